This is an optimization exercise on Yosys and OpenROAD, whose aim is small area, a short achievable clock period and few clock cycles, not a production implementation.
Only simulation tests tie the RTL to the original design; equivalence was not proved.
Runs are listed by start time; runs that overlapped did not see each other's results, and the first one shown may already differ from the original design.
Some runs may be left out. An edit can pass the tests and still lose a function that they never use.

==> design/flow/design.v <==
package cachePkg;
	localparam int DataWidth = 16;	 
	localparam int NumWays   = 4;	 
	localparam int WayBits   = 2;	 
	typedef enum logic [3:0] {
		sInvalidate,	 
		sIdle,
		sLookup,	 
		sHitDtack,
		sFillRequest,	 
		sCasWait,
		sBurstFill,
		sFillDtack,
		sWriteThrough
	} cacheState_t;
	function automatic logic [WayBits-1:0] wayIndex(input logic [NumWays-1:0] ways);
		logic [WayBits-1:0] idx;
		idx = '0;
		for (int w = 0; w < NumWays; w++)
			if (ways[w]) idx = w[WayBits-1:0];	 
		wayIndex = idx;
	endfunction
endpackage
`timescale 1ns/100ps
module plruPolicy #(
	parameter int SetBits = 3
) (
	input  logic                         Clock,
	input  logic                         Reset_L,
	input  logic [SetBits-1:0]           setIndex,
	input  logic [cachePkg::NumWays-1:0] hitWays,
	input  logic                         lruHitUpdate,
	input  logic                         lruFill,
	input  logic                         lruClear,
	output logic [cachePkg::WayBits-1:0] victimWay
);
	localparam int NumSets = 1 << SetBits;
	logic [2:0]                   lruMem [NumSets];
	logic [2:0]                   curBits, newBits;
	logic [cachePkg::WayBits-1:0] usedWay;
	assign curBits   = lruMem[setIndex];
	assign victimWay = curBits[0] ? {1'b1, curBits[2]} : {1'b0, curBits[1]};
	assign usedWay   = lruFill ? victimWay : cachePkg::wayIndex(hitWays);
	always_comb begin
		newBits    = curBits;
		newBits[0] = ~usedWay[1];
		if (usedWay[1])
			newBits[2] = ~usedWay[0];
		else
			newBits[1] = ~usedWay[0];
	end
	always_ff @(posedge Clock or negedge Reset_L) begin
		if (!Reset_L) begin
			for (int s = 0; s < NumSets; s++)
				lruMem[s] <= '0;
		end else if (lruClear)
			lruMem[setIndex] <= '0;
		else if (lruHitUpdate || lruFill)
			lruMem[setIndex] <= newBits;
	end
endmodule
`timescale 1ns/100ps
module tagStore #(
	parameter int AddrWidth = 32,
	parameter int SetBits   = 3,
	parameter int WordBits  = 3
) (
	input  logic                         Clock,
	input  logic                         Reset_L,
	input  logic [SetBits-1:0]           setIndex,
	input  logic [AddrWidth-1:0]         cpuAddr,
	input  logic [cachePkg::NumWays-1:0] tagWe,
	input  logic [cachePkg::NumWays-1:0] validWe,
	input  logic                         validIn,
	input  logic                         tagClear,	 
	output logic [cachePkg::NumWays-1:0] hitWays
);
	localparam int TagWidth = AddrWidth - SetBits - WordBits - 1;
	localparam int NumSets  = 1 << SetBits;
	logic [TagWidth-1:0] tagMem   [cachePkg::NumWays][NumSets];
	logic [NumSets-1:0]  validMem [cachePkg::NumWays];	 
	logic [TagWidth-1:0] cpuTag, tagIn;
	assign cpuTag = cpuAddr[AddrWidth-1:AddrWidth-TagWidth];
	assign tagIn  = tagClear ? '0 : cpuTag;
	always_ff @(posedge Clock) begin
		for (int w = 0; w < cachePkg::NumWays; w++)
			if (tagWe[w])
				tagMem[w][setIndex] <= tagIn;
	end
	always_ff @(posedge Clock or negedge Reset_L) begin
		if (!Reset_L) begin
			for (int w = 0; w < cachePkg::NumWays; w++)
				validMem[w] <= '0;
		end else begin
			for (int w = 0; w < cachePkg::NumWays; w++)
				if (validWe[w])
					validMem[w][setIndex] <= validIn;
		end
	end
	always_comb begin
		for (int w = 0; w < cachePkg::NumWays; w++)
			hitWays[w] = validMem[w][setIndex] && (tagMem[w][setIndex] == cpuTag);
	end
endmodule
`timescale 1ns/100ps
module dataStore #(
	parameter int SetBits  = 3,
	parameter int WordBits = 3
) (
	input  logic                           Clock,
	input  logic [SetBits-1:0]             setIndex,
	input  logic [WordBits-1:0]            wordIndex,
	input  logic [cachePkg::NumWays-1:0]   dataWe,
	input  logic [cachePkg::WayBits-1:0]   readWay,
	input  logic [cachePkg::DataWidth-1:0] dramReadData,
	output logic [cachePkg::DataWidth-1:0] cpuReadData
);
	localparam int Depth = 1 << (SetBits + WordBits);	 
	logic [cachePkg::DataWidth-1:0] dataMem [cachePkg::NumWays][Depth];
	logic [SetBits+WordBits-1:0]    wordAddr;
	assign wordAddr = {setIndex, wordIndex};
	always_ff @(posedge Clock) begin
		for (int w = 0; w < cachePkg::NumWays; w++)
			if (dataWe[w])
				dataMem[w][wordAddr] <= dramReadData;	 
	end
	assign cpuReadData = dataMem[readWay][wordAddr];
endmodule
`timescale 1ns/100ps
module cacheSequencer #(
	parameter int AddrWidth  = 32,
	parameter int SetBits    = 3,
	parameter int WordBits   = 3,
	parameter int CasLatency = 2
) (
	input  logic                           Clock,
	input  logic                           Reset_L,
	input  logic [AddrWidth-1:0]           cpuAddr,
	input  logic                           as_L,
	input  logic                           we_L,
	input  logic                           uds_L,
	input  logic                           lds_L,
	input  logic                           dramSelectCpu,
	input  logic                           dramDtack_L,
	input  logic                           dramCas_L,
	input  logic                           dramRas_L,
	input  logic [cachePkg::NumWays-1:0]   hitWays,
	input  logic [cachePkg::WayBits-1:0]   victimWay,
	output logic                           dtack_L,
	output logic                           dramSelect_L,
	output logic [AddrWidth-1:0]           dramAddr,
	output logic                           dramUds_L,
	output logic                           dramLds_L,
	output logic                           dramWe_L,
	output logic                           dramAs_L,
	output logic [SetBits-1:0]             setIndex,
	output logic [WordBits-1:0]            wordIndex,
	output logic [cachePkg::WayBits-1:0]   readWay,
	output logic [cachePkg::NumWays-1:0]   tagWe,
	output logic [cachePkg::NumWays-1:0]   validWe,
	output logic                           validIn,
	output logic                           tagClear,
	output logic [cachePkg::NumWays-1:0]   dataWe,
	output logic                           lruHitUpdate,
	output logic                           lruFill,
	output logic                           lruClear
);
	localparam int CntBits   = (SetBits > WordBits) ? SetBits : WordBits;	 
	localparam int NumSets   = 1 << SetBits;
	localparam int LineWords = 1 << WordBits;
	cachePkg::cacheState_t        state, nextState;
	logic [CntBits-1:0]           count;		 
	logic [cachePkg::WayBits-1:0] victimReg;	 
	logic [cachePkg::NumWays-1:0] victimMask;
	logic                         cpuGone;		 
	assign cpuGone    = as_L || !dramSelectCpu;
	assign victimMask = {{(cachePkg::NumWays-1){1'b0}}, 1'b1} << victimReg;
	always_ff @(posedge Clock or negedge Reset_L) begin
		if (!Reset_L) begin
			state <= cachePkg::sInvalidate;	 
			count <= '0;
		end else begin
			state <= nextState;
			if (nextState != state)
				count <= '0;
			else
				count <= count + 1'b1;	 
		end
	end
	always_ff @(posedge Clock) begin
		if (state == cachePkg::sLookup)
			victimReg <= victimWay;	 
	end
	always_comb begin
		nextState    = state;
		dtack_L      = 1'b1;
		dramSelect_L = 1'b1;
		dramAddr     = {cpuAddr[AddrWidth-1:WordBits+1], {(WordBits+1){1'b0}}};	 
		dramUds_L    = uds_L;
		dramLds_L    = lds_L;
		dramWe_L     = we_L;
		dramAs_L     = as_L;
		setIndex     = cpuAddr[SetBits+WordBits:WordBits+1];
		wordIndex    = cpuAddr[WordBits:1];
		readWay      = cachePkg::wayIndex(hitWays);
		tagWe        = '0;
		validWe      = '0;
		validIn      = 1'b0;
		tagClear     = 1'b0;
		dataWe       = '0;
		lruHitUpdate = 1'b0;
		lruFill      = 1'b0;
		lruClear     = 1'b0;
		case (state)
			cachePkg::sInvalidate: begin
				setIndex = count[SetBits-1:0];	 
				tagWe    = '1;
				validWe  = '1;
				tagClear = 1'b1;
				lruClear = 1'b1;
				if (count == NumSets - 1)
					nextState = cachePkg::sIdle;
			end
			cachePkg::sIdle: begin
				if (!as_L && dramSelectCpu) begin
					if (we_L)
						nextState = cachePkg::sLookup;
					else begin
						validWe   = hitWays;	 
						nextState = cachePkg::sWriteThrough;
					end
				end
			end
			cachePkg::sLookup: begin
				dramUds_L = 1'b0;	 
				dramLds_L = 1'b0;
				if (|hitWays) begin
					dtack_L      = 1'b0;
					lruHitUpdate = 1'b1;
					nextState    = cachePkg::sHitDtack;
				end else begin
					dramSelect_L = 1'b0;	 
					lruFill      = 1'b1;	 
					nextState    = cachePkg::sFillRequest;
				end
			end
			cachePkg::sHitDtack: begin
				dtack_L = 1'b0;
				if (cpuGone)
					nextState = cachePkg::sIdle;
			end
			cachePkg::sFillRequest: begin
				dramSelect_L = 1'b0;
				dramUds_L    = 1'b0;
				dramLds_L    = 1'b0;
				if (!dramCas_L && dramRas_L)	 
					nextState = cachePkg::sCasWait;
			end
			cachePkg::sCasWait: begin
				dramSelect_L = 1'b0;
				dramUds_L    = 1'b0;
				dramLds_L    = 1'b0;
				if (count == CasLatency - 2)
					nextState = cachePkg::sBurstFill;
			end
			cachePkg::sBurstFill: begin
				dramSelect_L = 1'b0;
				dramUds_L    = 1'b0;
				dramLds_L    = 1'b0;
				wordIndex    = count[WordBits-1:0];
				dataWe       = victimMask;
				if (count == LineWords - 1) begin
					tagWe     = victimMask;	 
					validWe   = victimMask;
					validIn   = 1'b1;
					nextState = cachePkg::sFillDtack;
				end
			end
			cachePkg::sFillDtack: begin
				dtack_L   = 1'b0;
				readWay   = victimReg;
				dramUds_L = 1'b0;
				dramLds_L = 1'b0;
				if (cpuGone)
					nextState = cachePkg::sIdle;
			end
			cachePkg::sWriteThrough: begin
				dramSelect_L = 1'b0;
				dramAddr     = cpuAddr;	 
				dtack_L      = dramDtack_L;
				if (cpuGone)
					nextState = cachePkg::sIdle;
			end
			default: nextState = cachePkg::sIdle;
		endcase
	end
endmodule
`timescale 1ns/100ps
module cacheTop #(
	parameter int AddrWidth  = 32,
	parameter int SetBits    = 3,
	parameter int WordBits   = 3,
	parameter int CasLatency = 2
) (
	input  logic                           Clock,
	input  logic                           Reset_L,
	input  logic [AddrWidth-1:0]           cpuAddr,
	input  logic [cachePkg::DataWidth-1:0] cpuWriteData,
	output logic [cachePkg::DataWidth-1:0] cpuReadData,
	input  logic                           as_L,
	input  logic                           uds_L,
	input  logic                           lds_L,
	input  logic                           we_L,
	input  logic                           dramSelectCpu,	 
	output logic                           dtack_L,
	output logic                           dramSelect_L,
	output logic [AddrWidth-1:0]           dramAddr,
	output logic [cachePkg::DataWidth-1:0] dramWriteData,
	output logic                           dramUds_L,
	output logic                           dramLds_L,
	output logic                           dramWe_L,
	output logic                           dramAs_L,
	input  logic [cachePkg::DataWidth-1:0] dramReadData,
	input  logic                           dramDtack_L,
	input  logic                           dramCas_L,
	input  logic                           dramRas_L
);
	logic [SetBits-1:0]           setIndex;
	logic [WordBits-1:0]          wordIndex;
	logic [cachePkg::WayBits-1:0] readWay, victimWay;
	logic [cachePkg::NumWays-1:0] hitWays, tagWe, validWe, dataWe;
	logic                         validIn, tagClear;
	logic                         lruHitUpdate, lruFill, lruClear;
	assign dramWriteData = cpuWriteData;	 
	cacheSequencer #(
		.AddrWidth(AddrWidth), .SetBits(SetBits),
		.WordBits(WordBits), .CasLatency(CasLatency)
	) seq0 (.*);
	tagStore #(
		.AddrWidth(AddrWidth), .SetBits(SetBits), .WordBits(WordBits)
	) tags0 (.*);
	dataStore #(.SetBits(SetBits), .WordBits(WordBits)) data0 (.*);
	plruPolicy #(.SetBits(SetBits)) lru0 (.*);
endmodule
==> design/flow/run.sh <==
#!/bin/bash
# synth_recipe.tcl (not shown) runs the flow's synth.tcl, then flattens the netlist and writes it again
# the make line also repeats each setting of config.mk as NAME=value (left out here)
make -C /OpenROAD-flow-scripts/flow DESIGN_CONFIG=/design/flow/config.mk WORK_HOME=/design/flow/orfs CLKGATE_MAP_FILE= SYNTH_SCRIPT=/design/flow/synth_recipe.tcl finish
==> design/flow/config.mk <==
export PLATFORM = sky130hd
export DESIGN_NAME = cacheTop
export DESIGN_NICKNAME = cacheTop
export VERILOG_FILES = /design/flow/design.v
export SDC_FILE = /design/flow/constraint.sdc
export NUM_CORES = 4
export LEC_CHECK = 0
export CAP_MARGIN = 20
export CORE_MARGIN = 2
export CORE_UTILIZATION = 40
export SLEW_MARGIN = 20
==> design/flow/constraint.sdc <==
create_clock -name core_clock -period 8.5 [get_ports {Clock}]
set_input_delay 1.7000 -clock core_clock [delete_from_list [all_inputs] [get_ports {Clock}]]
set_output_delay 1.7000 -clock core_clock [all_outputs]
set_load 0.01 [all_outputs]
==> impl_metrics.py, run 1 <==
metrics = {
    "synth": {
        "yosys.area_share.simple": 0.0673,
        "ys.warnings.count": 6,
        "async_reset_ff_frac": 0.0127,
        "synth-seq-cells": 4961,
        "synthXorXnorAreaFrac": 0.00356,
        "seq_area_frac_synth": 0.746,
        "yosysTopAreaCellShare": 0.738,
        "yosys-mux-area-fraction": 0.136,
        "syn_inst": 11000,
        "synth-compound-area-share": 0.0268,
        "synth_edf_count": 4898,
        "synth_fp_nets": 11100,
        "netlist_area_um2": 199000,
        "synth_comb_area_leader": "multiplexers",
        "synth_flop_cell": "edfxtp_1",
        "ys_types": 86,
        "synthAdderAreaFrac": 0.000691,
        "yosys.area.top_type": "edfxtp_1",
        "yosys-top-cells-area": "edfxtp_1, mux4_2, nand2_1, nand3_1, mux2i_1",
        "avgSynthCellArea_um2": 18.1,
    },
    "finish": {
        "multiInputGateArea_um2": 47600,
        "area_growth_pct": 15.1,
        "mostFrequentLayoutCells": "edfxtp_1, nand2_1, mux4_2, nand3_1, buf_4",
        "final_nets": 11600,
        "fin_area_um2": 229000,
        "drive_gt1_frac": 0.228,
        "final_cells": 18600,
        "final_common_cell": "edfxtp_1",
        "regArea_um2": 149000,
        "fillers": 41400,
    },
    "sta": {
        "whs_ns": 0.492,
        "setup_viol": 0,
        "fmax_mhz": 119,
        "finalHoldViolCount": 0,
        "layout_min_cycle_time_ns": 8.42,
        "finalCritPeriodShare": 0.990,
        "worst-slew-pin-transition_ns": 1.25,
        "clock_skew_ns": 0.0481,
        "rsz0062_at_grt": "true",
        "setup_ws_ns": 0.0829,
        "max_slew_margin": 0.168,
        "maxSlewViolCount": 0,
    },
    "critical_path": {
        "worstReg2RegEnd": "tags0.validMem[0][1]",
        "cp_slowest_cell": "o41a_2",
        "crit_chain": "o41a_2, a21o_4, buf_4, buf_4, mux4_2, mux2i_2, xor2_1, nand2_1, nor4_1, nand3_2, a31oi_4, buf_12, mux2i_1, mux2i_4, buf_4, clkdlybuf4s50_1",
        "path_buf_inv": 5,
        "arrival_ns": 6.72,
        "crit_fanout": 28,
        "end_kind": "output port",
        "critical-path-top-delay-family": "multiplexers",
        "reg2reg_from": "seq0.state[1]",
        "startpoint_type": "flip-flop",
        "crit_type": "flip-flop to output port",
        "worst_path_most_repeated_cell": "buf_4",
        "startpoint": "seq0.state[0]",
        "required_ns": 6.80,
        "worst-r2r-setup-slack_ns": 2.72,
        "ff2ff_path_depth": 16,
        "critPathMaxStageDelay_ns": 0.68,
    },
    "drt": {
        "drc_errors": 0,
        "drtPass1Iterations": 6,
        "via_count": 110000,
        "wirelength_mm": 573,
        "ant_nets": 0,
        "via_per_inst": 5.90,
        "drt_iter0_drc": 14100,
        "post_drt_wl_per_cell_um": 30.8,
    },
    "placed_design": {
        "place_area_um2": 212000,
        "dp_cells": 17600,
        "port-buffer-count": 111,
        "gp_congestion": 0.861,
        "dpl.hpwl_mm": 337,
        "place_ws_ns": -0.541,
    },
    "cts": {
        "cts_hold_buffers": 0,
        "clk_latency_ns": 1.06,
        "root_buffer": "clkbuf_16",
        "cts_buffers": 524,
        "clk_pin_slew_ns": 0.06,
        "cts_buffer_depth": 4,
        "htree_num_levels": 6,
        "cts.sinks": 4961,
        "cts_tree": "done",
    },
    "global_routing": {
        "gr-usage-all-layers": 0.222,
        "grt_antenna_before_repair": 18,
        "grt.overflow.total": 0,
        "grt_max_degree": 177,
        "grt_pass1_wl_mm": 811,
        "grt_pass1_vias": 110000,
    },
    "outcome": {
        "outcome": "complete, no violations",
    },
    "floorplan": {
        "core_um2": 497000,
        "die_x_um": 710,
        "dieHeight_um": 710,
        "start_util": 0.401,
        "io_pins": 144,
        "dieArea_um2": 504000,
        "rows": 259,
    },
    "worst_hold_path": {
        "holdPathEnd": "lru0.lruMem[3][1]",
        "hp-class": "flip-flop to flip-flop",
        "worstHoldStart": "lru0.lruMem[3][1]",
        "hold_depth": 2,
    },
    "run": {
        "maxCapViolations": 0,
    },
}
-- final cells by class --
type / instances / share of cell area
diodes: 3 / 0.0000327
clock inverters: 280 / 0.0116
repair buffers: 796 / 0.0333
flip-flops and latches: 4961 / 0.648
multi-input cells: 5150 / 0.207
clock buffers: 656 / 0.0610
well taps: 6655 / 0.0363
inverters: 107 / 0.00182
-- per-stage QoR --
stage / setup TNS [ns] / util
2_1_floorplan: 0 / -
3_3_place_gp: -3.43 / 0.426
3_5_place_dp: -3.83 / 0.426
4_1_cts: -0.257 / 0.461
5_1_grt: -0.0850 / 0.462
6_report: 0 / 0.462
-- flip-flops by register name, indices dropped and copies added (netlist names) --
name and cells:
lru0.lruMem 24, tags0.tagMem 800, seq0.state 4, tags0.validMem 32, data0.dataMem 4096, seq0.victimReg 2, seq0.count 3
-- what timing repair did --
action	in CTS	in global routing
gates resized for setup	32	14
pin swaps	3	1
setup endpoints to repair	18	11
setup buffers	9	7
cloned	7	5
-- layer usage --
metal,global-route usage,up-vias,part of all wire
li1,-,45100,-
met1,0.299,58100,0.39
met2,0.363,5502,0.48
met3,0.0400,973,0.090
met4,0.0803,2,0.040
met5,0,-,0.000023
-- logic make-up after synthesis --
family / Yosys count
AOI/OAI and AO/OA: 765
muxes: 1347
and+or+nand+nor: 2939
adders and majority gates: 11
DFF: 4961
xor gates and xnor gates: 81
buffers and inverters: 896
-- cells in the mapped netlist, types with 5 or more instances --
master	instances
buf_1	85
a221oi_1	17
a32oi_1	25
nand3b_1	42
a22o_1	26
mux2i_1	230
mux4_2	1074
and3_1	90
inv_1	102
nand4_1	68
and2_1	34
a211oi_1	252
nor2b_1	24
a21o_1	6
o2bb2ai_1	11
a32o_1	7
a21oi_1	150
ha_1	11
a41oi_1	14
nor3_1	58
buf_4	68
o32ai_1	18
o2111ai_1	5
nor3b_1	100
xnor2_1	63
nor4_1	52
o21a_1	5
a31oi_1	71
buf_2	195
dfrtp_1	63
o21ai_0	38
edfxtp_1	4898
nor2_1	320
nand3_1	718
o22ai_1	31
nand2_1	1389
o31ai_1	9
clkbuf_1	435
a22oi_1	46
o21ai_1	7
mux2_2	36
buf_6	6
nand2b_1	11
xor2_1	18
-- worst min-delay path: stages, from the launching register on --
cell     delay [ns]
dfrtp_1        0.35
nand2_1        0.05
o31ai_1        0.06
-- worst max-delay path by stage --
stage	to	slack, ns	cells after the start
2_1_floorplan	cpuReadData[10]	1.79	17
3_5_place_dp	cpuReadData[15]	-0.54	16
4_1_cts	cpuReadData[15]	-0.09	16
5_1_grt	cpuReadData[15]	-0.05	17
6_report	cpuReadData[6]	0.08	16
3_3_place_gp	cpuReadData[15]	-0.48	16
Testbench counts, summed over its fixed seeds: cycles 132,148.
Power of run 1 is not shown: the default activity estimate is doubtful for this run.
==> run 2: changes to the inputs <==
==> design/flow/design.v (replaced) <==
package cachePkg;
	localparam int DataWidth = 16;	 
	localparam int NumWays   = 4;	 
	localparam int WayBits   = 2;	 
endpackage
`timescale 1ns/100ps
module plruPolicy #(
	parameter int SetBits = 3
) (
	input  logic                         Clock,
	input  logic                         Reset_L,
	input  logic [SetBits-1:0]           rdSet,
	output logic [cachePkg::WayBits-1:0] victimWay,
	input  logic                         updEn,
	input  logic [SetBits-1:0]           updSet,
	input  logic [cachePkg::WayBits-1:0] updWay
);
	localparam int NumSets = 1 << SetBits;
	logic [2:0] lruMem [NumSets];
	logic [2:0] curBits;
	assign curBits   = lruMem[rdSet];
	assign victimWay = curBits[0] ? {1'b1, curBits[2]} : {1'b0, curBits[1]};
	always_ff @(posedge Clock or negedge Reset_L) begin
		if (!Reset_L) begin
			for (int s = 0; s < NumSets; s++)
				lruMem[s] <= '0;
		end else if (updEn) begin
			lruMem[updSet][0] <= ~updWay[1];
			if (updWay[1])
				lruMem[updSet][2] <= ~updWay[0];
			else
				lruMem[updSet][1] <= ~updWay[0];
		end
	end
endmodule
`timescale 1ns/100ps
module tagStore #(
	parameter int SetBits  = 3,
	parameter int TagWidth = 25
) (
	input  logic                         Clock,
	input  logic                         Reset_L,
	input  logic [SetBits-1:0]           rdSet,
	input  logic [TagWidth-1:0]          rdTag,
	output logic [cachePkg::NumWays-1:0] hitWays,
	input  logic                         allocEn,
	input  logic [SetBits-1:0]           allocSet,
	input  logic [cachePkg::WayBits-1:0] allocWay,
	input  logic [TagWidth-1:0]          allocTag,
	input  logic [cachePkg::NumWays-1:0] invWays,
	input  logic [SetBits-1:0]           invSet
);
	localparam int NumSets = 1 << SetBits;
	logic [TagWidth-1:0] tagMem   [cachePkg::NumWays][NumSets];
	logic [NumSets-1:0]  validMem [cachePkg::NumWays];
	always_ff @(posedge Clock) begin
		if (allocEn)
			tagMem[allocWay][allocSet] <= allocTag;
	end
	always_ff @(posedge Clock or negedge Reset_L) begin
		if (!Reset_L) begin
			for (int w = 0; w < cachePkg::NumWays; w++)
				validMem[w] <= '0;
		end else begin
			for (int w = 0; w < cachePkg::NumWays; w++) begin
				if (invWays[w])
					validMem[w][invSet] <= 1'b0;
				if (allocEn && allocWay == w)
					validMem[w][allocSet] <= 1'b1;
			end
		end
	end
	always_comb begin
		for (int w = 0; w < cachePkg::NumWays; w++)
			hitWays[w] = validMem[w][rdSet] && (tagMem[w][rdSet] == rdTag);
	end
endmodule
`timescale 1ns/100ps
module dataStore #(
	parameter int SetBits  = 3,
	parameter int WordBits = 3
) (
	input  logic                           Clock,
	input  logic [SetBits-1:0]             rdSet,
	input  logic [WordBits-1:0]            rdWord,
	input  logic [cachePkg::NumWays-1:0]   rdWays,	 
	output logic [cachePkg::DataWidth-1:0] rdData,
	input  logic                           wrEn,
	input  logic [cachePkg::WayBits-1:0]   wrWay,
	input  logic [SetBits-1:0]             wrSet,
	input  logic [WordBits-1:0]            wrWord,
	input  logic [cachePkg::DataWidth-1:0] wrData
);
	localparam int Depth = 1 << (SetBits + WordBits);	 
	logic [cachePkg::DataWidth-1:0] dataMem [cachePkg::NumWays][Depth];
	logic [SetBits+WordBits-1:0]    rdAddr, wrAddr;
	logic [cachePkg::DataWidth-1:0] wayData [cachePkg::NumWays];
	assign rdAddr = {rdSet, rdWord};
	assign wrAddr = {wrSet, wrWord};
	always_ff @(posedge Clock) begin
		if (wrEn)
			dataMem[wrWay][wrAddr] <= wrData;
	end
	always_comb begin
		rdData = '0;
		for (int w = 0; w < cachePkg::NumWays; w++) begin
			wayData[w] = dataMem[w][rdAddr];
			rdData     = rdData | (wayData[w] & {cachePkg::DataWidth{rdWays[w]}});
		end
	end
endmodule
`timescale 1ns/100ps
module cacheSequencer #(
	parameter int AddrWidth  = 32,
	parameter int SetBits    = 3,
	parameter int WordBits   = 3,
	parameter int CasLatency = 2
) (
	input  logic                           Clock,
	input  logic                           Reset_L,
	input  logic [AddrWidth-1:0]           cpuAddr,
	input  logic [cachePkg::DataWidth-1:0] cpuWriteData,
	input  logic                           as_L,
	input  logic                           we_L,
	input  logic                           uds_L,
	input  logic                           lds_L,
	input  logic                           dramSelectCpu,
	input  logic [cachePkg::DataWidth-1:0] dramReadData,
	input  logic                           dramDtack_L,
	input  logic                           dramCas_L,
	input  logic                           dramRas_L,
	input  logic [cachePkg::NumWays-1:0]   hitWays,
	input  logic [cachePkg::WayBits-1:0]   victimWay,
	input  logic [cachePkg::DataWidth-1:0] rdData,
	output logic [cachePkg::DataWidth-1:0] cpuReadData,
	output logic                           dtack_L,
	output logic                           dramSelect_L,
	output logic [AddrWidth-1:0]           dramAddr,
	output logic [cachePkg::DataWidth-1:0] dramWriteData,
	output logic                           dramUds_L,
	output logic                           dramLds_L,
	output logic                           dramWe_L,
	output logic                           dramAs_L,
	output logic                           allocEn,
	output logic [SetBits-1:0]             allocSet,
	output logic [cachePkg::WayBits-1:0]   allocWay,
	output logic [cachePkg::NumWays-1:0]   invWays,
	output logic [SetBits-1:0]             invSet,
	output logic                           lruEn,
	output logic [SetBits-1:0]             lruSet,
	output logic [cachePkg::WayBits-1:0]   lruWay,
	output logic                           wrEn,
	output logic [cachePkg::WayBits-1:0]   wrWay,
	output logic [SetBits-1:0]             wrSet,
	output logic [WordBits-1:0]            wrWord
);
	typedef enum logic [2:0] {
		dIdle,
		dFillReq,	 
		dFillGap,	 
		dFillData,	 
		dWrReq,		 
		dWrRel		 
	} dramState_t;
	localparam int LineWords = 1 << WordBits;
	dramState_t                 dstate, dnext;
	logic [WordBits-1:0]        cnt;
	logic [SetBits-1:0]         fillSet;
	logic [cachePkg::WayBits-1:0] fillWay;
	logic                       acked;		 
	logic                       dtackQ;
	logic [SetBits-1:0]         set;
	logic [WordBits-1:0]        word;
	logic                       cpuReq, hit, fillActive, fillLine, inData;
	logic                       wordWritten, capture, readAck, readMiss, writeIssue, writeAck;
	logic [cachePkg::WayBits-1:0] hitWay;
	assign set  = cpuAddr[SetBits+WordBits:WordBits+1];
	assign word = cpuAddr[WordBits:1];
	assign cpuReq     = !as_L && dramSelectCpu && !acked;
	assign hit        = |hitWays;
	assign hitWay     = {hitWays[3] | hitWays[2], hitWays[3] | hitWays[1]};
	assign fillActive = (dstate == dFillReq) || (dstate == dFillGap) || (dstate == dFillData);
	assign inData     = (dstate == dFillData);
	assign fillLine   = fillActive && (set == fillSet) && hitWays[fillWay];
	assign wordWritten = inData && (cnt > word);
	assign capture    = fillLine && inData && (cnt == word);
	assign readAck    = cpuReq && we_L && hit && (!fillLine || wordWritten || capture);
	assign readMiss   = cpuReq && we_L && !hit && (dstate == dIdle);
	assign writeIssue = cpuReq && !we_L && (dstate == dIdle);
	assign writeAck   = (dstate == dWrReq) && !dramDtack_L;
	always_comb begin
		dnext = dstate;
		case (dstate)
			dIdle:     if (readMiss) dnext = dFillReq;
			           else if (writeIssue) dnext = dWrReq;
			dFillReq:  if (!dramCas_L && dramRas_L) dnext = (CasLatency > 1) ? dFillGap : dFillData;
			dFillGap:  if (cnt == WordBits'(CasLatency - 2)) dnext = dFillData;
			dFillData: if (cnt == WordBits'(LineWords - 1)) dnext = dIdle;
			dWrReq:    if (!dramDtack_L) dnext = dWrRel;
			dWrRel:    if (dramDtack_L) dnext = dIdle;
			default:   dnext = dIdle;
		endcase
	end
	always_ff @(posedge Clock or negedge Reset_L) begin
		if (!Reset_L) begin
			dstate       <= dIdle;
			dtackQ       <= 1'b1;
			acked        <= 1'b0;
			dramSelect_L <= 1'b1;
			allocEn      <= 1'b0;
			invWays      <= '0;
			lruEn        <= 1'b0;
		end else begin
			dstate       <= dnext;
			acked        <= readAck || writeAck || (acked && !as_L);
			dtackQ       <= !(readAck || writeAck || (acked && !as_L));
			dramSelect_L <= !((dnext == dFillReq) || (dnext == dWrReq));
			allocEn      <= readMiss;
			invWays      <= writeIssue ? hitWays : '0;
			lruEn        <= readMiss || readAck;
		end
	end
	always_ff @(posedge Clock) begin
		if (dnext != dstate)
			cnt <= '0;
		else
			cnt <= cnt + 1'b1;
		if (readMiss) begin
			fillSet <= set;
			fillWay <= victimWay;
		end
		allocSet <= set;
		allocWay <= victimWay;
		invSet   <= set;
		lruSet   <= set;
		lruWay   <= readMiss ? victimWay : hitWay;
		if (readAck)
			cpuReadData <= capture ? dramReadData : rdData;
		if (dstate == dIdle) begin
			dramAddr      <= we_L ? {cpuAddr[AddrWidth-1:WordBits+1], {(WordBits+1){1'b0}}} : cpuAddr;
			dramWriteData <= cpuWriteData;
			dramUds_L     <= we_L ? 1'b0 : uds_L;
			dramLds_L     <= we_L ? 1'b0 : lds_L;
			dramWe_L      <= we_L;
			dramAs_L      <= we_L;
		end
	end
	assign dtack_L = dtackQ;
	assign wrEn   = inData;
	assign wrWay  = fillWay;
	assign wrSet  = fillSet;
	assign wrWord = cnt;
endmodule
`timescale 1ns/100ps
module cacheTop #(
	parameter int AddrWidth  = 32,
	parameter int SetBits    = 3,
	parameter int WordBits   = 3,
	parameter int CasLatency = 2
) (
	input  logic                           Clock,
	input  logic                           Reset_L,
	input  logic [AddrWidth-1:0]           cpuAddr,
	input  logic [cachePkg::DataWidth-1:0] cpuWriteData,
	output logic [cachePkg::DataWidth-1:0] cpuReadData,
	input  logic                           as_L,
	input  logic                           uds_L,
	input  logic                           lds_L,
	input  logic                           we_L,
	input  logic                           dramSelectCpu,	 
	output logic                           dtack_L,
	output logic                           dramSelect_L,
	output logic [AddrWidth-1:0]           dramAddr,
	output logic [cachePkg::DataWidth-1:0] dramWriteData,
	output logic                           dramUds_L,
	output logic                           dramLds_L,
	output logic                           dramWe_L,
	output logic                           dramAs_L,
	input  logic [cachePkg::DataWidth-1:0] dramReadData,
	input  logic                           dramDtack_L,
	input  logic                           dramCas_L,
	input  logic                           dramRas_L
);
	localparam int TagWidth = AddrWidth - SetBits - WordBits - 1;
	logic [cachePkg::NumWays-1:0]   hitWays, invWays;
	logic [cachePkg::WayBits-1:0]   victimWay, allocWay, lruWay, wrWay;
	logic [SetBits-1:0]             allocSet, invSet, lruSet, wrSet;
	logic [WordBits-1:0]            wrWord;
	logic                           allocEn, lruEn, wrEn;
	logic [cachePkg::DataWidth-1:0] rdData;
	cacheSequencer #(
		.AddrWidth(AddrWidth), .SetBits(SetBits),
		.WordBits(WordBits), .CasLatency(CasLatency)
	) seq0 (.*);
	tagStore #(.SetBits(SetBits), .TagWidth(TagWidth)) tags0 (
		.Clock, .Reset_L,
		.rdSet(cpuAddr[SetBits+WordBits:WordBits+1]),
		.rdTag(cpuAddr[AddrWidth-1:AddrWidth-TagWidth]),
		.hitWays,
		.allocEn, .allocSet, .allocWay,
		.allocTag(cpuAddr[AddrWidth-1:AddrWidth-TagWidth]),	 
		.invWays, .invSet
	);
	dataStore #(.SetBits(SetBits), .WordBits(WordBits)) data0 (
		.Clock,
		.rdSet(cpuAddr[SetBits+WordBits:WordBits+1]),
		.rdWord(cpuAddr[WordBits:1]),
		.rdWays(hitWays),
		.rdData,
		.wrEn, .wrWay, .wrSet, .wrWord,
		.wrData(dramReadData)
	);
	plruPolicy #(.SetBits(SetBits)) lru0 (
		.Clock, .Reset_L,
		.rdSet(cpuAddr[SetBits+WordBits:WordBits+1]),
		.victimWay,
		.updEn(lruEn), .updSet(lruSet), .updWay(lruWay)
	);
endmodule
==> impl_metrics.py, run 2 <==
metrics = {
    "finish": {
        "regArea_um2": 151000,
        "final_common_cell": "edfxtp_1",
        "area_growth_pct": 14.7,
        "top_register": "data0.dataMem",
        "fillers": 39600,
        "reg_top3": "data0.dataMem (4096), tags0.tagMem (800)",
        "mostFrequentLayoutCells": "edfxtp_1, mux4_2, clkbuf_16, buf_4, nand2_1",
        "final_nets": 9227,
        "final_cells": 16000,
        "drive_gt1_frac": 0.301,
        "largest_reg_flops": 4096,
        "multiInputGateArea_um2": 42000,
    },
    "floorplan": {
        "start_util": 0.401,
        "dieHeight_um": 701,
        "core_um2": 485000,
        "dieArea_um2": 492000,
        "rows": 256,
        "die_x_um": 701,
        "io_pins": 144,
    },
    "global_routing": {
        "gr-usage-all-layers": 0.205,
        "grt.overflow.total": 0,
        "grt_antenna_before_repair": 22,
        "grt_pass1_vias": 94700,
        "grt_pass1_wl_mm": 724,
        "grt_max_degree": 180,
    },
    "critical_path": {
        "startpoint_type": "input pin",
        "crit_type": "input pin to flip-flop",
        "crit_fanout": 43,
        "end_kind": "flip-flop",
        "arrival_ns": 7.13,
        "required_ns": 9.13,
    },
    "sta": {
        "finalHoldViolCount": 0,
        "maxSlewViolCount": 0,
        "max_slew_margin": 0.211,
        "rsz0062_at_grt": "false",
        "tns_ns": 0,
        "fmax_mhz": 154,
        "layout_min_cycle_time_ns": 6.51,
        "clock_skew_ns": 0.0854,
        "worst-slew-pin-transition_ns": 1.18,
        "setup_viol": 0,
        "finalCritPeriodShare": 0.766,
    },
    "drt": {
        "via_count": 93300,
        "drt_iter0_drc": 12200,
        "via_per_inst": 5.83,
        "drtPass1Iterations": 5,
        "ant_nets": 0,
        "post_drt_wl_per_cell_um": 32.0,
        "wirelength_mm": 512,
        "drc_errors": 0,
    },
    "synth": {
        "yosys-top-cells-area": "edfxtp_1, mux4_2, mux2i_1, dfrtp_1, nor2_1",
        "synth_edf_count": 4968,
        "seq_area_frac_synth": 0.777,
        "yosysTopAreaCellShare": 0.767,
        "async_reset_ff_frac": 0.0135,
        "netlist_area_um2": 194000,
        "avgSynthCellArea_um2": 22.8,
        "synth.most_common_cell": "edfxtp_1",
        "ys_types": 79,
        "synth_flop_cell": "edfxtp_1",
        "synth_fp_nets": 8600,
        "syn_inst": 8511,
        "yosys.area.top_type": "edfxtp_1",
        "synth-seq-cells": 5046,
        "ys.warnings.count": 7,
        "yosys-top-cells-count": "edfxtp_1, mux4_2, nor2_1",
    },
    "cts": {
        "cts.sinks": 5046,
        "cts_hold_buffers": 0,
        "root_buffer": "clkbuf_16",
        "cts_resized": 0,
        "cts_buffers": 529,
        "clk_pin_slew_ns": 0.06,
        "htree_num_levels": 6,
        "cts_tree": "done",
        "cts_setup_buffers": 0,
        "cts_buffer_depth": 4,
        "clk_latency_ns": 1.08,
    },
    "placed_design": {
        "gp_congestion": 0.812,
        "port-buffer-count": 143,
        "dpl.hpwl_mm": 297,
        "dp_cells": 15100,
    },
    "worst_hold_path": {
        "hp-class": "flip-flop to flip-flop",
    },
    "run": {
        "maxCapViolations": 0,
    },
    "outcome": {
        "outcome": "complete, no violations",
    },
}
## run 2: logic make-up after synthesis
logic type / count (synthesis) / share of synthesized area
xor+xnor: 91 / 0.00410
compound gates: 425 / 0.0149
flops: 5046 / 0.777
buf+inv: 496 / 0.0115
mux: 1661 / 0.174
fa+ha+maj: 15 / 0.000965
simple gates: 777 / 0.0172
## run 2: layout make-up
| class | count | share of cell area |
|---|---|---|
| flip-flops and latches | 5046 | 0.677 |
| multi-input cells | 2969 | 0.188 |
| clock buffers | 671 | 0.0628 |
| well taps | 6450 | 0.0362 |
| repair buffers | 573 | 0.0232 |
| clock inverters | 265 | 0.0118 |
| inverters | 19 | 0.000393 |
| diodes | 10 | 0.000112 |
## run 2: through the flow
| step | setup WS, ns | instance area, um2 | util | hold WS, ns |
|---|---|---|---|---|
| 2_1_floorplan | 2.97 | 194000 | - | 0.443 |
| 3_3_place_gp | 1.10 | 206000 | 0.425 | 0.459 |
| 3_5_place_dp | 1.14 | 206000 | 0.425 | 0.467 |
| 4_1_cts | 2.21 | 223000 | 0.459 | 0.480 |
| 5_1_grt | 1.89 | 223000 | 0.460 | 0.512 |
| 6_report | 1.99 | 223000 | 0.460 | 0.478 |
## run 2: metal layers
metal	vias up	part of all wire	global-route usage
li1	37400	-	-
met3	711	0.081	0.0358
met2	4167	0.48	0.331
met1	51000	0.41	0.290
met5	-	0.000025	0
met4	2	0.029	0.0569
## run 2: worst paths after layout
path | start | end | slack (ns) | cells past startpoint
worst min register to register | tags0.validMem[0][0] | tags0.validMem[0][0] | 0.48 | 2
min in group asynchronous | Reset_L | tags0.validMem[2][6] | 0.75 | 1
worst max register to register | tags0.tagMem[27][7] | seq0.cpuReadData[6] | 3.85 | 9
worst min-delay path | tags0.validMem[0][0] | tags0.validMem[0][0] | 0.48 | 2
worst max-delay path | cpuAddr[6] | seq0.cpuReadData[6] | 1.99 | 13
max in group asynchronous | Reset_L | lru0.lruMem[5][2] | 7.10 | 1
## run 2: critical path, stage by stage
cell	delay [ns]
clkbuf_8	0.27
buf_4	0.34
nor2_4	0.92
buf_4	0.40
a22oi_1	0.16
a21oi_1	0.18
o22a_1	0.18
nand4_1	0.21
nor4_2	0.60
buf_4	0.24
nand3_1	0.52
nand4_1	0.46
and3_1	0.85
Testbench counts for the RTL of run 2, summed over its fixed seeds: cycles 123,073.
Power of run 2 is not shown: the default activity estimate is doubtful for this run.
==> run 3: changes to the inputs <==
--- a/design/flow/design.v
+++ b/design/flow/design.v
@@ -40,6 +40,8 @@
 ) (
 	input  logic                         Clock,
 	input  logic                         Reset_L,
+	input  logic [SetBits-1:0]           phase,
+	input  logic [(1<<SetBits)-1:0]      posSel,	 
 	input  logic [SetBits-1:0]           rdSet,
 	input  logic [TagWidth-1:0]          rdTag,
 	output logic [cachePkg::NumWays-1:0] hitWays,
@@ -51,11 +53,33 @@
 	input  logic [SetBits-1:0]           invSet
 );
 	localparam int NumSets = 1 << SetBits;
-	logic [TagWidth-1:0] tagMem   [cachePkg::NumWays][NumSets];
+	logic [TagWidth-1:0] tagRing  [cachePkg::NumWays][NumSets];
 	logic [NumSets-1:0]  validMem [cachePkg::NumWays];
+	logic                pend;	 
+	logic [TagWidth-1:0] pendTag;
+	logic [SetBits-1:0]  pendSet;
+	logic [cachePkg::WayBits-1:0] pendWay;
+	logic                pendWr;
+	assign pendWr = pend && (phase == pendSet);
+	always_ff @(posedge Clock or negedge Reset_L) begin
+		if (!Reset_L)
+			pend <= 1'b0;
+		else if (allocEn)
+			pend <= 1'b1;
+		else if (pendWr)
+			pend <= 1'b0;
+	end
 	always_ff @(posedge Clock) begin
-		if (allocEn)
-			tagMem[allocWay][allocSet] <= allocTag;
+		if (allocEn) begin
+			pendTag <= allocTag;
+			pendSet <= allocSet;
+			pendWay <= allocWay;
+		end
+		for (int w = 0; w < cachePkg::NumWays; w++) begin
+			for (int p = 1; p < NumSets; p++)
+				tagRing[w][p] <= tagRing[w][p-1];
+			tagRing[w][0] <= (pendWr && pendWay == w) ? pendTag : tagRing[w][NumSets-1];
+		end
 	end
 	always_ff @(posedge Clock or negedge Reset_L) begin
 		if (!Reset_L) begin
@@ -70,9 +94,20 @@
 			end
 		end
 	end
+	logic [NumSets-1:0] setSel;
+	logic [NumSets-1:0] match [cachePkg::NumWays];
+	logic               pendHere, pendEq, validHere;
 	always_comb begin
-		for (int w = 0; w < cachePkg::NumWays; w++)
-			hitWays[w] = validMem[w][rdSet] && (tagMem[w][rdSet] == rdTag);
+		for (int s = 0; s < NumSets; s++)
+			setSel[s] = (rdSet == s);
+		pendHere = pend && (rdSet == pendSet);
+		pendEq   = (pendTag == rdTag);
+		for (int w = 0; w < cachePkg::NumWays; w++) begin
+			for (int p = 0; p < NumSets; p++)
+				match[w][p] = (tagRing[w][p] == rdTag);
+			validHere  = |(validMem[w] & setSel);
+			hitWays[w] = validHere && ((pendHere && pendWay == w) ? pendEq : |(match[w] & posSel));
+		end
 	end
 endmodule
 `timescale 1ns/100ps
@@ -81,32 +116,67 @@
 	parameter int WordBits = 3
 ) (
 	input  logic                           Clock,
+	input  logic                           Reset_L,
+	output logic [SetBits-1:0]             phase,	 
+	output logic [(1<<SetBits)-1:0]        posSel,	 
 	input  logic [SetBits-1:0]             rdSet,
 	input  logic [WordBits-1:0]            rdWord,
-	input  logic [cachePkg::NumWays-1:0]   rdWays,	 
-	output logic [cachePkg::DataWidth-1:0] rdData,
-	input  logic                           wrEn,
-	input  logic [cachePkg::WayBits-1:0]   wrWay,
-	input  logic [SetBits-1:0]             wrSet,
-	input  logic [WordBits-1:0]            wrWord,
-	input  logic [cachePkg::DataWidth-1:0] wrData
+	output logic [cachePkg::NumWays-1:0][cachePkg::DataWidth-1:0] rdData,	 
+	output logic [cachePkg::DataWidth-1:0] stData,	 
+	input  logic                           stLoad,
+	input  logic [WordBits-1:0]            stWord,
+	input  logic [cachePkg::DataWidth-1:0] stIn,
+	input  logic                           ringWr,
+	input  logic [cachePkg::WayBits-1:0]   ringWay,
+	input  logic [(1<<WordBits)-1:0]       ringWords
 );
-	localparam int Depth = 1 << (SetBits + WordBits);	 
-	logic [cachePkg::DataWidth-1:0] dataMem [cachePkg::NumWays][Depth];
-	logic [SetBits+WordBits-1:0]    rdAddr, wrAddr;
-	logic [cachePkg::DataWidth-1:0] wayData [cachePkg::NumWays];
-	assign rdAddr = {rdSet, rdWord};
-	assign wrAddr = {wrSet, wrWord};
+	localparam int NumSets   = 1 << SetBits;
+	localparam int LineWords = 1 << WordBits;
+	logic [cachePkg::DataWidth-1:0] ring    [cachePkg::NumWays][LineWords][NumSets];
+	logic [cachePkg::DataWidth-1:0] staging [LineWords];
+	logic [SetBits-1:0]             placeSet [NumSets];	 
+	logic [LineWords-1:0]           wordSel;
+	always_ff @(posedge Clock or negedge Reset_L) begin
+		if (!Reset_L) begin
+			phase <= '0;
+			for (int p = 0; p < NumSets; p++)
+				placeSet[p] <= SetBits'(NumSets - 1 - p);
+		end else begin
+			phase <= phase + 1'b1;
+			for (int p = 0; p < NumSets; p++)
+				placeSet[p] <= placeSet[p] + 1'b1;
+		end
+	end
 	always_ff @(posedge Clock) begin
-		if (wrEn)
-			dataMem[wrWay][wrAddr] <= wrData;
+		if (stLoad)
+			staging[stWord] <= stIn;
+	end
+	always_ff @(posedge Clock) begin
+		for (int w = 0; w < cachePkg::NumWays; w++)
+			for (int k = 0; k < LineWords; k++) begin
+				for (int p = 1; p < NumSets; p++)
+					ring[w][k][p] <= ring[w][k][p-1];
+				ring[w][k][0] <= (ringWr && ringWay == w && ringWords[k]) ? staging[k] : ring[w][k][NumSets-1];
+			end
 	end
 	always_comb begin
-		rdData = '0;
+		for (int p = 0; p < NumSets; p++)
+			posSel[p] = (rdSet == placeSet[p]);
+		for (int k = 0; k < LineWords; k++)
+			wordSel[k] = (rdWord == k);
 		for (int w = 0; w < cachePkg::NumWays; w++) begin
-			wayData[w] = dataMem[w][rdAddr];
-			rdData     = rdData | (wayData[w] & {cachePkg::DataWidth{rdWays[w]}});
+			rdData[w] = '0;
+			for (int p = 0; p < NumSets; p++) begin
+				logic [cachePkg::DataWidth-1:0] atPlace;
+				atPlace = '0;
+				for (int k = 0; k < LineWords; k++)
+					atPlace = atPlace | (ring[w][k][p] & {cachePkg::DataWidth{wordSel[k]}});
+				rdData[w] = rdData[w] | (atPlace & {cachePkg::DataWidth{posSel[p]}});
+			end
 		end
+		stData = '0;
+		for (int k = 0; k < LineWords; k++)
+			stData = stData | (staging[k] & {cachePkg::DataWidth{wordSel[k]}});
 	end
 endmodule
 `timescale 1ns/100ps
@@ -131,7 +201,9 @@
 	input  logic                           dramRas_L,
 	input  logic [cachePkg::NumWays-1:0]   hitWays,
 	input  logic [cachePkg::WayBits-1:0]   victimWay,
-	input  logic [cachePkg::DataWidth-1:0] rdData,
+	input  logic [cachePkg::NumWays-1:0][cachePkg::DataWidth-1:0] rdData,	 
+	input  logic [cachePkg::DataWidth-1:0] stData,	 
+	input  logic [SetBits-1:0]             phase,	 
 	output logic [cachePkg::DataWidth-1:0] cpuReadData,
 	output logic                           dtack_L,
 	output logic                           dramSelect_L,
@@ -149,10 +221,11 @@
 	output logic                           lruEn,
 	output logic [SetBits-1:0]             lruSet,
 	output logic [cachePkg::WayBits-1:0]   lruWay,
-	output logic                           wrEn,
-	output logic [cachePkg::WayBits-1:0]   wrWay,
-	output logic [SetBits-1:0]             wrSet,
-	output logic [WordBits-1:0]            wrWord
+	output logic                           stLoad,
+	output logic [WordBits-1:0]            stWord,
+	output logic                           ringWr,
+	output logic [cachePkg::WayBits-1:0]   ringWay,
+	output logic [(1<<WordBits)-1:0]       ringWords
 );
 	typedef enum logic [2:0] {
 		dIdle,
@@ -168,11 +241,16 @@
 	logic [SetBits-1:0]         fillSet;
 	logic [cachePkg::WayBits-1:0] fillWay;
 	logic                       acked;		 
+	logic [SetBits-1:0]         stSet;
+	logic [cachePkg::WayBits-1:0] stWay;
+	logic [LineWords-1:0]       stValid;	 
+	logic [LineWords-1:0]       stDirty;	 
+	logic                       fillOk;
 	logic                       dtackQ;
 	logic [SetBits-1:0]         set;
 	logic [WordBits-1:0]        word;
-	logic                       cpuReq, hit, fillActive, fillLine, inData;
-	logic                       wordWritten, capture, readAck, readMiss, writeIssue, writeAck;
+	logic                       cpuReq, hit, fillActive, inData;
+	logic                       readAck, readMiss, writeIssue, writeAck;
 	logic [cachePkg::WayBits-1:0] hitWay;
 	assign set  = cpuAddr[SetBits+WordBits:WordBits+1];
 	assign word = cpuAddr[WordBits:1];
@@ -181,11 +259,27 @@
 	assign hitWay     = {hitWays[3] | hitWays[2], hitWays[3] | hitWays[1]};
 	assign fillActive = (dstate == dFillReq) || (dstate == dFillGap) || (dstate == dFillData);
 	assign inData     = (dstate == dFillData);
-	assign fillLine   = fillActive && (set == fillSet) && hitWays[fillWay];
-	assign wordWritten = inData && (cnt > word);
-	assign capture    = fillLine && inData && (cnt == word);
-	assign readAck    = cpuReq && we_L && hit && (!fillLine || wordWritten || capture);
-	assign readMiss   = cpuReq && we_L && !hit && (dstate == dIdle);
+	logic [cachePkg::NumWays-1:0] wayReady;
+	always_comb
+		for (int w = 0; w < cachePkg::NumWays; w++)
+			wayReady[w] = !(fillActive && set == fillSet && fillWay == w) || (inData && cnt >= word);
+	assign readAck    = cpuReq && we_L && |(hitWays & wayReady);
+	logic [cachePkg::DataWidth-1:0] wayWord [cachePkg::NumWays];
+	logic [cachePkg::DataWidth-1:0] readWord;
+	always_comb begin
+		readWord = '0;
+		for (int w = 0; w < cachePkg::NumWays; w++) begin
+			if (fillActive && set == fillSet && fillWay == w && inData && cnt == word)
+				wayWord[w] = dramReadData;
+			else if (set == stSet && stWay == w && stValid[word])
+				wayWord[w] = stData;
+			else
+				wayWord[w] = rdData[w];
+			readWord = readWord | (wayWord[w] & {cachePkg::DataWidth{hitWays[w]}});
+		end
+	end
+	assign fillOk     = !(|stDirty) || (SetBits'(stSet - phase) <= SetBits'(5));
+	assign readMiss   = cpuReq && we_L && !hit && (dstate == dIdle) && fillOk;
 	assign writeIssue = cpuReq && !we_L && (dstate == dIdle);
 	assign writeAck   = (dstate == dWrReq) && !dramDtack_L;
 	always_comb begin
@@ -221,11 +315,11 @@
 		end
 	end
 	always_ff @(posedge Clock) begin
-		if (dnext != dstate)
-			cnt <= '0;
-		else
+		if (dstate == dFillData || (dstate == dFillGap && dnext == dFillGap))
 			cnt <= cnt + 1'b1;
-		if (readMiss) begin
+		else
+			cnt <= '0;
+		if (dstate == dIdle) begin	 
 			fillSet <= set;
 			fillWay <= victimWay;
 		end
@@ -233,23 +327,45 @@
 		allocWay <= victimWay;
 		invSet   <= set;
 		lruSet   <= set;
-		lruWay   <= readMiss ? victimWay : hitWay;
-		if (readAck)
-			cpuReadData <= capture ? dramReadData : rdData;
-		if (dstate == dIdle) begin
-			dramAddr      <= we_L ? {cpuAddr[AddrWidth-1:WordBits+1], {(WordBits+1){1'b0}}} : cpuAddr;
-			dramWriteData <= cpuWriteData;
-			dramUds_L     <= we_L ? 1'b0 : uds_L;
-			dramLds_L     <= we_L ? 1'b0 : lds_L;
-			dramWe_L      <= we_L;
-			dramAs_L      <= we_L;
-		end
+		lruWay   <= hit ? hitWay : victimWay;
+		cpuReadData <= readWord;
+		dramAddr      <= we_L ? {cpuAddr[AddrWidth-1:WordBits+1], {(WordBits+1){1'b0}}} : cpuAddr;
+		dramWriteData <= cpuWriteData;
+		dramUds_L     <= we_L ? 1'b0 : uds_L;
+		dramLds_L     <= we_L ? 1'b0 : lds_L;
+		dramWe_L      <= we_L;
+		dramAs_L      <= we_L;
 	end
 	assign dtack_L = dtackQ;
-	assign wrEn   = inData;
-	assign wrWay  = fillWay;
-	assign wrSet  = fillSet;
-	assign wrWord = cnt;
+	assign stLoad    = inData;
+	assign stWord    = cnt;
+	assign ringWr    = (phase == stSet);
+	assign ringWay   = stWay;
+	assign ringWords = stValid;
+	always_ff @(posedge Clock or negedge Reset_L) begin
+		if (!Reset_L) begin
+			stValid <= '0;
+			stDirty <= '0;
+		end else begin
+			if (ringWr)
+				stDirty <= '0;
+			if (inData) begin
+				if (cnt == '0) begin	 
+					stValid <= LineWords'(1);
+					stDirty <= LineWords'(1);
+				end else begin
+					stValid[cnt] <= 1'b1;
+					stDirty[cnt] <= 1'b1;
+				end
+			end
+		end
+	end
+	always_ff @(posedge Clock) begin
+		if (inData && cnt == '0) begin
+			stSet <= fillSet;
+			stWay <= fillWay;
+		end
+	end
 endmodule
 `timescale 1ns/100ps
 module cacheTop #(
@@ -283,17 +399,22 @@
 );
 	localparam int TagWidth = AddrWidth - SetBits - WordBits - 1;
 	logic [cachePkg::NumWays-1:0]   hitWays, invWays;
-	logic [cachePkg::WayBits-1:0]   victimWay, allocWay, lruWay, wrWay;
-	logic [SetBits-1:0]             allocSet, invSet, lruSet, wrSet;
-	logic [WordBits-1:0]            wrWord;
-	logic                           allocEn, lruEn, wrEn;
-	logic [cachePkg::DataWidth-1:0] rdData;
+	logic [cachePkg::WayBits-1:0]   victimWay, allocWay, lruWay;
+	logic [SetBits-1:0]             allocSet, invSet, lruSet;
+	logic [WordBits-1:0]            stWord;
+	logic                           allocEn, lruEn, stLoad, ringWr;
+	logic [cachePkg::WayBits-1:0]   ringWay;
+	logic [(1<<WordBits)-1:0]       ringWords;
+	logic [SetBits-1:0]             phase;
+	logic [(1<<SetBits)-1:0]        posSel;
+	logic [cachePkg::NumWays-1:0][cachePkg::DataWidth-1:0] rdData;
+	logic [cachePkg::DataWidth-1:0] stData;
 	cacheSequencer #(
 		.AddrWidth(AddrWidth), .SetBits(SetBits),
 		.WordBits(WordBits), .CasLatency(CasLatency)
 	) seq0 (.*);
 	tagStore #(.SetBits(SetBits), .TagWidth(TagWidth)) tags0 (
-		.Clock, .Reset_L,
+		.Clock, .Reset_L, .phase, .posSel,
 		.rdSet(cpuAddr[SetBits+WordBits:WordBits+1]),
 		.rdTag(cpuAddr[AddrWidth-1:AddrWidth-TagWidth]),
 		.hitWays,
@@ -302,13 +423,12 @@
 		.invWays, .invSet
 	);
 	dataStore #(.SetBits(SetBits), .WordBits(WordBits)) data0 (
-		.Clock,
+		.Clock, .Reset_L, .phase, .posSel,
 		.rdSet(cpuAddr[SetBits+WordBits:WordBits+1]),
 		.rdWord(cpuAddr[WordBits:1]),
-		.rdWays(hitWays),
-		.rdData,
-		.wrEn, .wrWay, .wrSet, .wrWord,
-		.wrData(dramReadData)
+		.rdData, .stData,
+		.stLoad, .stWord, .stIn(dramReadData),
+		.ringWr, .ringWay, .ringWords
 	);
 	plruPolicy #(.SetBits(SetBits)) lru0 (
 		.Clock, .Reset_L,
--- a/design/flow/config.mk
+++ b/design/flow/config.mk
@@ -8,4 +8,5 @@
 export CAP_MARGIN = 20
 export CORE_MARGIN = 2
 export CORE_UTILIZATION = 40
+export SETUP_SLACK_MARGIN = 5
 export SLEW_MARGIN = 20
==> impl_metrics.py, run 3 <==
metrics = {
    "sta": {
        "fmax_mhz": 255,
        "layout_min_cycle_time_ns": 3.92,
        "finalHoldViolCount": 0,
        "tns_ns": 0,
        "finalCritPeriodShare": 0.461,
        "setup_ws_ns": 4.58,
        "max_slew_margin": 0.258,
        "clock_skew_ns": 0.104,
        "rsz0062_at_grt": "true",
        "setup_viol": 0,
        "maxSlewViolCount": 0,
        "worst-slew-pin-transition_ns": 1.11,
    },
    "critical_path": {
        "crit_type": "input pin to flip-flop",
        "worstReg2RegEnd": "seq0.lruEn",
        "crit_fanout": 6,
        "worst-r2r-setup-slack_ns": 4.91,
        "end_kind": "flip-flop",
        "reg2reg_from": "tags0.pendTag[6]",
        "arrival_ns": 4.80,
        "required_ns": 9.37,
        "ff2ff_path_depth": 12,
        "startpoint_type": "input pin",
    },
    "worst_hold_path": {
        "holdPathEnd": "data0.ring[253][6]",
        "hold_depth": 0,
        "worstHoldStart": "data0.ring[252][6]",
        "hp-class": "flip-flop to flip-flop",
    },
    "global_routing": {
        "grt_antenna_before_repair": 49,
        "gr-usage-all-layers": 0.275,
        "grt.overflow.total": 0,
        "grt_pass1_vias": 104000,
        "grt_max_degree": 122,
        "grt_pass1_wl_mm": 777,
    },
    "synth": {
        "synth.most_common_cell": "dfxtp_1",
        "synth-seq-cells": 5250,
        "synth_fp_nets": 11500,
        "yosys-top-cells-area": "dfxtp_1, a22oi_1, mux2_2, edfxtp_1, xnor2_1",
        "netlist_area_um2": 154000,
        "syn_inst": 11400,
        "yosysTopAreaCellShare": 0.647,
        "yosys.area.top_type": "dfxtp_1",
        "async_reset_ff_frac": 0.0213,
        "ys.warnings.count": 11,
        "yosys-top-cells-count": "dfxtp_1, a22oi_1, mux2_2",
        "ys_types": 75,
        "synth_flop_cell": "dfxtp_1",
        "synth_edf_count": 168,
        "avgSynthCellArea_um2": 13.5,
        "seq_area_frac_synth": 0.698,
    },
    "floorplan": {
        "core_um2": 383000,
        "io_pins": 144,
        "rows": 227,
        "die_x_um": 624,
        "dieArea_um2": 389000,
        "start_util": 0.402,
        "dieHeight_um": 624,
    },
    "finish": {
        "fillers": 32300,
        "top_register": "data0.ring",
        "final_nets": 11900,
        "mostFrequentLayoutCells": "dfxtp_1, a22oi_1, mux2_2, clkbuf_16, xnor2_1",
        "final_common_cell": "dfxtp_1",
        "reg_top3": "data0.ring (4096), tags0.tagRing (800), data0.staging (128)",
        "drive_gt1_frac": 0.197,
        "area_growth_pct": 20.8,
        "largest_reg_flops": 4096,
    },
    "drt": {
        "ant_nets": 0,
        "drt_iter0_drc": 13300,
        "via_per_inst": 5.98,
        "drc_errors": 0,
        "drtPass1Iterations": 10,
        "via_count": 103000,
        "post_drt_wl_per_cell_um": 32.5,
        "wirelength_mm": 562,
    },
    "cts": {
        "root_buffer": "clkbuf_16",
        "cts_buffer_depth": 4,
        "clk_pin_slew_ns": 0.07,
        "htree_num_levels": 5,
        "cts_tree": "done",
        "cts.sinks": 5250,
        "clk_latency_ns": 1.07,
        "cts_buffers": 485,
    },
    "placed_design": {
        "dpl.hpwl_mm": 298,
        "place_ws_ns": 2.28,
        "gp_congestion": 0.919,
        "port-buffer-count": 143,
    },
    "run": {
        "maxCapViolations": 0,
    },
    "outcome": {
        "outcome": "complete, no violations",
    },
}
run 3: kinds of logic (layout without fill, tap and decap cells):
logic type                 Yosys count  in the layout  synth area share
AOI/OAI and AO/OA                 2852           2852             0.143
xor gates and xnor gates           872            872            0.0497
adders and majority gates           28             28           0.00233
and+or+nand+nor                    966            973            0.0347
other                                0             40                 0
buffers and inverters              777           1603            0.0256
muxes                              633            633            0.0467
DFF                               5250           5250             0.698
run 3: how the worst max path moves through the flow:
stage                           start              endpoint  slack (ns)  cells past startpoint
final                     cpuAddr[14]            seq0.lruEn        4.58                     12
after detailed placement   cpuAddr[5]  seq0.cpuReadData[14]        2.28                     11
after floorplan            cpuAddr[3]  seq0.cpuReadData[10]        4.50                     13
after global routing      cpuAddr[14]            seq0.lruEn        4.69                     12
after global placement     cpuAddr[5]   seq0.cpuReadData[8]        2.34                     11
after CTS                 cpuAddr[14]            seq0.lruEn        4.78                     12
run 3: area by class of cell:
type                    count  area, um2  share of cell area
flip-flops and latches   5250     107000               0.578
multi-input cells        5358      44900               0.241
clock buffers             715      14500              0.0782
repair buffers            674      10100              0.0546
well taps                5038       6300              0.0339
clock inverters           182       2380              0.0128
inverters                  32        128            0.000687
diodes                     40        100            0.000539
run 3: per-layer routing:
layer  share of wire  routed length [um]  track usage  up-vias
met5         0.00039                 221     0.000617        -
met4           0.063               35400        0.158       28
met3            0.11               60400       0.0746     1657
met2            0.44              247000        0.420     6625
met1            0.39              219000        0.349    51800
li1                -                   -            -    43200
run 3: worst max-delay path: stages:
cell and delay [ns]:
buf_12 0.12, buf_12 0.14, xor2_2 0.18, nor4_2 0.05, nand4_1 0.20, nor4_2 0.07, or4_4 0.55, o31ai_4 0.61
buf_12 0.22, clkinvlp_4 0.26, o21a_1 0.29, or3_1 0.37
run 3: repair_timing:
action	CTS	global route
setup buffers	193	40
endpoints found under the setup margin	122	23
cloned	85	24
pin swaps	78	102
gates resized for setup	638	172
hold buffers	0	0
run 3: metrics by stage:
| step | instances | utilization | hold slack (ns) | area [um2] |
|---|---|---|---|---|
| after global placement | 16000 | 0.418 | 0.329 | 160000 |
| final | 17300 | 0.486 | 0.283 | 186000 |
| after floorplan | 11400 | - | 0.323 | 155000 |
| after CTS | 17200 | 0.481 | 0.288 | 184000 |
| after detailed placement | 16000 | 0.419 | 0.330 | 160000 |
| after global routing | 17300 | 0.486 | 0.295 | 186000 |
Testbench counts for the RTL of run 3, summed over its fixed seeds: cycles 123,485.
Power of run 3 is not shown: the default activity estimate is doubtful for this run.
==> run 4: changes to the inputs <==
--- a/design/flow/config.mk
+++ b/design/flow/config.mk
@@ -8,5 +8,8 @@
 export CAP_MARGIN = 20
 export CORE_MARGIN = 2
 export CORE_UTILIZATION = 40
+export CTS_BUF_LIST = sky130_fd_sc_hd__clkbuf_16
+export CTS_CLUSTER_DIAMETER = 60
+export CTS_CLUSTER_SIZE = 30
 export SETUP_SLACK_MARGIN = 5
 export SLEW_MARGIN = 20
==> impl_metrics.py, run 4 <==
metrics = {
    "synth": {
        "syn_inst": 11400,
        "yosys-top-cells-area": "dfxtp_1, a22oi_1, mux2_2, edfxtp_1, xnor2_1",
        "ys_types": 75,
        "yosysTopAreaCellShare": 0.647,
        "synth_flop_cell": "dfxtp_1",
        "synth-compound-area-share": 0.143,
        "avgSynthCellArea_um2": 13.5,
        "synth_comb_area_leader": "compound AO/OA/AOI/OAI gates",
        "async_reset_ff_frac": 0.0213,
        "yosys.area_share.simple": 0.0347,
        "ys.warnings.count": 11,
        "synth_edf_count": 168,
        "synth_fp_nets": 11500,
        "yosys-top-cells-count": "dfxtp_1, a22oi_1, mux2_2",
        "yosys-mux-area-fraction": 0.0467,
        "yosys.area.top_type": "dfxtp_1",
        "netlist_area_um2": 154000,
        "synthAdderAreaFrac": 0.00233,
        "seq_area_frac_synth": 0.698,
        "synth.most_common_cell": "dfxtp_1",
        "synthXorXnorAreaFrac": 0.0497,
        "synth-seq-cells": 5250,
    },
    "cts": {
        "htree_num_levels": 5,
        "cts_tree": "done",
        "cts_buffer_depth": 4,
        "cts_buffers": 338,
        "clk_pin_slew_ns": 0.11,
        "clk_latency_ns": 1.03,
        "root_buffer": "clkbuf_16",
        "cts.sinks": 5250,
    },
    "finish": {
        "utilization": 0.475,
        "top_register": "data0.ring",
        "area_growth_pct": 18.3,
        "largest_reg_flops": 4096,
        "mostFrequentLayoutCells": "dfxtp_1, a22oi_1, mux2_2, xnor2_1, clkbuf_16",
        "reg_top3": "data0.ring (4096), tags0.tagRing (800), data0.staging (128)",
        "final_nets": 11800,
        "drive_gt1_frac": 0.190,
        "final_cells": 17100,
        "final_common_cell": "dfxtp_1",
        "fin_area_um2": 182000,
    },
    "sta": {
        "layout_min_cycle_time_ns": 3.84,
        "finalCritPeriodShare": 0.452,
        "max_slew_margin": 0.267,
        "maxSlewViolCount": 0,
        "worst-slew-pin-transition_ns": 1.10,
        "setup_viol": 0,
        "clock_skew_ns": 0.0986,
        "rsz0062_at_grt": "true",
        "tns_ns": 0,
        "finalHoldViolCount": 0,
        "fmax_mhz": 260,
    },
    "critical_path": {
        "cp_slowest_cell": "or4_1",
        "crit_type": "input pin to flip-flop",
        "path_buf_inv": 5,
        "critical-path-top-delay-family": "simple AND/OR/NAND/NOR gates",
        "crit_chain": "buf_12, buf_12, and3b_4, buf_12, buf_12, buf_16, a22o_1, a221oi_1, a31oi_1, nor4_1, a31oi_1, mux2i_1, nor2_1, or4_1",
        "arrival_ns": 4.67,
        "critPathMaxStageDelay_ns": 0.54,
        "required_ns": 9.33,
        "worst_path_most_repeated_cell": "buf_12",
        "startpoint_type": "input pin",
        "crit_fanout": 30,
        "end_kind": "flip-flop",
    },
    "drt": {
        "ant_nets": 0,
        "via_count": 103000,
        "via_per_inst": 6.02,
        "wirelength_mm": 563,
        "drt_iter0_drc": 13800,
        "post_drt_wl_per_cell_um": 33.0,
        "drtPass1Iterations": 12,
        "drc_errors": 0,
    },
    "placed_design": {
        "gp_congestion": 0.919,
        "dp_cells": 16000,
        "place_area_um2": 160000,
        "port-buffer-count": 143,
        "dpl.hpwl_mm": 298,
    },
    "floorplan": {
        "rows": 227,
        "io_pins": 144,
        "start_util": 0.402,
        "core_um2": 383000,
        "die_x_um": 624,
        "dieHeight_um": 624,
        "dieArea_um2": 389000,
    },
    "global_routing": {
        "grt_pass1_vias": 101000,
        "grt_max_degree": 122,
        "grt.overflow.total": 0,
        "grt_antenna_before_repair": 46,
        "gr-usage-all-layers": 0.263,
        "grt_pass1_wl_mm": 748,
    },
    "run": {
        "maxCapViolations": 0,
    },
    "outcome": {
        "outcome": "complete, no violations",
    },
    "worst_hold_path": {
        "hp-class": "flip-flop to flip-flop",
    },
}
-- run 4: final cells by class --
type / instances / area, um2
antenna: 48 / 120
clock buffer: 344 / 8610
clock inverter: 285 / 4110
fill: 32600 / 201000
inverter: 32 / 124
multi-input combinational: 5360 / 45000
sequential: 5250 / 107000
tap: 5038 / 6300
timing repair buffer: 702 / 10200
-- run 4: metal layers --
| metal | part of all wire | wire (um) | up-vias | track usage |
|---|---|---|---|---|
| met5 | 0.00013 | 71 | - | 0 |
| met4 | 0.064 | 36000 | 10 | 0.148 |
| met3 | 0.11 | 63800 | 1602 | 0.0660 |
| met2 | 0.44 | 246000 | 6780 | 0.401 |
| met1 | 0.39 | 217000 | 51300 | 0.340 |
| li1 | - | - | 43000 | - |
-- run 4: stage by stage --
| stage | hold WS, ns | worst slack, ns |
|---|---|---|
| floorplan | 0.323 | 4.50 |
| global placement | 0.329 | 2.34 |
| detailed placement | 0.330 | 2.28 |
| CTS | 0.271 | 4.68 |
| global route | 0.258 | 4.67 |
| finish | 0.266 | 4.66 |
-- run 4: logic make-up (layout without fill, tap and decap cells) --
kind of cell	count (synthesis)	in the layout
AOI/OAI and AO/OA	2852	2852
adders and majority gates	28	28
buffers and inverters	777	1363
xor gates and xnor gates	872	872
muxes	633	633
and+or+nand+nor	966	975
DFF	5250	5250
other	0	48
-- run 4: worst paths after layout --
check,startpoint,endpoint,slack (ns),depth (start not counted)
min in group asynchronous,Reset_L,lru0.lruMem[4][2],0.66,1
max in group asynchronous,Reset_L,data0.placeSet[2][1],6.77,2
worst max-delay path,cpuAddr[2],seq0.cpuReadData[14],4.66,14
worst min register to register,data0.ring[56][4],data0.ring[57][4],0.27,0
worst max register to register,tags0.pendTag[6],seq0.lruEn,4.90,11
worst min-delay path,data0.ring[56][4],data0.ring[57][4],0.27,0
-- run 4: repair_timing --
| action | 4_1_cts | 5_1_grt |
|---|---|---|
| setup endpoints to repair | 130 | 23 |
| pin swaps | 40 | 156 |
| gates resized for setup | 449 | 375 |
| setup buffers | 131 | 118 |
| cloned | 53 | 70 |
| hold endpoints to repair | 0 | 0 |
| hold buffers | 0 | 0 |
Power of run 4 is not shown: the default activity estimate is doubtful for this run.
==> run 5: changes to the inputs <==
--- a/design/flow/config.mk
+++ b/design/flow/config.mk
@@ -7,9 +7,9 @@
 export LEC_CHECK = 0
 export CAP_MARGIN = 20
 export CORE_MARGIN = 2
-export CORE_UTILIZATION = 40
+export CORE_UTILIZATION = 60
 export CTS_BUF_LIST = sky130_fd_sc_hd__clkbuf_16
-export CTS_CLUSTER_DIAMETER = 60
-export CTS_CLUSTER_SIZE = 30
+export CTS_CLUSTER_DIAMETER = 50
+export CTS_CLUSTER_SIZE = 25
 export SETUP_SLACK_MARGIN = 5
 export SLEW_MARGIN = 20
==> impl_metrics.py, run 5 <==
metrics = {
    "floorplan": {
        "core_um2": 255000,
        "die_x_um": 510,
        "start_util": 0.604,
        "dieArea_um2": 260000,
        "io_pins": 144,
        "dieHeight_um": 510,
        "rows": 185,
    },
    "synth": {
        "synth_edf_count": 168,
        "netlist_area_um2": 154000,
        "synthAdderAreaFrac": 0.00233,
        "avgSynthCellArea_um2": 13.5,
        "synth_comb_area_leader": "compound AO/OA/AOI/OAI gates",
        "synth_fp_nets": 11500,
        "syn_inst": 11400,
        "synth_flop_cell": "dfxtp_1",
        "async_reset_ff_frac": 0.0213,
        "yosys-top-cells-area": "dfxtp_1, a22oi_1, mux2_2, edfxtp_1, xnor2_1",
        "ys_types": 75,
        "yosys.area_share.simple": 0.0347,
        "synth-seq-cells": 5250,
        "yosys-top-cells-count": "dfxtp_1, a22oi_1, mux2_2",
        "seq_area_frac_synth": 0.698,
        "synth-compound-area-share": 0.143,
        "yosys.area.top_type": "dfxtp_1",
        "ys.warnings.count": 11,
        "yosys-mux-area-fraction": 0.0467,
        "synth.most_common_cell": "dfxtp_1",
        "synthXorXnorAreaFrac": 0.0497,
        "yosysTopAreaCellShare": 0.647,
    },
    "cts": {
        "cts_buffers": 402,
        "cts_hold_buffers": 0,
        "htree_num_levels": 5,
        "root_buffer": "clkbuf_16",
        "cts_tree": "done",
        "clk_latency_ns": 1.02,
        "clk_pin_slew_ns": 0.09,
        "cts_buffer_depth": 4,
        "cts.sinks": 5250,
    },
    "drt": {
        "ant_nets": 0,
        "drtPass1Iterations": 8,
        "via_per_inst": 6.70,
        "drt_iter0_drc": 14200,
        "drc_errors": 0,
        "wirelength_mm": 564,
        "post_drt_wl_per_cell_um": 36.3,
        "via_count": 104000,
    },
    "worst_hold_path": {
        "hp-class": "flip-flop to flip-flop",
    },
    "finish": {
        "largest_reg_flops": 4096,
        "reg_top3": "data0.ring (4096), tags0.tagRing (800), data0.staging (128)",
        "regArea_um2": 107000,
        "drive_gt1_frac": 0.208,
        "multiInputGateArea_um2": 45800,
        "final_nets": 11900,
        "top_register": "data0.ring",
        "fillers": 16800,
        "area_growth_pct": 19.5,
        "mostFrequentLayoutCells": "dfxtp_1, a22oi_1, mux2_2, xnor2_1, clkbuf_16",
        "final_common_cell": "dfxtp_1",
    },
    "critical_path": {
        "required_ns": 9.36,
        "crit_fanout": 10,
        "end_kind": "flip-flop",
        "arrival_ns": 4.66,
        "startpoint_type": "input pin",
        "crit_type": "input pin to flip-flop",
    },
    "sta": {
        "setup_viol": 0,
        "finalHoldViolCount": 0,
        "tns_ns": 0,
        "finalCritPeriodShare": 0.446,
        "worst-slew-pin-transition_ns": 1.25,
        "maxSlewViolCount": 0,
        "max_slew_margin": 0.166,
        "clock_skew_ns": 0.0806,
        "fmax_mhz": 264,
        "rsz0062_at_grt": "true",
        "layout_min_cycle_time_ns": 3.79,
    },
    "global_routing": {
        "grt_max_degree": 82,
        "grt_antenna_before_repair": 42,
        "use_met2": 0.614,
        "grt.overflow.total": 0,
        "grt_pass1_vias": 103000,
        "gr-usage-all-layers": 0.416,
        "grtUsageMet3": 0.126,
        "busiest_layer": "met2",
        "grt_pass1_wl_mm": 772,
        "grt_use_met1": 0.538,
    },
    "placed_design": {
        "dpl.hpwl_mm": 297,
        "gp_congestion": 0.912,
        "port-buffer-count": 143,
    },
    "run": {
        "maxCapViolations": 0,
    },
    "outcome": {
        "outcome": "complete, no violations",
    },
}
## run 5: cells by family after synthesis
| group | count (synthesis) |
|---|---|
| multiplexers | 633 |
| XOR/XNOR | 872 |
| flip-flops | 5250 |
| buffers and inverters | 777 |
| adder cells (fa/ha/maj) | 28 |
| AND/OR/NAND/NOR | 966 |
| AO/OA/AOI/OAI | 2852 |
## run 5: final cells by class
type / instances / share of cell area
diodes: 40 / 0.000545
clock buffers: 412 / 0.0561
clock inverters: 323 / 0.0226
inverters: 32 / 0.000674
multi-input cells: 5364 / 0.249
flip-flops and latches: 5250 / 0.584
well taps: 3366 / 0.0229
repair buffers: 756 / 0.0641
## run 5: worst paths after layout
path | from | endpoint | slack (ns) | depth (start not counted)
setup / recovery | cpuAddr[1] | seq0.cpuReadData[10] | 4.71 | 12
hold / removal | data0.ring[44][4] | data0.ring[45][4] | 0.31 | 0
setup reg to reg | data0.phase[1] | data0.ring[216][13] | 4.92 | 8
hold reg to reg | data0.ring[44][4] | data0.ring[45][4] | 0.31 | 0
max in group asynchronous | Reset_L | seq0.stDirty[7] | 6.45 | 2
min in group asynchronous | Reset_L | lru0.lruMem[3][2] | 0.69 | 1
## run 5: stage by stage
stage / instance area [um2] / hold WS, ns / cells / utilization / setup WS, ns
2_1_floorplan: 155000 / 0.323 / 11400 / - / 4.50
3_3_place_gp: 158000 / 0.329 / 14400 / 0.621 / 2.05
3_5_place_dp: 158000 / 0.332 / 14400 / 0.621 / 2.00
4_1_cts: 181000 / 0.317 / 15400 / 0.711 / 4.84
5_1_grt: 184000 / 0.325 / 15500 / 0.722 / 4.77
6_report: 184000 / 0.307 / 15500 / 0.722 / 4.71
## run 5: per-layer routing
| metal | vias to the layer above | part of all wire |
|---|---|---|
| li1 | 43300 | - |
| met5 | - | 0.00040 |
| met1 | 51600 | 0.38 |
| met3 | 1907 | 0.12 |
| met4 | 32 | 0.074 |
| met2 | 7287 | 0.43 |
## run 5: worst max-delay path, cell delays in order
cell and delay (ns):
buf_16 0.14, buf_4 0.24, mux4_1 0.56, nand2_1 0.08, nand2_1 0.11, nand2_2 0.14
or3_4 0.31, buf_4 0.34, nand3_1 0.22, o211ai_1 0.15, a21oi_1 0.11, or4_4 0.49
## run 5: what timing repair did
item | 4_1_cts | 5_1_grt
setup endpoints to repair | 173 | 66
gates resized for setup | 783 | 251
pin swaps | 189 | 157
setup buffers | 212 | 62
cloned | 116 | 24
Power of run 5 is not shown: the default activity estimate is doubtful for this run.
==> run 6: changes to the inputs <==
--- a/design/flow/config.mk
+++ b/design/flow/config.mk
@@ -7,7 +7,7 @@
 export LEC_CHECK = 0
 export CAP_MARGIN = 20
 export CORE_MARGIN = 2
-export CORE_UTILIZATION = 60
+export CORE_UTILIZATION = 70
 export CTS_BUF_LIST = sky130_fd_sc_hd__clkbuf_16
 export CTS_CLUSTER_DIAMETER = 50
 export CTS_CLUSTER_SIZE = 25
==> impl_metrics.py, run 6 <==
metrics = {
    "drt": {
        "via_per_inst": 7.18,
        "drc_errors": 0,
        "via_count": 107000,
        "post_drt_wl_per_cell_um": 37.2,
        "drt_iter0_drc": 16400,
        "wirelength_mm": 556,
        "drtPass1Iterations": 10,
        "ant_nets": 0,
    },
    "cts": {
        "cts.sinks": 5250,
        "cts_buffers": 340,
        "cts_buffer_depth": 4,
        "cts_hold_buffers": 0,
        "clk_pin_slew_ns": 0.09,
        "htree_num_levels": 5,
        "clk_latency_ns": 1.02,
        "cts_tree": "done",
        "root_buffer": "clkbuf_16",
    },
    "finish": {
        "drive_gt1_frac": 0.196,
        "final_common_cell": "dfxtp_1",
        "area_growth_pct": 17.5,
        "largest_reg_flops": 4096,
        "mostFrequentLayoutCells": "dfxtp_1, a22oi_1, mux2_2, xnor2_1, xor2_1",
        "final_nets": 11900,
        "fillers": 11500,
        "reg_top3": "data0.ring (4096), tags0.tagRing (800), data0.staging (128)",
        "top_register": "data0.ring",
    },
    "critical_path": {
        "worst_path_most_repeated_cell": "buf_16",
        "reg2reg_from": "seq0.dstate[1]",
        "arrival_ns": 4.70,
        "crit_type": "input pin to flip-flop",
        "crit_chain": "buf_16, buf_16, buf_4, nor3b_4, buf_12, buf_12, buf_16, buf_16, buf_4, a22oi_1, a41oi_1, nor4_1, nand3_1, o211ai_1, a21oi_1, or4_1",
        "critPathMaxStageDelay_ns": 0.51,
        "startpoint_type": "input pin",
        "required_ns": 9.36,
        "crit_fanout": 6,
        "cp_slowest_cell": "or4_1",
        "end_kind": "flip-flop",
        "startpoint": "cpuAddr[1]",
    },
    "sta": {
        "rsz0062_at_grt": "true",
        "setup_viol": 0,
        "max_slew_margin": 0.210,
        "finalHoldViolCount": 0,
        "tns_ns": 0,
        "worst-slew-pin-transition_ns": 1.18,
        "clock_skew_ns": 0.0621,
        "layout_min_cycle_time_ns": 3.84,
        "fmax_mhz": 261,
        "maxSlewViolCount": 0,
        "finalCritPeriodShare": 0.451,
    },
    "global_routing": {
        "grt.overflow.total": 0,
        "grt_antenna_before_repair": 51,
        "gr-usage-all-layers": 0.480,
        "grt_max_degree": 107,
        "grt_pass1_vias": 106000,
        "grt_pass1_wl_mm": 770,
    },
    "placed_design": {
        "port-buffer-count": 143,
        "gp_congestion": 0.932,
        "dpl.hpwl_mm": 285,
    },
    "floorplan": {
        "io_pins": 144,
        "die_x_um": 473,
        "start_util": 0.702,
        "core_um2": 219000,
        "dieHeight_um": 473,
        "rows": 172,
        "dieArea_um2": 223000,
    },
    "synth": {
        "ys_types": 75,
        "synth_fp_nets": 11500,
        "yosys-top-cells-count": "dfxtp_1, a22oi_1, mux2_2",
        "synth_flop_cell": "dfxtp_1",
        "ys.warnings.count": 11,
        "netlist_area_um2": 154000,
        "avgSynthCellArea_um2": 13.5,
        "async_reset_ff_frac": 0.0213,
        "yosys.area.top_type": "dfxtp_1",
        "synth_edf_count": 168,
        "yosysTopAreaCellShare": 0.647,
        "synth.most_common_cell": "dfxtp_1",
        "seq_area_frac_synth": 0.698,
        "syn_inst": 11400,
        "synth-seq-cells": 5250,
        "yosys-top-cells-area": "dfxtp_1, a22oi_1, mux2_2, edfxtp_1, xnor2_1",
    },
    "outcome": {
        "outcome": "complete, no violations",
    },
    "run": {
        "maxCapViolations": 0,
    },
    "worst_hold_path": {
        "worstHoldStart": "data0.ring[178][0]",
        "hp-class": "flip-flop to flip-flop",
    },
}
==> run 6: cell count changes in the layout (fill, tap and decap cells not counted), sizes merged, moves of 11 or more <==
cell / change
clkinv: -52
diode: +27
buf: +20
inv: -36
bufbuf: +11
clkbuf: -76
==> run 6: per-stage QoR <==
step	cells	area (um2)	util	hold WS, ns	setup slack [ns]
floorplan	11400	155000	-	0.323	4.50
global placement	13900	157000	0.718	0.328	1.99
detailed placement	13900	157000	0.719	0.329	1.91
CTS	14800	179000	0.817	0.327	4.75
global route	14900	181000	0.824	0.331	4.64
finish	14900	181000	0.825	0.320	4.66
==> run 6: critical path, delay by kind of cell <==
| kind | cells | cell delay [ns] |
|---|---|---|
| and+or+nand+nor | 4 | 1.17 |
| buffers and inverters | 8 | 1.16 |
| AOI/OAI and AO/OA | 4 | 0.60 |
==> run 6: worst paths after layout <==
path	end	slack [ns]	depth (start not counted)
worst max-delay path	seq0.cpuReadData[0]	4.66	16
worst min-delay path	data0.ring[179][0]	0.32	0
worst max register to register	seq0.cpuReadData[12]	4.97	9
worst min register to register	data0.ring[179][0]	0.32	0
max in group asynchronous	seq0.invWays[0]	6.39	2
min in group asynchronous	lru0.lruMem[4][2]	0.74	1
==> run 6: kinds of logic (layout without fill, tap and decap cells) <==
logic type / count (synthesis) / after routing / share of synthesized area
and+or+nand+nor: 966 / 977 / 0.0347
muxes: 633 / 633 / 0.0467
xor gates and xnor gates: 872 / 872 / 0.0497
adders and majority gates: 28 / 28 / 0.00233
AOI/OAI and AO/OA: 2852 / 2852 / 0.143
other: 0 / 67 / 0
buffers and inverters: 777 / 1386 / 0.0256
DFF: 5250 / 5250 / 0.698
==> run 6: area by class of cell <==
type	count	area, um2	share of cell area
Sequential cell	5250	107000	0.594
Timing Repair Buffer	776	12300	0.0680
Tap cell	2871	3590	0.0199
Inverter	32	123	0.000679
Antenna cell	67	168	0.000928
Multi-Input combinational cell	5362	45600	0.252
Clock inverter	230	2840	0.0157
Clock buffer	348	8710	0.0482
==> run 6: timing repair <==
action,CTS,global route
resized for setup,877,152
pin swaps,223,129
gates cloned,134,13
endpoints found under the setup margin,240,190
setup buffers,253,40
==> run 6: routing by layer <==
metal  wire length, um  share of wire  track usage  vias up
li1                  -              -            -    43100
met2            234000           0.42        0.692     9189
met4             53600          0.096        0.372       34
met5               253        0.00045     0.000216        -
met3             79300           0.14        0.176     2820
met1            190000           0.34        0.584    52100
Power of run 6 is not shown: the default activity estimate is doubtful for this run.
==> run 7: changes to the inputs <==
--- a/design/flow/design.v
+++ b/design/flow/design.v
@@ -264,19 +264,20 @@
 		for (int w = 0; w < cachePkg::NumWays; w++)
 			wayReady[w] = !(fillActive && set == fillSet && fillWay == w) || (inData && cnt >= word);
 	assign readAck    = cpuReq && we_L && |(hitWays & wayReady);
-	logic [cachePkg::DataWidth-1:0] wayWord [cachePkg::NumWays];
+	logic [cachePkg::NumWays-1:0]   capW, stW, ringW;
+	logic                           capHit, stHit;
 	logic [cachePkg::DataWidth-1:0] readWord;
 	always_comb begin
-		readWord = '0;
 		for (int w = 0; w < cachePkg::NumWays; w++) begin
-			if (fillActive && set == fillSet && fillWay == w && inData && cnt == word)
-				wayWord[w] = dramReadData;
-			else if (set == stSet && stWay == w && stValid[word])
-				wayWord[w] = stData;
-			else
-				wayWord[w] = rdData[w];
-			readWord = readWord | (wayWord[w] & {cachePkg::DataWidth{hitWays[w]}});
+			capW[w]  = fillActive && set == fillSet && fillWay == w && inData && cnt == word;
+			stW[w]   = set == stSet && stWay == w && stValid[word] && !capW[w];
+			ringW[w] = !capW[w] && !stW[w];
 		end
+		capHit   = |(hitWays & capW);
+		stHit    = |(hitWays & stW);
+		readWord = (dramReadData & {cachePkg::DataWidth{capHit}}) | (stData & {cachePkg::DataWidth{stHit}});
+		for (int w = 0; w < cachePkg::NumWays; w++)
+			readWord = readWord | (rdData[w] & {cachePkg::DataWidth{hitWays[w] & ringW[w]}});
 	end
 	assign fillOk     = !(|stDirty) || (SetBits'(stSet - phase) <= SetBits'(5));
 	assign readMiss   = cpuReq && we_L && !hit && (dstate == dIdle) && fillOk;
--- a/design/flow/config.mk
+++ b/design/flow/config.mk
@@ -7,7 +7,7 @@
 export LEC_CHECK = 0
 export CAP_MARGIN = 20
 export CORE_MARGIN = 2
-export CORE_UTILIZATION = 70
+export CORE_UTILIZATION = 60
 export CTS_BUF_LIST = sky130_fd_sc_hd__clkbuf_16
 export CTS_CLUSTER_DIAMETER = 50
 export CTS_CLUSTER_SIZE = 25
==> impl_metrics.py, run 7 <==
metrics = {
    "outcome": {
        "outcome": "complete, no violations",
    },
    "synth": {
        "seq_area_frac_synth": 0.702,
        "synth_edf_count": 168,
        "synth_fp_nets": 11300,
        "yosys.area.top_type": "dfxtp_1",
        "ys.warnings.count": 10,
        "synth-seq-cells": 5250,
        "netlist_area_um2": 153000,
        "yosys-top-cells-count": "dfxtp_1, a22oi_1, mux2_2",
        "synth_flop_cell": "dfxtp_1",
        "avgSynthCellArea_um2": 13.6,
        "yosys-top-cells-area": "dfxtp_1, a22oi_1, mux2_2, edfxtp_1, xnor2_1",
        "syn_inst": 11200,
        "yosysTopAreaCellShare": 0.651,
        "async_reset_ff_frac": 0.0213,
        "synth.most_common_cell": "dfxtp_1",
        "ys_types": 77,
    },
    "critical_path": {
        "cp_slowest_cell": "nor4_2",
        "crit_type": "input pin to flip-flop",
        "required_ns": 9.33,
        "critPathMaxStageDelay_ns": 0.50,
        "startpoint_type": "input pin",
        "arrival_ns": 4.54,
        "crit_fanout": 15,
        "crit_chain": "buf_16, buf_12, xnor2_4, nand3_4, buf_4, buf_8, buf_4, a31oi_1, nor4_2, a211oi_2, a221oi_2, o2111ai_4",
        "worst_path_most_repeated_cell": "buf_4",
        "end_kind": "flip-flop",
    },
    "global_routing": {
        "grt_pass1_vias": 98600,
        "grt_max_degree": 121,
        "grt_pass1_wl_mm": 724,
        "grt_antenna_before_repair": 44,
        "grt.overflow.total": 0,
        "gr-usage-all-layers": 0.389,
    },
    "finish": {
        "reg_top3": "data0.ring (4096), tags0.tagRing (800), data0.staging (128)",
        "final_common_cell": "dfxtp_1",
        "final_cells": 15300,
        "final_nets": 11600,
        "drive_gt1_frac": 0.185,
        "largest_reg_flops": 4096,
        "fin_area_um2": 179000,
        "fillers": 17400,
        "mostFrequentLayoutCells": "dfxtp_1, a22oi_1, mux2_2, a22o_1, xnor2_1",
        "top_register": "data0.ring",
        "area_growth_pct": 16.9,
    },
    "drt": {
        "drc_errors": 0,
        "via_per_inst": 6.53,
        "post_drt_wl_per_cell_um": 34.4,
        "wirelength_mm": 525,
        "via_count": 99700,
        "drt_iter0_drc": 12300,
        "drtPass1Iterations": 8,
        "ant_nets": 0,
    },
    "cts": {
        "clk_latency_ns": 1.00,
        "cts.sinks": 5250,
        "cts_buffers": 403,
        "htree_num_levels": 5,
        "clk_pin_slew_ns": 0.09,
        "cts_tree": "done",
        "cts_buffer_depth": 4,
        "root_buffer": "clkbuf_16",
    },
    "sta": {
        "tns_ns": 0,
        "finalHoldViolCount": 0,
        "whs_ns": 0.300,
        "fmax_mhz": 270,
        "layout_min_cycle_time_ns": 3.71,
        "setup_viol": 0,
        "worst-slew-pin-transition_ns": 1.14,
        "finalCritPeriodShare": 0.436,
        "clock_skew_ns": 0.0717,
        "max_slew_margin": 0.237,
        "rsz0062_at_grt": "true",
        "maxSlewViolCount": 0,
    },
    "placed_design": {
        "dp_cells": 14200,
        "port-buffer-count": 143,
        "gp_congestion": 0.917,
        "dpl.hpwl_mm": 288,
        "place_area_um2": 157000,
    },
    "floorplan": {
        "start_util": 0.602,
        "dieArea_um2": 259000,
        "io_pins": 144,
        "dieHeight_um": 509,
        "core_um2": 254000,
        "rows": 185,
        "die_x_um": 509,
    },
    "worst_hold_path": {
        "hp-class": "flip-flop to flip-flop",
    },
    "run": {
        "maxCapViolations": 0,
    },
}
## run 7: cell families after synthesis
group                      Yosys count  synth area share
adders and majority gates           28           0.00234
buffers and inverters              748            0.0256
DFF                               5250             0.702
AOI/OAI and AO/OA                 2822             0.143
muxes                              628            0.0467
and+or+nand+nor                    871            0.0300
xor gates and xnor gates           872            0.0500
## run 7: repair_timing
item	in CTS	in global routing
setup buffers	134	57
pin swaps	88	93
gates resized for setup	556	208
hold buffers	0	0
endpoints found under the setup margin	98	22
gates cloned	62	25
## run 7: layer usage
layer / routed length (um) / global-route usage / vias up
li1: - / - / 42300
met1: 204000 / 0.511 / 49900
met2: 232000 / 0.589 / 6004
met3: 54500 / 0.0938 / 1493
met4: 34600 / 0.223 / 4
met5: 24 / 0 / -
## run 7: layout make-up
cell class | count | area, um2 | area share
antenna | 48 | 120 | 0.000672
inverter | 34 | 135 | 0.000756
timing repair buffer | 601 | 8480 | 0.0475
multi-input combinational | 5229 | 43900 | 0.246
clock buffer | 408 | 10200 | 0.0571
tap | 3366 | 4210 | 0.0236
clock inverter | 326 | 4270 | 0.0239
sequential | 5250 | 107000 | 0.601
## run 7: through the flow
step | util | setup slack, ns
5_1_grt | 0.704 | 4.82
3_3_place_gp | 0.618 | 2.34
4_1_cts | 0.696 | 4.95
2_1_floorplan | - | 4.43
3_5_place_dp | 0.618 | 2.23
6_report | 0.704 | 4.79
## run 7: worst paths after layout
kind	depth (start not counted)	endpoint	slack [ns]	start
hold reg to reg	0	data0.ring[99][3]	0.30	data0.ring[98][3]
min in group asynchronous	1	seq0.stValid[7]	0.70	Reset_L
max in group asynchronous	2	lru0.lruMem[4][0]	6.63	Reset_L
setup / recovery	12	seq0.cpuReadData[11]	4.79	cpuAddr[4]
setup reg to reg	5	data0.staging[0][13]	5.07	seq0.dstate[2]
hold / removal	0	data0.ring[99][3]	0.30	data0.ring[98][3]
## run 7: critical path: cells and delay by family
kind,cells,cell delay [ns]
xor gates and xnor gates,1,0.14
buffers and inverters,5,1.19
and+or+nand+nor,2,0.75
AOI/OAI and AO/OA,4,0.67
Testbench counts for the RTL of run 7, summed over its fixed seeds: cycles 123,485.
Power of run 7 is not shown: the default activity estimate is doubtful for this run.
==> run 8: changes to the inputs <==
--- a/design/flow/config.mk
+++ b/design/flow/config.mk
@@ -7,9 +7,9 @@
 export LEC_CHECK = 0
 export CAP_MARGIN = 20
 export CORE_MARGIN = 2
-export CORE_UTILIZATION = 60
+export CORE_UTILIZATION = 40
 export CTS_BUF_LIST = sky130_fd_sc_hd__clkbuf_16
-export CTS_CLUSTER_DIAMETER = 50
-export CTS_CLUSTER_SIZE = 25
+export CTS_CLUSTER_DIAMETER = 60
+export CTS_CLUSTER_SIZE = 30
 export SETUP_SLACK_MARGIN = 5
 export SLEW_MARGIN = 20
==> impl_metrics.py, run 8 <==
metrics = {
    "global_routing": {
        "grt_antenna_before_repair": 32,
        "grt.overflow.total": 0,
        "grt_pass1_wl_mm": 701,
        "grt_pass1_vias": 97000,
        "gr-usage-all-layers": 0.244,
        "grt_max_degree": 116,
    },
    "floorplan": {
        "die_x_um": 622,
        "io_pins": 144,
        "start_util": 0.402,
        "dieArea_um2": 387000,
        "core_um2": 380000,
        "dieHeight_um": 622,
        "rows": 226,
    },
    "sta": {
        "maxSlewViolCount": 0,
        "tns_ns": 0,
        "worst-slew-pin-transition_ns": 1.07,
        "fmax_mhz": 269,
        "setup_viol": 0,
        "clock_skew_ns": 0.0825,
        "finalCritPeriodShare": 0.437,
        "finalHoldViolCount": 0,
        "layout_min_cycle_time_ns": 3.72,
        "max_slew_margin": 0.286,
        "rsz0062_at_grt": "true",
    },
    "synth": {
        "synth_flop_cell": "dfxtp_1",
        "synth_fp_nets": 11300,
        "yosys.area.top_type": "dfxtp_1",
        "synth-seq-cells": 5250,
        "ys_types": 77,
        "avgSynthCellArea_um2": 13.6,
        "synth.most_common_cell": "dfxtp_1",
        "async_reset_ff_frac": 0.0213,
        "yosys-top-cells-count": "dfxtp_1, a22oi_1, mux2_2",
        "synth_edf_count": 168,
        "syn_inst": 11200,
        "yosysTopAreaCellShare": 0.651,
        "netlist_area_um2": 153000,
        "seq_area_frac_synth": 0.702,
        "yosys-top-cells-area": "dfxtp_1, a22oi_1, mux2_2, edfxtp_1, xnor2_1",
        "ys.warnings.count": 10,
    },
    "placed_design": {
        "port-buffer-count": 143,
        "gp_congestion": 0.887,
        "dpl.hpwl_mm": 285,
    },
    "drt": {
        "drt_iter0_drc": 11100,
        "via_per_inst": 5.80,
        "ant_nets": 0,
        "drc_errors": 0,
        "via_count": 96700,
        "drtPass1Iterations": 7,
        "wirelength_mm": 494,
        "post_drt_wl_per_cell_um": 29.6,
    },
    "critical_path": {
        "crit_chain": "buf_12, nor3b_4, buf_12, buf_16, buf_4, a22o_1, a221oi_1, a31oi_1, nor4_1, nand2_1, a221oi_2, o2111ai_2",
        "critical-path-top-delay-family": "compound AO/OA/AOI/OAI gates",
        "crit_fanout": 101,
        "worst_path_most_repeated_cell": "buf_12",
        "cp_slowest_cell": "buf_16",
        "crit_type": "input pin to flip-flop",
        "arrival_ns": 4.58,
        "path_buf_inv": 4,
        "worst-r2r-setup-slack_ns": 5.18,
        "critPathMaxStageDelay_ns": 0.34,
        "startpoint_type": "input pin",
        "required_ns": 9.36,
        "end_kind": "flip-flop",
    },
    "cts": {
        "clk_pin_slew_ns": 0.10,
        "clk_latency_ns": 1.02,
        "cts_hold_buffers": 0,
        "cts_tree": "done",
        "cts_buffers": 335,
        "htree_num_levels": 5,
        "cts_buffer_depth": 4,
        "cts.sinks": 5250,
        "root_buffer": "clkbuf_16",
    },
    "finish": {
        "final_nets": 11400,
        "top_register": "data0.ring",
        "drive_gt1_frac": 0.161,
        "area_growth_pct": 15.3,
        "final_common_cell": "dfxtp_1",
        "largest_reg_flops": 4096,
        "mostFrequentLayoutCells": "dfxtp_1, a22oi_1, mux2_2, a22o_1, xnor2_1",
        "reg_top3": "data0.ring (4096), tags0.tagRing (800), data0.staging (128)",
        "fillers": 33000,
    },
    "outcome": {
        "outcome": "complete, no violations",
    },
    "run": {
        "maxCapViolations": 0,
    },
    "worst_hold_path": {
        "hp-class": "flip-flop to flip-flop",
    },
}
==> run 8: cell counts after synthesis <==
Identical to the previous run, type by type.
==> run 8: worst paths after layout <==
path                                startpoint                   end  cells past startpoint
setup / recovery                    cpuAddr[1]   seq0.cpuReadData[6]                     12
hold / removal             data0.ring[140][15]   data0.ring[141][15]                      0
setup reg to reg                data0.phase[1]    data0.ring[144][2]                      8
hold reg to reg            data0.ring[140][15]   data0.ring[141][15]                      0
max in group asynchronous              Reset_L  data0.placeSet[2][1]                      2
min in group asynchronous              Reset_L       seq0.stDirty[2]                      1
==> run 8: cells by family (layout without fill, tap and decap cells) <==
logic type               after synthesis  count (layout)  share of synthesized area
flip-flops                          5250            5250                      0.702
multiplexers                         628             628                     0.0467
AO/OA/AOI/OAI                       2822            2822                      0.143
adder cells (fa/ha/maj)               28              28                    0.00234
XOR/XNOR                             872             872                     0.0500
buffers and inverters                748            1154                     0.0256
other                                  0              27                          0
AND/OR/NAND/NOR                      871             879                     0.0300
==> run 8: stage by stage <==
stage / instance area (um2) / setup WS [ns] / util / std cells / hold slack (ns)
2_1_floorplan: 153000 / 4.43 / - / 11200 / 0.331
3_3_place_gp: 159000 / 2.24 / 0.418 / 15800 / 0.333
3_5_place_dp: 159000 / 2.17 / 0.418 / 15800 / 0.335
4_1_cts: 175000 / 4.84 / 0.462 / 16600 / 0.283
5_1_grt: 176000 / 4.77 / 0.464 / 16700 / 0.290
6_report: 176000 / 4.78 / 0.464 / 16700 / 0.278
==> run 8: timing repair <==
item	in CTS	in global routing
resized for setup	560	93
gates cloned	34	6
pin swaps	68	38
setup endpoints to repair	98	29
hold endpoints to repair	0	0
setup buffers	118	19
==> run 8: layout make-up <==
type	count	area [um2]	area share
Clock buffer	341	8530	0.0484
Antenna cell	27	67.6	0.000383
Tap cell	5016	6280	0.0356
Multi-Input combinational cell	5229	43300	0.245
Clock inverter	283	4000	0.0227
Timing Repair Buffer	496	6630	0.0376
Sequential cell	5250	107000	0.609
Inverter	34	135	0.000766
==> run 8: metal layers <==
metal / GRT usage / wire [um] / share of wire / vias to the layer above
met5: 0.00531 / 326 / 0.00066 / -
met4: 0.107 / 22200 / 0.045 / 8
met3: 0.0616 / 47800 / 0.097 / 1028
met2: 0.373 / 218000 / 0.44 / 5135
met1: 0.325 / 205000 / 0.42 / 48700
li1: - / - / - / 41900
Power of run 8 is not shown: the default activity estimate is doubtful for this run.
==> run 9: changes to the inputs <==
--- a/design/flow/config.mk
+++ b/design/flow/config.mk
@@ -7,9 +7,9 @@
 export LEC_CHECK = 0
 export CAP_MARGIN = 20
 export CORE_MARGIN = 2
-export CORE_UTILIZATION = 40
+export CORE_UTILIZATION = 50
 export CTS_BUF_LIST = sky130_fd_sc_hd__clkbuf_16
 export CTS_CLUSTER_DIAMETER = 60
-export CTS_CLUSTER_SIZE = 30
+export CTS_CLUSTER_SIZE = 28
 export SETUP_SLACK_MARGIN = 5
 export SLEW_MARGIN = 20
==> impl_metrics.py, run 9 <==
metrics = {
    "outcome": {
        "outcome": "complete, no violations",
    },
    "floorplan": {
        "dieHeight_um": 557,
        "start_util": 0.501,
        "io_pins": 144,
        "rows": 203,
        "die_x_um": 557,
        "core_um2": 305000,
        "dieArea_um2": 310000,
    },
    "synth": {
        "synth_flop_cell": "dfxtp_1",
        "async_reset_ff_frac": 0.0213,
        "synth_fp_nets": 11300,
        "yosysTopAreaCellShare": 0.651,
        "ys.warnings.count": 10,
        "avgSynthCellArea_um2": 13.6,
        "synth.most_common_cell": "dfxtp_1",
        "synth_edf_count": 168,
        "ys_types": 77,
        "yosys.area.top_type": "dfxtp_1",
        "yosys-top-cells-count": "dfxtp_1, a22oi_1, mux2_2",
        "netlist_area_um2": 153000,
        "synth-seq-cells": 5250,
        "syn_inst": 11200,
        "seq_area_frac_synth": 0.702,
        "yosys-top-cells-area": "dfxtp_1, a22oi_1, mux2_2, edfxtp_1, xnor2_1",
    },
    "cts": {
        "clk_pin_slew_ns": 0.10,
        "cts_buffer_depth": 4,
        "cts_tree": "done",
        "root_buffer": "clkbuf_16",
        "cts.sinks": 5250,
        "cts_buffers": 289,
        "clk_latency_ns": 0.97,
        "htree_num_levels": 5,
        "cts_hold_buffers": 0,
    },
    "global_routing": {
        "grt_max_degree": 106,
        "gr-usage-all-layers": 0.309,
        "grt_pass1_wl_mm": 702,
        "grt_antenna_before_repair": 28,
        "grt.overflow.total": 0,
        "grt_pass1_vias": 96700,
    },
    "critical_path": {
        "startpoint_type": "input pin",
        "end_kind": "flip-flop",
        "crit_fanout": 18,
        "worst-r2r-setup-slack_ns": 5.04,
        "arrival_ns": 4.63,
        "crit_type": "input pin to flip-flop",
        "required_ns": 9.37,
    },
    "sta": {
        "tns_ns": 0,
        "fmax_mhz": 266,
        "finalCritPeriodShare": 0.443,
        "worst-slew-pin-transition_ns": 1.16,
        "maxSlewViolCount": 0,
        "clock_skew_ns": 0.0670,
        "rsz0062_at_grt": "true",
        "setup_viol": 0,
        "whs_ns": 0.307,
        "layout_min_cycle_time_ns": 3.76,
        "finalHoldViolCount": 0,
        "max_slew_margin": 0.229,
    },
    "placed_design": {
        "gp_congestion": 0.916,
        "dpl.hpwl_mm": 294,
        "port-buffer-count": 143,
    },
    "run": {
        "maxCapViolations": 0,
    },
    "finish": {
        "utilization": 0.566,
        "top_register": "data0.ring",
        "largest_reg_flops": 4096,
        "area_growth_pct": 13.0,
        "mostFrequentLayoutCells": "dfxtp_1, a22oi_1, mux2_2, a22o_1, xnor2_1",
        "final_nets": 11400,
        "reg_top3": "data0.ring (4096), tags0.tagRing (800), data0.staging (128)",
        "final_common_cell": "dfxtp_1",
        "drive_gt1_frac": 0.157,
    },
    "drt": {
        "post_drt_wl_per_cell_um": 31.6,
        "drtPass1Iterations": 6,
        "via_per_inst": 6.14,
        "via_count": 96100,
        "wirelength_mm": 495,
        "drt_iter0_drc": 11400,
        "ant_nets": 0,
        "drc_errors": 0,
    },
    "worst_hold_path": {
        "hp-class": "flip-flop to flip-flop",
    },
}
## run 9: changes by cell type in the layout (fill, tap and decap cells not counted), moves of 14 or more
| cell | previous run | this run |
|---|---|---|
| xnor2_2 | 16 | 31 |
| inv_8 | 33 | 19 |
| clkbuf_16 | 347 | 306 |
| nor4_1 | 140 | 125 |
| clkinv_8 | 54 | 29 |
| inv_12 | 52 | 25 |
| inv_16 | 30 | 16 |
## run 9: worst max-delay path: stages
cell and delay, ns:
buf_12 0.16, buf_16 0.17, buf_4 0.14, xnor2_1 0.29, nand4_1 0.27, nor4_2 0.26, nand4_1 0.14, nand4_2 0.17
o31ai_4 0.08, buf_12 0.14, buf_8 0.12, nor4b_4 0.31, buf_12 0.19, buf_16 0.24, o21ai_2 0.09, o2111ai_1 0.12
## run 9: kinds of logic after synthesis
group | count (synthesis) | synth area share
flops | 5250 | 0.702
compound gates | 2822 | 0.143
xor+xnor | 872 | 0.0500
simple gates | 871 | 0.0300
buf+inv | 748 | 0.0256
mux | 628 | 0.0467
fa+ha+maj | 28 | 0.00234
## run 9: timing repair
action,in CTS,in global routing
endpoints found under the hold margin,0,0
setup endpoints to repair,99,23
pin swaps,57,62
cloned,27,6
resized for setup,558,129
setup buffers,93,51
## run 9: path summary, 6_finish.rpt
check	startpoint	endpoint	cells after the start
setup / recovery	cpuAddr[9]	seq0.cpuReadData[7]	16
hold / removal	data0.ring[6][0]	data0.ring[7][0]	0
setup reg to reg	seq0.dstate[2]	data0.staging[4][15]	5
hold reg to reg	data0.ring[6][0]	data0.ring[7][0]	0
max in group asynchronous	Reset_L	tags0.validMem[3][3]	3
min in group asynchronous	Reset_L	lru0.lruMem[6][1]	1
## run 9: layer usage
layer | global-route usage | routed length, um | vias up
met5 | 0 | 53 | -
met4 | 0.139 | 24200 | 8
met3 | 0.0676 | 44200 | 1033
met2 | 0.479 | 223000 | 4879
met1 | 0.414 | 204000 | 48400
li1 | - | - | 41700
## run 9: final cells by class
cell class | count | area (um2)
clock inverters | 214 | 2540
flip-flops and latches | 5250 | 107000
clock buffers | 300 | 7510
fillers | 24400 | 132000
multi-input cells | 5228 | 43500
repair buffers | 502 | 6520
inverters | 34 | 134
diodes | 28 | 70.1
well taps | 4100 | 5130
## run 9: through the flow
| step | cells | instance area, um2 | worst slack [ns] |
|---|---|---|---|
| global route | 15600 | 173000 | 4.65 |
| global placement | 14900 | 158000 | 1.89 |
| CTS | 15600 | 171000 | 4.81 |
| finish | 15700 | 173000 | 4.74 |
| detailed placement | 14900 | 158000 | 1.91 |
| floorplan | 11200 | 153000 | 4.43 |
Power of run 9 is not shown: the default activity estimate is doubtful for this run.
==> run 10: changes to the inputs <==
--- a/design/flow/design.v
+++ b/design/flow/design.v
@@ -103,10 +103,14 @@
 		pendHere = pend && (rdSet == pendSet);
 		pendEq   = (pendTag == rdTag);
 		for (int w = 0; w < cachePkg::NumWays; w++) begin
+			logic             pendW;
+			logic [NumSets-1:0] placeEn;
+			validHere = |(validMem[w] & setSel);
+			pendW     = pendHere && pendWay == w;
+			placeEn   = posSel & {NumSets{validHere && !pendW}};
 			for (int p = 0; p < NumSets; p++)
 				match[w][p] = (tagRing[w][p] == rdTag);
-			validHere  = |(validMem[w] & setSel);
-			hitWays[w] = validHere && ((pendHere && pendWay == w) ? pendEq : |(match[w] & posSel));
+			hitWays[w] = |(match[w] & placeEn) || (pendW && validHere && pendEq);
 		end
 	end
 endmodule
--- a/design/flow/config.mk
+++ b/design/flow/config.mk
@@ -7,9 +7,9 @@
 export LEC_CHECK = 0
 export CAP_MARGIN = 20
 export CORE_MARGIN = 2
-export CORE_UTILIZATION = 50
+export CORE_UTILIZATION = 40
 export CTS_BUF_LIST = sky130_fd_sc_hd__clkbuf_16
 export CTS_CLUSTER_DIAMETER = 60
-export CTS_CLUSTER_SIZE = 28
+export CTS_CLUSTER_SIZE = 30
 export SETUP_SLACK_MARGIN = 5
 export SLEW_MARGIN = 20
==> impl_metrics.py, run 10 <==
metrics = {
    "floorplan": {
        "die_x_um": 621,
        "rows": 226,
        "io_pins": 144,
        "dieHeight_um": 621,
        "core_um2": 379000,
        "dieArea_um2": 386000,
        "start_util": 0.402,
    },
    "cts": {
        "cts_buffers": 331,
        "root_buffer": "clkbuf_16",
        "cts.sinks": 5250,
        "clk_pin_slew_ns": 0.09,
        "cts_tree": "done",
        "cts_hold_buffers": 0,
        "htree_num_levels": 5,
        "cts_buffer_depth": 4,
        "clk_latency_ns": 1.00,
    },
    "drt": {
        "post_drt_wl_per_cell_um": 31.3,
        "drc_errors": 0,
        "via_count": 98500,
        "drtPass1Iterations": 6,
        "drt_iter0_drc": 11900,
        "via_per_inst": 5.87,
        "ant_nets": 0,
        "wirelength_mm": 526,
    },
    "critical_path": {
        "end_kind": "flip-flop",
        "required_ns": 9.34,
        "startpoint_type": "input pin",
        "crit_fanout": 19,
        "arrival_ns": 4.48,
        "crit_type": "input pin to flip-flop",
    },
    "finish": {
        "final_common_cell": "dfxtp_1",
        "reg_top3": "data0.ring (4096), tags0.tagRing (800), data0.staging (128)",
        "area_growth_pct": 17.1,
        "drive_gt1_frac": 0.173,
        "mostFrequentLayoutCells": "dfxtp_1, a22oi_1, mux2_2, xnor2_1, clkbuf_16",
        "final_nets": 11600,
        "top_register": "data0.ring",
        "largest_reg_flops": 4096,
    },
    "outcome": {
        "outcome": "complete, no violations",
    },
    "sta": {
        "tns_ns": 0,
        "rsz0062_at_grt": "true",
        "finalHoldViolCount": 0,
        "fmax_mhz": 275,
        "maxSlewViolCount": 0,
        "worst-slew-pin-transition_ns": 1.07,
        "clock_skew_ns": 0.0877,
        "layout_min_cycle_time_ns": 3.64,
        "max_slew_margin": 0.283,
        "finalCritPeriodShare": 0.428,
        "setup_viol": 0,
    },
    "synth": {
        "ys.warnings.count": 10,
        "synth-seq-cells": 5250,
        "ys_types": 73,
        "synth_edf_count": 168,
        "seq_area_frac_synth": 0.704,
        "synth_fp_nets": 11400,
        "yosys.area.top_type": "dfxtp_1",
        "yosys-top-cells-area": "dfxtp_1, a22oi_1, mux2_2, edfxtp_1, xnor2_1",
        "yosys-top-cells-count": "dfxtp_1, a22oi_1, mux2_2",
        "netlist_area_um2": 152000,
        "synth.most_common_cell": "dfxtp_1",
        "avgSynthCellArea_um2": 13.5,
        "synth_flop_cell": "dfxtp_1",
        "syn_inst": 11300,
        "yosysTopAreaCellShare": 0.653,
        "async_reset_ff_frac": 0.0213,
    },
    "global_routing": {
        "gr-usage-all-layers": 0.258,
        "grt_max_degree": 119,
        "grt_antenna_before_repair": 48,
        "grt_pass1_wl_mm": 731,
        "grt_pass1_vias": 98900,
        "grt.overflow.total": 0,
    },
    "run": {
        "maxCapViolations": 0,
    },
    "placed_design": {
        "dpl.hpwl_mm": 294,
        "port-buffer-count": 143,
        "gp_congestion": 0.899,
    },
    "worst_hold_path": {
        "hp-class": "flip-flop to flip-flop",
    },
}
run 10: cell types whose count changed after synthesis, sizes merged, moves of 92 or more:
| cell | change |
|---|---|
| nor2 | -96 |
| a41oi | +160 |
| buf | +127 |
| a31oi | -296 |
| a22o | -250 |
| a22oi | +495 |
| nand3 | +92 |
| a21oi | +135 |
| clkbuf | -124 |
| nand4 | +93 |
| a221oi | -264 |
run 10: layout make-up:
cell class,count,area (um2)
Timing Repair Buffer,578,8200
Inverter,40,150
Fill cell,32500,201000
Tap cell,5016,6280
Antenna cell,29,72.6
Sequential cell,5250,107000
Multi-Input combinational cell,5256,43700
Clock inverter,271,4160
Clock buffer,342,8560
run 10: kinds of logic after synthesis:
kind of cell	count (synthesis)	synth area share
AOI/OAI and AO/OA	2810	0.140
xor gates and xnor gates	872	0.0501
adders and majority gates	28	0.00235
buffers and inverters	757	0.0231
DFF	5250	0.704
muxes	633	0.0472
and+or+nand+nor	904	0.0327
run 10: worst paths after layout:
check	from	end	slack, ns	cells after the start
max	cpuAddr[9]	seq0.cpuReadData[5]	4.86	12
min in group asynchronous	Reset_L	data0.placeSet[6][2]	0.80	1
max in group asynchronous	Reset_L	tags0.validMem[1][7]	6.42	2
min	data0.ring[171][10]	data0.ring[172][10]	0.28	0
min reg2reg	data0.ring[171][10]	data0.ring[172][10]	0.28	0
max reg2reg	data0.phase[1]	data0.ring[0][11]	5.06	8
run 10: timing repair:
item,CTS,global route
cloned,49,21
setup buffers,145,45
pin swaps,65,89
endpoints found under the setup margin,137,73
gates resized for setup,509,188
run 10: layer usage:
layer,wire [um],GRT usage,vias up
li1,-,-,42200
met1,208000,0.331,49400
met2,234000,0.400,5595
met3,52000,0.0659,1325
met4,31600,0.136,32
met5,267,0,-
run 10: critical path: stages:
cell and delay (ns):
buf_12 0.14, buf_16 0.20, buf_4 0.17, xnor2_1 0.17, nand4_1 0.13, nor4_2 0.07
a21o_1 0.21, o31a_4 0.42, and2_4 0.18, a221o_4 0.42, buf_12 0.19, a221o_1 0.35
run 10: stage by stage:
step           std cells  setup slack (ns)  utilization  hold slack (ns)  cell area, um2
5_1_grt            16800              4.88        0.471            0.282          178000
4_1_cts            16700              4.96        0.466            0.275          177000
6_report           16800              4.86        0.471            0.280          179000
2_1_floorplan      11300              4.59            -            0.331          154000
3_5_place_dp       15900              1.69        0.420            0.335          159000
3_3_place_gp       15900              1.09        0.420            0.332          159000
Testbench counts for the RTL of run 10, summed over its fixed seeds: cycles 123,485.
Power of run 10 is not shown: the default activity estimate is doubtful for this run.
==> run 11: changes to the inputs <==
--- a/design/flow/config.mk
+++ b/design/flow/config.mk
@@ -7,9 +7,9 @@
 export LEC_CHECK = 0
 export CAP_MARGIN = 20
 export CORE_MARGIN = 2
-export CORE_UTILIZATION = 40
+export CORE_UTILIZATION = 50
 export CTS_BUF_LIST = sky130_fd_sc_hd__clkbuf_16
 export CTS_CLUSTER_DIAMETER = 60
-export CTS_CLUSTER_SIZE = 30
+export CTS_CLUSTER_SIZE = 28
 export SETUP_SLACK_MARGIN = 5
 export SLEW_MARGIN = 20
==> impl_metrics.py, run 11 <==
metrics = {
    "cts": {
        "cts_buffer_depth": 4,
        "clk_latency_ns": 0.96,
        "cts_hold_buffers": 0,
        "htree_num_levels": 5,
        "cts.sinks": 5250,
        "clk_pin_slew_ns": 0.11,
        "root_buffer": "clkbuf_16",
        "cts_tree": "done",
        "cts_buffers": 298,
    },
    "finish": {
        "drive_gt1_frac": 0.157,
        "mostFrequentLayoutCells": "dfxtp_1, a22oi_1, mux2_2, xnor2_1",
        "final_common_cell": "dfxtp_1",
        "reg_top3": "data0.ring (4096), tags0.tagRing (800), data0.staging (128)",
        "regArea_um2": 107000,
        "multiInputGateArea_um2": 43400,
        "final_nets": 11500,
        "area_growth_pct": 13.8,
        "fillers": 24100,
        "fin_area_um2": 173000,
        "utilization": 0.572,
        "largest_reg_flops": 4096,
        "top_register": "data0.ring",
    },
    "drt": {
        "top_layer_used": "met5",
        "via_count": 96800,
        "dr_wl_met3_mm": 49.6,
        "wirelength_mm": 514,
        "post_drt_wl_per_cell_um": 33.0,
        "m1WireLength_mm": 209,
        "drc_errors": 0,
        "drt_iter0_drc": 11000,
        "via_per_inst": 6.21,
        "drtPass1Iterations": 8,
        "ant_nets": 0,
        "met2WireLength_mm": 226,
    },
    "critical_path": {
        "startpoint": "cpuAddr[1]",
        "end_kind": "flip-flop",
        "crit_type": "input pin to flip-flop",
        "reg2reg_from": "seq0.stWay[0]",
        "crit_fanout": 100,
        "required_ns": 9.35,
        "arrival_ns": 4.57,
        "startpoint_type": "input pin",
    },
    "synth": {
        "yosys-top-cells-area": "dfxtp_1, a22oi_1, mux2_2, edfxtp_1, xnor2_1",
        "netlist_area_um2": 152000,
        "ys_types": 73,
        "synth_fp_nets": 11400,
        "synth_flop_cell": "dfxtp_1",
        "yosysTopAreaCellShare": 0.653,
        "yosys.area.top_type": "dfxtp_1",
        "ys.warnings.count": 10,
        "yosys-top-cells-count": "dfxtp_1, a22oi_1, mux2_2",
        "synth-seq-cells": 5250,
        "synth.most_common_cell": "dfxtp_1",
        "seq_area_frac_synth": 0.704,
        "avgSynthCellArea_um2": 13.5,
        "syn_inst": 11300,
        "synth_edf_count": 168,
        "async_reset_ff_frac": 0.0213,
    },
    "sta": {
        "finalHoldViolCount": 0,
        "clock_skew_ns": 0.0529,
        "finalCritPeriodShare": 0.437,
        "rsz0062_at_grt": "true",
        "fmax_mhz": 269,
        "layout_min_cycle_time_ns": 3.71,
        "tns_ns": 0,
        "worst-slew-pin-transition_ns": 1.17,
        "max_slew_margin": 0.218,
        "maxSlewViolCount": 0,
        "setup_viol": 0,
    },
    "placed_design": {
        "port-buffer-count": 143,
        "gp_congestion": 0.894,
        "dpl.hpwl_mm": 297,
        "place_area_um2": 158000,
    },
    "global_routing": {
        "grt.overflow.total": 0,
        "grt_pass1_wl_mm": 718,
        "grt_antenna_before_repair": 34,
        "gr-usage-all-layers": 0.320,
        "grt_max_degree": 127,
        "grt_pass1_vias": 97300,
    },
    "run": {
        "maxCapViolations": 0,
    },
    "floorplan": {
        "dieHeight_um": 556,
        "rows": 202,
        "start_util": 0.503,
        "io_pins": 144,
        "die_x_um": 556,
        "core_um2": 303000,
        "dieArea_um2": 309000,
    },
    "worst_hold_path": {
        "hp-class": "flip-flop to flip-flop",
        "worstHoldStart": "data0.ring[233][11]",
    },
    "outcome": {
        "outcome": "complete, no violations",
    },
}
-- run 11: cell counts after synthesis --
Identical to the previous run, type by type.
-- run 11: kinds of logic after synthesis --
family / synth area share
buf+inv: 0.0231
xor+xnor: 0.0501
simple gates: 0.0327
flops: 0.704
compound gates: 0.140
fa+ha+maj: 0.00235
mux: 0.0472
-- run 11: metrics by stage --
stage,cells,setup WS [ns],hold WS [ns]
floorplan,11300,4.59,0.331
global placement,14800,1.01,0.333
detailed placement,14800,1.88,0.335
CTS,15500,4.89,0.326
global route,15600,4.80,0.325
finish,15600,4.79,0.323
-- run 11: final timing paths --
kind | endpoint | slack (ns) | cells past startpoint
max in group asynchronous | tags0.validMem[1][5] | 6.40 | 2
min reg2reg | data0.ring[234][11] | 0.32 | 0
min | data0.ring[234][11] | 0.32 | 0
min in group asynchronous | seq0.stValid[1] | 0.84 | 1
max | seq0.cpuReadData[11] | 4.79 | 12
max reg2reg | data0.ring[224][12] | 5.00 | 5
-- run 11: repair_timing --
item / in CTS / in global routing
setup endpoints to repair: 124 / 133
pin swaps: 58 / 28
resized for setup: 492 / 90
setup buffers: 111 / 22
gates cloned: 35 / 15
-- run 11: metal layers --
layer | global-route usage | vias to the layer above
met3 | 0.0745 | 1204
met4 | 0.165 | 12
met2 | 0.488 | 5187
li1 | - | 41800
met5 | 0 | -
met1 | 0.423 | 48500
-- run 11: critical path, stage by stage --
cell       delay [ns]
buf_12           0.16
nor3_4           0.09
buf_4            0.19
buf_12           0.20
a22o_1           0.39
a221oi_1         0.23
nand3_1          0.13
a21oi_1          0.20
nand4_1          0.32
nand3_2          0.22
o2111ai_1        0.12
a221o_1          0.28
-- run 11: layout make-up --
type                            instances  share of cell area
Multi-Input combinational cell       5253               0.250
Clock inverter                        230              0.0163
Antenna cell                           27            0.000390
Timing Repair Buffer                  506              0.0400
Tap cell                             3978              0.0287
Sequential cell                      5250               0.619
Clock buffer                          309              0.0446
Inverter                               40            0.000866
Power of run 11 is not shown: the default activity estimate is doubtful for this run.
==> run 12: changes to the inputs <==
--- a/design/flow/config.mk
+++ b/design/flow/config.mk
@@ -10,6 +10,6 @@
 export CORE_UTILIZATION = 50
 export CTS_BUF_LIST = sky130_fd_sc_hd__clkbuf_16
 export CTS_CLUSTER_DIAMETER = 60
-export CTS_CLUSTER_SIZE = 28
+export CTS_CLUSTER_SIZE = 30
 export SETUP_SLACK_MARGIN = 5
 export SLEW_MARGIN = 20
==> impl_metrics.py, run 12 <==
metrics = {
    "outcome": {
        "outcome": "complete, no violations",
    },
    "synth": {
        "async_reset_ff_frac": 0.0213,
        "netlist_area_um2": 152000,
        "seq_area_frac_synth": 0.704,
        "ys_types": 73,
        "yosys-top-cells-area": "dfxtp_1, a22oi_1, mux2_2, edfxtp_1, xnor2_1",
        "synth-seq-cells": 5250,
        "yosysTopAreaCellShare": 0.653,
        "yosys-top-cells-count": "dfxtp_1, a22oi_1, mux2_2",
        "yosys.area.top_type": "dfxtp_1",
        "synth.most_common_cell": "dfxtp_1",
        "avgSynthCellArea_um2": 13.5,
        "synth_edf_count": 168,
        "ys.warnings.count": 10,
        "syn_inst": 11300,
        "synth_flop_cell": "dfxtp_1",
        "synth_fp_nets": 11400,
    },
    "global_routing": {
        "gr-usage-all-layers": 0.316,
        "grt_antenna_before_repair": 34,
        "grt_max_degree": 127,
        "grt_pass1_wl_mm": 711,
        "grt_pass1_vias": 96800,
        "grt.overflow.total": 0,
    },
    "floorplan": {
        "dieArea_um2": 309000,
        "start_util": 0.503,
        "dieHeight_um": 556,
        "rows": 202,
        "core_um2": 303000,
        "io_pins": 144,
        "die_x_um": 556,
    },
    "cts": {
        "cts.sinks": 5250,
        "cts_tree": "done",
        "root_buffer": "clkbuf_16",
        "clk_pin_slew_ns": 0.11,
        "cts_buffers": 295,
        "cts_hold_buffers": 0,
        "clk_latency_ns": 0.96,
        "cts_buffer_depth": 4,
        "htree_num_levels": 5,
    },
    "drt": {
        "via_per_inst": 6.21,
        "drc_errors": 0,
        "drtPass1Iterations": 9,
        "drt_iter0_drc": 11100,
        "via_count": 97000,
        "wirelength_mm": 511,
        "ant_nets": 0,
        "post_drt_wl_per_cell_um": 32.7,
    },
    "placed_design": {
        "dpl.hpwl_mm": 297,
        "port-buffer-count": 143,
        "gp_congestion": 0.894,
    },
    "critical_path": {
        "cp_slowest_cell": "o31a_4",
        "end_kind": "flip-flop",
        "crit_chain": "buf_12, buf_12, buf_16, buf_12, xnor2_4, nand4_1, nor4_2, nand4_1, nand3_2, buf_6, o31a_4, a32oi_4, o22ai_4, clkbuf_16, buf_16, a221o_1",
        "critical-path-top-delay-family": "compound AO/OA/AOI/OAI gates",
        "path_buf_inv": 7,
        "critPathMaxStageDelay_ns": 0.43,
        "worst_path_most_repeated_cell": "buf_12",
        "arrival_ns": 4.58,
        "required_ns": 9.32,
        "crit_fanout": 6,
        "startpoint_type": "input pin",
        "crit_type": "input pin to flip-flop",
    },
    "sta": {
        "setup_viol": 0,
        "clock_skew_ns": 0.0494,
        "rsz0062_at_grt": "true",
        "layout_min_cycle_time_ns": 3.76,
        "maxSlewViolCount": 0,
        "tns_ns": 0,
        "finalHoldViolCount": 0,
        "finalCritPeriodShare": 0.443,
        "worst-slew-pin-transition_ns": 1.15,
        "max_slew_margin": 0.234,
        "fmax_mhz": 266,
    },
    "finish": {
        "mostFrequentLayoutCells": "dfxtp_1, a22oi_1, mux2_2, xnor2_1, clkbuf_16",
        "fillers": 23900,
        "final_common_cell": "dfxtp_1",
        "top_register": "data0.ring",
        "utilization": 0.574,
        "drive_gt1_frac": 0.160,
        "largest_reg_flops": 4096,
        "area_growth_pct": 14.1,
        "final_nets": 11500,
        "reg_top3": "data0.ring (4096), tags0.tagRing (800), data0.staging (128)",
    },
    "run": {
        "maxCapViolations": 0,
    },
    "worst_hold_path": {
        "hp-class": "flip-flop to flip-flop",
    },
}
==> run 12: cell counts after synthesis <==
Identical to the previous run, type by type.
==> run 12: kinds of logic after synthesis <==
kind of cell               share of synthesized area
and+or+nand+nor                               0.0327
adders and majority gates                    0.00235
muxes                                         0.0472
buffers and inverters                         0.0231
xor gates and xnor gates                      0.0501
DFF                                            0.704
AOI/OAI and AO/OA                              0.140
==> run 12: area by class of cell <==
type                    instances  area, um2  share of cell area
diodes                         27       67.6            0.000389
clock buffers                 306       7660              0.0440
clock inverters               234       3100              0.0178
inverters                      40        150            0.000863
multi-input cells            5253      43500               0.250
flip-flops and latches       5250     107000               0.618
well taps                    3978       4980              0.0286
repair buffers                521       7020              0.0403
==> run 12: per-stage QoR <==
step / hold WS [ns] / setup WS, ns / instances / cell area, um2
after global placement: 0.333 / 1.01 / 14800 / 158000
final: 0.316 / 4.74 / 15600 / 174000
after global routing: 0.324 / 4.75 / 15600 / 174000
after floorplan: 0.331 / 4.59 / 11300 / 154000
after CTS: 0.323 / 4.85 / 15500 / 172000
after detailed placement: 0.335 / 1.88 / 14800 / 158000
==> run 12: repair_timing <==
| item | CTS | global route |
|---|---|---|
| pin swaps | 70 | 43 |
| cloned | 26 | 19 |
| setup buffers | 113 | 40 |
| endpoints found under the setup margin | 126 | 133 |
| resized for setup | 491 | 111 |
==> run 12: path summary, 6_finish.rpt <==
kind | cells after the start | slack (ns) | endpoint | start
worst max-delay path | 16 | 4.74 | seq0.cpuReadData[14] | cpuAddr[8]
worst min-delay path | 0 | 0.32 | data0.ring[234][11] | data0.ring[233][11]
worst max register to register | 5 | 5.01 | data0.ring[232][12] | seq0.stWay[0]
worst min register to register | 0 | 0.32 | data0.ring[234][11] | data0.ring[233][11]
max in group asynchronous | 2 | 6.38 | tags0.validMem[3][1] | Reset_L
min in group asynchronous | 1 | 0.83 | seq0.stValid[1] | Reset_L
==> run 12: per-layer routing <==
metal  share of wire  track usage  vias up
met4           0.059        0.166       12
met1            0.41        0.422    48800
met3           0.091       0.0696     1163
li1                -            -    41900
met2            0.44        0.481     5111
met5         0.00017            0        -
Power of run 12 is not shown: the default activity estimate is doubtful for this run.

-- separate check: timing with driven ports --
The results above use ideal ports. As a check the final layouts listed here were re-extracted and re-timed, cells and wires unchanged.
Step 1 assumes that a clkbuf_16 drives the clock port and a buf_2 every other input.
Step 2 moves the port delays by t, midway between the first and last clock arrival at a register: inputs arrive t later, outputs are due t later. That takes back most of the time a late clock gives input paths.
Slacks: ideal / step 1 / step 2; pairs: ideal / step 1.
run	t (ns)	setup WS [ns]	slew at the worst register clock pin (ns)	cell pins on the clock port's net
run 1	1.131	0.083 / -0.032 / 0.074	0.07 / 0.07	1
run 2	1.148	1.992 / 2.074 / 0.926	0.07 / 0.07	1
run 3	1.115	4.577 / 4.535 / 3.419	0.07 / 0.07	1
run 4	1.083	4.657 / 4.610 / 3.527	0.12 / 0.12	1
run 5	1.093	4.707 / 4.465 / 3.372	0.10 / 0.10	1
run 6	1.083	4.665 / 4.377 / 3.294	0.10 / 0.10	1
run 7	1.075	4.795 / 4.711 / 3.636	0.10 / 0.10	1
run 8	1.096	4.784 / 4.795 / 3.699	0.11 / 0.11	1
run 9	1.040	4.736 / 4.754 / 3.713	0.11 / 0.11	1
run 10	1.081	4.859 / 4.775 / 3.694	0.11 / 0.11	1
run 11	1.054	4.785 / 4.623 / 3.569	0.11 / 0.11	1
run 12	1.042	4.738 / 4.606 / 3.565	0.11 / 0.11	1
After both steps setup and hold are still met in every run listed. For run 6, which loses most, drivers alone change the setup slack by -0.288 ns; drivers and shift together by -1.371 ns.
